Background: an optimization exercise with open tools, aiming at small area and a short achievable clock period. Do not read the settings as production practice. RTL that was checked went through simulation tests only; none was proved equivalent to the original. Order is by start time. A run may have started before the one above it ended, and the first run may already hold edits. The series may have gaps, and a smaller design here may also do less where the tests do not look. Function not checked in run 2: the RTL went through the layout flow alone. Power is estimated from default activity; no workload was simulated.

### run.sh
#!/bin/bash
# synth_recipe.tcl (not shown) runs the flow's synth.tcl, then flattens the netlist and writes it again
# the make line also repeats each setting of config.mk as NAME=value (left out here)
make -C /OpenROAD-flow-scripts/flow DESIGN_CONFIG=/design/flow/config.mk WORK_HOME=/design/flow/orfs CLKGATE_MAP_FILE= SYNTH_SCRIPT=/design/flow/synth_recipe.tcl finish
### constraint.sdc
create_clock -name core_clock -period 8.0 [get_ports {clk_i}]
set_input_delay 1.6000 -clock core_clock [delete_from_list [all_inputs] [get_ports {clk_i}]]
set_output_delay 1.6000 -clock core_clock [all_outputs]
set_load 0.01 [all_outputs]
### config.mk
export PLATFORM = sky130hd
export DESIGN_NAME = branch_predictor
export DESIGN_NICKNAME = branch_predictor
export VERILOG_FILES = /design/flow/design.v
export SDC_FILE = /design/flow/constraint.sdc
export NUM_CORES = 4
export LEC_CHECK = 0
export CAP_MARGIN = 20
export CORE_MARGIN = 2
export CORE_UTILIZATION = 40
export SETUP_SLACK_MARGIN = 0.5
export SLEW_MARGIN = 20
### design.v
module branch_predictor #(
  parameter int XLEN    = 32,
  parameter int ENTRIES = 64,
  parameter int TAG_W   = 10,
  parameter int GHR_W   = 6,
  parameter int STAT_W  = 16
) (
  input  logic              clk_i,
  input  logic              rst_i,
  input  logic [XLEN-1:0]   pc_f_i,
  output logic              pred_taken_o,
  output logic [XLEN-1:0]   pred_pc_o,
  output logic [GHR_W-1:0]  pred_ghr_o,
  input  logic              upd_valid_i,
  input  logic [XLEN-1:0]   upd_pc_i,
  input  logic              upd_is_branch_i,
  input  logic              upd_is_jump_i,
  input  logic              upd_taken_i,
  input  logic [XLEN-1:0]   upd_target_i,
  input  logic              upd_pred_taken_i,
  input  logic [XLEN-1:0]   upd_pred_pc_i,
  input  logic [GHR_W-1:0]  upd_ghr_i,
  output logic              mispredict_o,
  output logic [XLEN-1:0]   correct_pc_o,
  output logic [STAT_W-1:0] stat_lookups_o,
  output logic [STAT_W-1:0] stat_mispred_o
);
  localparam int IDX_W = $clog2(ENTRIES);
  logic [ENTRIES-1:0] valid_q;
  logic [TAG_W-1:0]   tag_q    [ENTRIES];
  logic [XLEN-1:0]    target_q [ENTRIES];
  logic               jump_q   [ENTRIES];
  logic [1:0]         pht_q    [ENTRIES];
  logic [STAT_W-1:0]  lookups_q;
  logic [STAT_W-1:0]  mispred_q;
  logic [IDX_W-1:0] f_idx, f_pidx, u_idx, u_pidx;
  logic [TAG_W-1:0] f_tag, u_tag;
  logic             f_hit, u_hit, u_ctrl, u_cnt;
  assign f_idx  = pc_f_i[IDX_W+1:2];
  assign f_tag  = pc_f_i[IDX_W+TAG_W+1:IDX_W+2];
  assign u_idx  = upd_pc_i[IDX_W+1:2];
  assign u_tag  = upd_pc_i[IDX_W+TAG_W+1:IDX_W+2];
  assign u_ctrl = upd_is_branch_i | upd_is_jump_i;
  assign u_cnt  = upd_is_branch_i & ~upd_is_jump_i;
  logic [GHR_W-1:0] ghr_q;
  logic [GHR_W:0]   ghr_shift;
  logic             unused_ok;
  assign ghr_shift  = {ghr_q, upd_taken_i};
  assign f_pidx     = f_idx ^ IDX_W'(ghr_q);
  assign u_pidx     = u_idx ^ IDX_W'(upd_ghr_i);
  assign pred_ghr_o = ghr_q;
  assign unused_ok  = ^{pc_f_i, upd_pc_i, ghr_shift[GHR_W]};
  always_ff @(posedge clk_i or posedge rst_i) begin
    if (rst_i) begin
      ghr_q <= '0;
    end else if (upd_valid_i && upd_is_branch_i) begin
      ghr_q <= ghr_shift[GHR_W-1:0];
    end
  end
  assign f_hit        = valid_q[f_idx] && (tag_q[f_idx] == f_tag);
  assign u_hit        = valid_q[u_idx] && (tag_q[u_idx] == u_tag);
  assign pred_taken_o = f_hit && (jump_q[f_idx] || pht_q[f_pidx][1]);
  assign pred_pc_o    = pred_taken_o ? target_q[f_idx] : pc_f_i + XLEN'(4);
  assign mispredict_o = upd_valid_i &&
                        ((upd_taken_i != upd_pred_taken_i) ||
                         (upd_taken_i && (upd_target_i != upd_pred_pc_i)));
  assign correct_pc_o = !upd_valid_i ? '0 :
                        (upd_taken_i ? upd_target_i : upd_pc_i + XLEN'(4));
  function automatic logic [1:0] sat2(input logic [1:0] c, input logic up);
    if (up) sat2 = (c == 2'd3) ? 2'd3 : c + 2'd1;
    else    sat2 = (c == 2'd0) ? 2'd0 : c - 2'd1;
  endfunction
  always_ff @(posedge clk_i or posedge rst_i) begin
    if (rst_i) begin
      valid_q <= '0;
      for (int i = 0; i < ENTRIES; i++) pht_q[i] <= 2'b01;
    end else if (upd_valid_i && u_ctrl) begin
      if (u_hit) begin
        if (u_cnt) pht_q[u_pidx] <= sat2(pht_q[u_pidx], upd_taken_i);
      end else if (upd_taken_i) begin
        valid_q[u_idx] <= 1'b1;
        if (u_cnt) pht_q[u_pidx] <= 2'b10;
      end
    end
  end
  always_ff @(posedge clk_i) begin
    if (!rst_i && upd_valid_i && u_ctrl && upd_taken_i) begin
      tag_q[u_idx]    <= u_tag;
      target_q[u_idx] <= upd_target_i;
      jump_q[u_idx]   <= upd_is_jump_i;
    end
  end
  always_ff @(posedge clk_i or posedge rst_i) begin
    if (rst_i) begin
      lookups_q <= '0;
      mispred_q <= '0;
    end else begin
      if (upd_valid_i && (lookups_q != '1))  lookups_q <= lookups_q + STAT_W'(1);
      if (mispredict_o && (mispred_q != '1)) mispred_q <= mispred_q + STAT_W'(1);
    end
  end
  assign stat_lookups_o = lookups_q;
  assign stat_mispred_o = mispred_q;
endmodule
==> results of run 1 <==
metrics by stage:
stage | instance area, um2 | setup WS, ns
2_1_floorplan | 125800 | 1.390
3_5_place_dp | 135400 | -0.3962
6_report | 146500 | 0.4714
5_1_grt | 146500 | 0.4957
3_3_place_gp | 135300 | -0.4685
4_1_cts | 146300 | 0.4835
repair_timing:
| action | in CTS | in global routing |
|---|---|---|
| cloned | 3 | 3 |
| setup buffers | 2 | 2 |
| pin swaps | 2 | 2 |
| resized for setup | 14 | 17 |
| setup endpoints to repair | 33 | 32 |
cell usage after synthesis (64+ instances only):
cell type  number
mux2i_1       157
dfrtp_1       166
dfstp_2        64
nor2_1        283
nand4_1        65
edfxtp_1     2752
a21oi_1        76
mux4_2        971
nand3_1       105
nor3_1         73
nand2_1       250
clkbuf_1      180
xor2_1         68
xnor2_1        86
o21ai_0       118
buf_2         140
cell families (layout without fill, tap and decap cells):
group	after synthesis	after routing
adders and majority gates	10	10
DFF	2982	2982
muxes	1196	1196
other	0	8
AOI/OAI and AO/OA	679	679
and+or+nand+nor	960	960
xor gates and xnor gates	159	159
buffers and inverters	447	1252
sequential cells by signal, summed over array words and instances, names as in the netlist:
name       flops
ghr_q          6
tag_q        640
mispred_q     16
target_q    2048
pht_q        128
lookups_q     16
jump_q        64
valid_q       64
power by group through the flow:
| stage | registers, mW | clock network, mW | logic (mW) |
|---|---|---|---|
| after CTS | 17.3 | 15.3 | 2.85 |
| after detailed placement | 17.6 | 0 | 2.82 |
| after floorplan | 17.6 | 0 | 1.52 |
| after global placement | 17.6 | 0 | 2.80 |
| after global routing | 17.3 | 15.9 | 3.01 |
| final | 17.3 | 15.2 | 2.89 |
area by class of cell:
type,instances,area share [%]
antenna,8,0.01366
clock buffer,383,5.778
clock inverter,209,1.526
inverter,45,0.1196
multi-input combinational,3004,24.54
sequential,2982,60.39
tap,4140,3.536
timing repair buffer,615,4.098
routing by layer:
metal | GRT usage, % | vias up
met5 | 0 | -
met4 | 14.01 | 20
li1 | - | 28180
met3 | 6.388 | 1056
met1 | 37.87 | 40130
met2 | 42.58 | 4758
worst max-delay path: cells and delay by family:
kind | cells | cell delay (ns)
and+or+nand+nor | 1 | 0.53
muxes | 3 | 0.88
xor gates and xnor gates | 1 | 0.37
buffers and inverters | 4 | 1.49
AOI/OAI and AO/OA | 3 | 0.91
worst max-delay path by stage:
| stage | to | slack (ns) | depth (start not counted) |
|---|---|---|---|
| 6_report | pred_pc_o[19] | 0.47 | 12 |
| 3_3_place_gp | pred_pc_o[31] | -0.47 | 15 |
| 3_5_place_dp | pred_pc_o[31] | -0.40 | 15 |
| 2_1_floorplan | pred_pc_o[0] | 1.39 | 13 |
| 5_1_grt | pred_pc_o[31] | 0.50 | 17 |
| 4_1_cts | pred_pc_o[31] | 0.48 | 17 |
==> impl_metrics.tcl, run 1 <==
set metrics [dict create \
    syn_inst 6433 \
    cts_sinks 2982 \
    synth_top_cell_by_area "edfxtp_1" \
    power_density_mw_per_mm2 241.7 \
    synth_top_area_share_pct 65.67 \
    worstSetupEndpointType "output port" \
    finalHoldViolCount 0 \
    power_leakage_nw 47.23 \
    synth.distinct_cells 87 \
    seq_area_mm2 0.08847 \
    maxCapViolations 0 \
    fmax_mhz 132.8 \
    finalCritPeriodShare_pct 94.11 \
    cp.required_ns 6.40 \
    globalplace.congestion 0.9636 \
    cts_hold_buf 0 \
    skew_ns 0.05291 \
    min_path_cells 2 \
    cp_slowest_cell "or3_4" \
    switching_share_pct 23.36 \
    clk_pin_slew_ns 0.06 \
    rrSetupSlack_ns 3.72 \
    top_layer_used "met5" \
    cts_buffer_depth 4 \
    r2r.worst_path.cells 10 \
    synth-simple-area-share_pct 3.603 \
    grt-ovfl-total 0 \
    grt_max_degree 125 \
    io_buffer_count 244 \
    wl_met1_um 172600 \
    grt_pass1_wl_um 611000 \
    yosys.area_share.adder_pct 0.09545 \
    critical_path.cell_chain "buf_8 > buf_4 > mux4_2 > mux2i_1 > a21oi_1 > a221oi_1 > xor2_1 > o2111ai_4 > or3_4 > buf_12 > mux2_4 > clkdlybuf4s50_1" \
    vias 74140 \
    seqPwrFrac_pct 48.9 \
    setup_tns_ns 0 \
    postLayoutCoreUtil_pct 46.90 \
    rsz0062_at_grt "false" \
    fin_cells 11390 \
    insertion_delay_ns 0.94 \
    area_delta_synth_final_pct 16.42 \
    drive_gt1_share_pct 29.36 \
    tightest_slew_ns 1.330 \
    wl_met2_um 204900 \
    drtAntennaViolNets 0 \
    start_util_pct 40.28 \
    startpoint "pc_f_i[5]" \
    dpl.hpwl_um 265900 \
    die_x_um 564.9 \
    max_slew_margin_pct 11.35 \
    numCtsBuffers 326 \
    hp-start "pht_q[26][0]" \
    dpl.cell_count 10770 \
    min_to "pht_q[26][0]" \
    worstPathMaxFanout 34 \
    status "no timing/DRC/antenna violations" \
    synth.avg_cell_area_um2 19.56 \
    vias_per_cell 6.511 \
    fin_crit_ns 7.529 \
    muxShareOfSynthArea_pct 19.32 \
    ys_seq_area_share_pct 70.31 \
    synthFlopType "edfxtp_1" \
    slew_violations 0 \
    grt_antenna_before_repair 28 \
    power.share.combinational_pct 8.1 \
    mostFrequentLayoutCell "edfxtp_1" \
    multi_input_area_mm2 0.03595 \
    ys_warn_count 2 \
    critical_path_class "in2out" \
    nNetsFinal 7123 \
    grtUsageTotal_pct 27.95 \
    synthXorXnorAreaFrac_pct 1.136 \
    p_int_mw 27.14 \
    p_clk_share_pct 42.9 \
    final-setup-viol-count 0 \
    critPathArrivalTime_ns 5.93 \
    cts_root_buf "clkbuf_16" \
    synth_comb_area_leader "multiplexers" \
    hold_path.class "reg2reg" \
    slowest_delay_ns 0.53 \
    finalWirelength_um 452000 \
    firstDrtPassIters 6 \
    synth_edf_count 2752 \
    reg2reg_to "valid_q[13]" \
    drt_iter0_markers 11470 \
    power_switching_mw 8.271 \
    row_count 205 \
    fill_cells 26010 \
    hold_ws_ns 0.4838 \
    netlist_area_mm2 0.1258 \
    routedWlPerCell_um 39.70 \
    synth_area_leaders "edfxtp_1 (66%), mux4_2 (17%), dfrtp_1 (3.3%), dfstp_2 (1.3%), mux2i_1 (1.2%)" \
    design.die.area_mm2 0.3191 \
    total_power_mw 35.41 \
    die_h_um 564.9 \
    cts_tree "built" \
    mostFrequentLayoutCells "edfxtp_1 (2,752), mux4_2 (971), clkbuf_16 (332), buf_4 (307), nand2_1 (250)" \
    core_area_mm2 0.3124 \
    async_flop_share_pct 7.713 \
    syn_nets 6582 \
    ir_drop_mv 0.2112 \
    synth_compound_area_share_pct 3.897 \
    first_global_vias 72050 \
    crit_path_start_kind "primary input" \
    htreeDepth 5 \
    timing.rr.start "tag_q[46][0]" \
    drc 0 \
    pin_count 245 \
    ys_seq_elements 2982 \
    dr_wl_met3_um 47770 \
]
==> run 2, diff against run 1 <==
==> design.v (replaced) <==
module branch_predictor #(
  parameter int XLEN    = 32,
  parameter int ENTRIES = 64,
  parameter int TAG_W   = 10,
  parameter int GHR_W   = 6,
  parameter int STAT_W  = 16
) (
  input  logic              clk_i,
  input  logic              rst_i,
  input  logic [XLEN-1:0]   pc_f_i,
  output logic              pred_taken_o,
  output logic [XLEN-1:0]   pred_pc_o,
  output logic [GHR_W-1:0]  pred_ghr_o,
  input  logic              upd_valid_i,
  input  logic [XLEN-1:0]   upd_pc_i,
  input  logic              upd_is_branch_i,
  input  logic              upd_is_jump_i,
  input  logic              upd_taken_i,
  input  logic [XLEN-1:0]   upd_target_i,
  input  logic              upd_pred_taken_i,
  input  logic [XLEN-1:0]   upd_pred_pc_i,
  input  logic [GHR_W-1:0]  upd_ghr_i,
  output logic              mispredict_o,
  output logic [XLEN-1:0]   correct_pc_o,
  output logic [STAT_W-1:0] stat_lookups_o,
  output logic [STAT_W-1:0] stat_mispred_o
);
  localparam int IDX_W = $clog2(ENTRIES);
  logic [ENTRIES-1:0] valid_q;
  logic [TAG_W-1:0]   tag_q    [ENTRIES];
  logic [XLEN-1:0]    target_q [ENTRIES];
  logic [ENTRIES-1:0] jump_q;
  logic [ENTRIES-1:0] pht1_q, pht0_q;
  logic [GHR_W-1:0]   ghr_q;
  logic [STAT_W-1:0]  lookups_q;
  logic [STAT_W-1:0]  mispred_q;
  logic [IDX_W-1:0] f_idx, f_pidx, u_idx, u_pidx;
  logic [TAG_W-1:0] f_tag, u_tag;
  logic [ENTRIES-1:0] f_dec, fp_dec, u_dec, up_dec;
  assign f_idx  = pc_f_i[IDX_W+1:2];
  assign f_tag  = pc_f_i[IDX_W+TAG_W+1:IDX_W+2];
  assign u_idx  = upd_pc_i[IDX_W+1:2];
  assign u_tag  = upd_pc_i[IDX_W+TAG_W+1:IDX_W+2];
  assign f_pidx = f_idx ^ IDX_W'(ghr_q);
  assign u_pidx = u_idx ^ IDX_W'(upd_ghr_i);
  always_comb begin
    for (int e = 0; e < ENTRIES; e++) begin
      f_dec[e]  = (f_idx  == IDX_W'(e));
      fp_dec[e] = (f_pidx == IDX_W'(e));
      u_dec[e]  = (u_idx  == IDX_W'(e));
      up_dec[e] = (u_pidx == IDX_W'(e));
    end
  end
  logic [TAG_W-1:0] f_tag_rd, u_tag_rd;
  logic [XLEN-1:0]  f_tgt_rd;
  logic             f_val_rd, f_jmp_rd, f_pht_rd, u_val_rd;
  logic [1:0]       u_pht_rd;
  always_comb begin
    f_tag_rd = '0; f_tgt_rd = '0; f_val_rd = 1'b0; f_jmp_rd = 1'b0; f_pht_rd = 1'b0;
    u_tag_rd = '0; u_val_rd = 1'b0; u_pht_rd = '0;
    for (int e = 0; e < ENTRIES; e++) begin
      f_tag_rd = f_tag_rd | ({TAG_W{f_dec[e]}} & tag_q[e]);
      f_tgt_rd = f_tgt_rd | ({XLEN{f_dec[e]}} & target_q[e]);
      f_val_rd = f_val_rd | (f_dec[e] & valid_q[e]);
      f_jmp_rd = f_jmp_rd | (f_dec[e] & jump_q[e]);
      f_pht_rd = f_pht_rd | (fp_dec[e] & pht1_q[e]);
      u_tag_rd = u_tag_rd | ({TAG_W{u_dec[e]}} & tag_q[e]);
      u_val_rd = u_val_rd | (u_dec[e] & valid_q[e]);
      u_pht_rd = u_pht_rd | ({2{up_dec[e]}} & {pht1_q[e], pht0_q[e]});
    end
  end
  logic f_hit, u_hit;
  assign f_hit        = f_val_rd && (f_tag_rd == f_tag);
  assign u_hit        = u_val_rd && (u_tag_rd == u_tag);
  assign pred_taken_o = f_hit && (f_jmp_rd || f_pht_rd);
  assign pred_pc_o    = pred_taken_o ? f_tgt_rd : pc_f_i + XLEN'(4);
  assign pred_ghr_o   = ghr_q;
  assign mispredict_o = upd_valid_i &&
                        ((upd_taken_i != upd_pred_taken_i) ||
                         (upd_taken_i && (upd_target_i != upd_pred_pc_i)));
  assign correct_pc_o = !upd_valid_i ? '0 :
                        (upd_taken_i ? upd_target_i : upd_pc_i + XLEN'(4));
  logic u_ctrl, u_cnt, u_alloc, u_train;
  logic [1:0] pht_new;
  assign u_ctrl  = upd_is_branch_i | upd_is_jump_i;
  assign u_cnt   = upd_is_branch_i & ~upd_is_jump_i;
  assign u_alloc = upd_valid_i & u_ctrl & upd_taken_i;
  assign u_train = upd_valid_i & u_cnt & (u_hit | upd_taken_i);
  always_comb begin
    if (!u_hit)           pht_new = 2'b10;
    else if (upd_taken_i) pht_new = (u_pht_rd == 2'd3) ? 2'd3 : u_pht_rd + 2'd1;
    else                  pht_new = (u_pht_rd == 2'd0) ? 2'd0 : u_pht_rd - 2'd1;
  end
  always_ff @(posedge clk_i or posedge rst_i) begin
    if (rst_i) begin
      valid_q <= '0;
      pht1_q  <= '0;
      pht0_q  <= '1;
    end else begin
      for (int e = 0; e < ENTRIES; e++) begin
        if (u_alloc && u_dec[e]) valid_q[e] <= 1'b1;
        if (u_train && up_dec[e]) begin
          pht1_q[e] <= pht_new[1];
          pht0_q[e] <= pht_new[0];
        end
      end
    end
  end
  always_ff @(posedge clk_i) begin
    for (int e = 0; e < ENTRIES; e++) begin
      if (!rst_i && u_alloc && u_dec[e]) begin
        tag_q[e]    <= u_tag;
        target_q[e] <= upd_target_i;
        jump_q[e]   <= upd_is_jump_i;
      end
    end
  end
  always_ff @(posedge clk_i or posedge rst_i) begin
    if (rst_i) begin
      ghr_q <= '0;
    end else if (upd_valid_i && upd_is_branch_i) begin
      ghr_q <= {ghr_q[GHR_W-2:0], upd_taken_i};
    end
  end
  always_ff @(posedge clk_i or posedge rst_i) begin
    if (rst_i) begin
      lookups_q <= '0;
      mispred_q <= '0;
    end else begin
      if (upd_valid_i && (lookups_q != '1))  lookups_q <= lookups_q + STAT_W'(1);
      if (mispredict_o && (mispred_q != '1)) mispred_q <= mispred_q + STAT_W'(1);
    end
  end
  assign stat_lookups_o = lookups_q;
  assign stat_mispred_o = mispred_q;
endmodule
==> run 2 against run 1 <==
Still clean; first-iteration DRC count grew 94%; power decreased by 1.5%; die area shrank 5.3%; combinational power is 13% lower; critical path type unchanged; largest cell class unchanged.
==> impl_metrics.tcl, run 2 <==
set metrics [dict create \
    async_flop_share_pct 7.713 \
    drtAntennaViolNets 0 \
    die_h_um 549.6 \
    critPathArrivalTime_ns 5.90 \
    synth.avg_cell_area_um2 15.02 \
    fin_crit_ns 7.502 \
    cts_sinks 2982 \
    power_switching_mw 8.541 \
    cp.required_ns 6.40 \
    rsz0062_at_grt "false" \
    grt_pass1_wl_um 922000 \
    cp_top_family "buffers and inverters" \
    vias 96760 \
    fmax_mhz 133.3 \
    row_count 200 \
    worstPathMaxFanout 5 \
    switching_share_pct 24.49 \
    cp_slowest_cell "clkdlybuf4s50_1" \
    synth_edf_count 2752 \
    mostFrequentLayoutCell "edfxtp_1" \
    finalWirelength_um 730500 \
    setup_tns_ns 0 \
    numCtsBuffers 324 \
    status "no timing/DRC/antenna violations" \
    critical_path.cell_chain "clkdlybuf4s50_1 > buf_4 > and3_1 > and3_2 > and2_1 > and3_1 > buf_4 > nand3_1 > or2_2 > o21a_1 > o311a_1 > buf_12 > clkdlybuf4s50_1" \
    syn_nets 8080 \
    core_area_mm2 0.2965 \
    fin_cells 13180 \
    design.die.area_mm2 0.3020 \
    ys_warn_count 3 \
    drt_iter0_markers 22250 \
    synth_top_cell_by_area "edfxtp_1" \
    skew_ns 0.08197 \
    max_slew_margin_pct 11.97 \
    syn_inst 7929 \
    synth.top_cells.by_count "edfxtp_1 (2,752), a22oi_1 (1,298), nand2_1 (779), nand3_1 (342), clkbuf_1 (316)" \
    finalHoldViolCount 0 \
    first_global_vias 86940 \
    cts_tree "built" \
    seqPwrFrac_pct 49.8 \
    grt_antenna_before_repair 100 \
    final-setup-viol-count 0 \
    firstDrtPassIters 8 \
    reg_top3 "target_q: 2048 flops, tag_q: 640 flops" \
    grtUsageTotal_pct 47.39 \
    globalplace.congestion 1.054 \
    netlist_area_mm2 0.1191 \
    crit_path_start_kind "primary input" \
    synth.distinct_cells 84 \
    path_buf_inv 5 \
    nNetsFinal 9096 \
    io_buffer_count 244 \
    grt_max_degree 77 \
    tightest_slew_ns 1.308 \
    area_delta_synth_final_pct 22.47 \
    dpl.hpwl_um 464500 \
    synth_top_area_share_pct 69.41 \
    htreeDepth 5 \
    insertion_delay_ns 0.96 \
    p_clk_share_pct 43.0 \
    cts_hold_buf 0 \
    clk_pin_slew_ns 0.06 \
    die_x_um 549.6 \
    maxCapViolations 0 \
    drive_gt1_share_pct 20.59 \
    power_leakage_nw 49.85 \
    synth_area_leaders "edfxtp_1 (69%), a22oi_1 (8.2%), dfrtp_1 (3.5%), nand2_1 (2.5%), nand3_1 (1.4%)" \
    drc 0 \
    power.share.combinational_pct 7.2 \
    mostFrequentLayoutCells "edfxtp_1 (2,752), a22oi_1 (1,285), nand2_1 (776), buf_4 (741), nand3_1 (340)" \
    largest-register "target_q" \
    slew_violations 0 \
    power_density_mw_per_mm2 239.2 \
    grt-ovfl-total 0 \
    ys_seq_area_share_pct 74.31 \
    ys_seq_elements 2982 \
    cts_buffer_depth 4 \
    vias_per_cell 7.340 \
    pin_count 245 \
    synthFlopType "edfxtp_1" \
    routedWlPerCell_um 55.41 \
    hold_path.class "reg2reg" \
    critical_path_class "in2out" \
    ir_drop_mv 0.2014 \
    worstSetupEndpointType "output port" \
    dpl.cell_count 12490 \
    cts_root_buf "clkbuf_16" \
    total_power_mw 34.88 \
    slowest_delay_ns 0.68 \
    finalCritPeriodShare_pct 93.77 \
    hold_ws_ns 0.4587 \
    p_int_mw 26.34 \
    largest_reg_flops 2048 \
    start_util_pct 40.15 \
    synth_most_common_cell "edfxtp_1" \
]
-- run 2: cell count changes after synthesis, moves of 96 or more --
cell      before   now
a22oi_1       49  1298
mux4_2       971     3
nand2_1      250   779
nand3_1      105   342
nand4_1       65   211
a22o_1        21   158
clkbuf_1     180   316
nor4_1        31   162
mux2i_1      157    29
buf_2        140    35
buf_1         41   137
-- run 2: worst reg2reg max path, delay by kind of cell, from the launching register on --
kind                      cells  cell delay, ns
and+or+nand+nor               4            1.72
AOI/OAI and AO/OA             4            1.17
buffers and inverters         3            0.62
DFF                           1            0.55
muxes                         1            0.44
xor gates and xnor gates      1            0.41
-- run 2: cell families after synthesis --
| kind of cell | synth area share [%] |
|---|---|
| AOI/OAI and AO/OA | 13.07 |
| buffers and inverters | 1.783 |
| and+or+nand+nor | 8.733 |
| DFF | 74.31 |
| xor gates and xnor gates | 1.139 |
| adders and majority gates | 0.1219 |
| muxes | 0.8491 |
-- run 2: metal layers --
metal	routed length, um	global-route usage [%]
met4	58420	30.59
met1	261700	62.58
met2	297100	65.50
met3	112900	17.36
met5	337	0
-- run 2: stage by stage --
| step | util, % | worst slack, ns | instance area, um2 |
|---|---|---|---|
| final | 49.17 | 0.4981 | 145800 |
| after CTS | 49.08 | 0.4369 | 145500 |
| after detailed placement | 45.22 | -0.7116 | 134100 |
| after global placement | 45.17 | -0.8145 | 134000 |
| after floorplan | - | 1.226 | 119100 |
| after global routing | 49.14 | 0.5286 | 145700 |
-- run 2: final timing paths --
path	start	end	slack, ns	cells after the start
max in group asynchronous	rst_i	pht0_q[24]	4.80	5
min in group asynchronous	rst_i	pht1_q[32]	1.19	2
max reg2reg	tag_q[40][2]	pht1_q[62]	3.03	13
min	pht0_q[39]	pht0_q[39]	0.46	2
max	upd_pc_i[2]	correct_pc_o[29]	0.50	13
min reg2reg	pht0_q[39]	pht0_q[39]	0.46	2
-- run 2: area by class of cell --
type / count / area, um2
Fill cell: 25210 / 150700
Sequential cell: 2982 / 88470
Multi-Input combinational cell: 4410 / 30200
Timing Repair Buffer: 1189 / 11590
Clock buffer: 400 / 8635
Tap cell: 3939 / 4928
Clock inverter: 179 / 1723
Inverter: 38 / 148.9
Antenna cell: 47 / 117.6
-- run 2: power groups by stage --
stage	Combinational (mW)	Clock (mW)	Sequential, mW
after floorplan	0.763	0	17.6
after global placement	2.33	0	17.7
after detailed placement	2.33	0	17.7
after CTS	2.36	15.0	17.4
after global routing	2.50	15.5	17.4
final	2.50	15.0	17.4
-- run 2: what timing repair did --
item                                   in CTS  in global routing
setup buffers                              58                  6
gates resized for setup                   166                 73
pin swaps                                  51                 24
setup endpoints to repair                  34                 34
endpoints found under the hold margin       0                  0
==> run 3, diff against run 2 <==
==> design.v (replaced) <==
module branch_predictor #(
  parameter int XLEN    = 32,
  parameter int ENTRIES = 64,
  parameter int TAG_W   = 10,
  parameter int GHR_W   = 6,
  parameter int STAT_W  = 16
) (
  input  logic              clk_i,
  input  logic              rst_i,
  input  logic [XLEN-1:0]   pc_f_i,
  output logic              pred_taken_o,
  output logic [XLEN-1:0]   pred_pc_o,
  output logic [GHR_W-1:0]  pred_ghr_o,
  input  logic              upd_valid_i,
  input  logic [XLEN-1:0]   upd_pc_i,
  input  logic              upd_is_branch_i,
  input  logic              upd_is_jump_i,
  input  logic              upd_taken_i,
  input  logic [XLEN-1:0]   upd_target_i,
  input  logic              upd_pred_taken_i,
  input  logic [XLEN-1:0]   upd_pred_pc_i,
  input  logic [GHR_W-1:0]  upd_ghr_i,
  output logic              mispredict_o,
  output logic [XLEN-1:0]   correct_pc_o,
  output logic [STAT_W-1:0] stat_lookups_o,
  output logic [STAT_W-1:0] stat_mispred_o
);
  localparam int IDX_W = $clog2(ENTRIES);
  logic [ENTRIES-1:0] valid_q;
  logic [TAG_W-1:0]   tag_q    [ENTRIES];
  logic [XLEN-1:0]    target_q [ENTRIES];
  logic               jump_q   [ENTRIES];
  logic [1:0]         pht_q    [ENTRIES];
  logic [STAT_W-1:0]  lookups_q;
  logic [STAT_W-1:0]  mispred_q;
  logic [IDX_W-1:0] f_idx, f_pidx, u_idx, u_pidx;
  logic [TAG_W-1:0] f_tag, u_tag;
  logic             f_hit, u_hit, u_ctrl, u_cnt;
  assign f_idx  = pc_f_i[IDX_W+1:2];
  assign f_tag  = pc_f_i[IDX_W+TAG_W+1:IDX_W+2];
  assign u_idx  = upd_pc_i[IDX_W+1:2];
  assign u_tag  = upd_pc_i[IDX_W+TAG_W+1:IDX_W+2];
  assign u_ctrl = upd_is_branch_i | upd_is_jump_i;
  assign u_cnt  = upd_is_branch_i & ~upd_is_jump_i;
  logic [GHR_W-1:0] ghr_q;
  logic [GHR_W:0]   ghr_shift;
  logic             unused_ok;
  assign ghr_shift  = {ghr_q, upd_taken_i};
  assign f_pidx     = f_idx ^ IDX_W'(ghr_q);
  assign u_pidx     = u_idx ^ IDX_W'(upd_ghr_i);
  assign pred_ghr_o = ghr_q;
  assign unused_ok  = ^{pc_f_i, upd_pc_i, ghr_shift[GHR_W]};
  always_ff @(posedge clk_i or posedge rst_i) begin
    if (rst_i) begin
      ghr_q <= '0;
    end else if (upd_valid_i && upd_is_branch_i) begin
      ghr_q <= ghr_shift[GHR_W-1:0];
    end
  end
  logic [ENTRIES-1:0] f_match;
  always_comb begin
    for (int e = 0; e < ENTRIES; e++)
      f_match[e] = valid_q[e] && (tag_q[e] == f_tag);
  end
  assign f_hit        = f_match[f_idx];
  assign u_hit        = valid_q[u_idx] && (tag_q[u_idx] == u_tag);
  assign pred_taken_o = f_hit && (jump_q[f_idx] || pht_q[f_pidx][1]);
  assign pred_pc_o    = pred_taken_o ? target_q[f_idx] : pc_f_i + XLEN'(4);
  assign mispredict_o = upd_valid_i &&
                        ((upd_taken_i != upd_pred_taken_i) ||
                         (upd_taken_i && (upd_target_i != upd_pred_pc_i)));
  assign correct_pc_o = !upd_valid_i ? '0 :
                        (upd_taken_i ? upd_target_i : upd_pc_i + XLEN'(4));
  function automatic logic [1:0] sat2(input logic [1:0] c, input logic up);
    if (up) sat2 = (c == 2'd3) ? 2'd3 : c + 2'd1;
    else    sat2 = (c == 2'd0) ? 2'd0 : c - 2'd1;
  endfunction
  always_ff @(posedge clk_i or posedge rst_i) begin
    if (rst_i) begin
      valid_q <= '0;
      for (int i = 0; i < ENTRIES; i++) pht_q[i] <= 2'b01;
    end else if (upd_valid_i && u_ctrl) begin
      if (u_hit) begin
        if (u_cnt) pht_q[u_pidx] <= sat2(pht_q[u_pidx], upd_taken_i);
      end else if (upd_taken_i) begin
        valid_q[u_idx] <= 1'b1;
        if (u_cnt) pht_q[u_pidx] <= 2'b10;
      end
    end
  end
  always_ff @(posedge clk_i) begin
    if (!rst_i && upd_valid_i && u_ctrl && upd_taken_i) begin
      tag_q[u_idx]    <= u_tag;
      target_q[u_idx] <= upd_target_i;
      jump_q[u_idx]   <= upd_is_jump_i;
    end
  end
  always_ff @(posedge clk_i or posedge rst_i) begin
    if (rst_i) begin
      lookups_q <= '0;
      mispred_q <= '0;
    end else begin
      if (upd_valid_i && (lookups_q != '1))  lookups_q <= lookups_q + STAT_W'(1);
      if (mispredict_o && (mispred_q != '1)) mispred_q <= mispred_q + STAT_W'(1);
    end
  end
  assign stat_lookups_o = lookups_q;
  assign stat_mispred_o = mispred_q;
endmodule
--- a/config.mk
+++ b/config.mk
@@ -6,7 +6,11 @@
 export NUM_CORES = 4
 export LEC_CHECK = 0
+export ABC_AREA = 1
 export CAP_MARGIN = 20
 export CORE_MARGIN = 2
-export CORE_UTILIZATION = 40
-export SETUP_SLACK_MARGIN = 0.5
+export CORE_UTILIZATION = 55
+export CTS_BUF_LIST = sky130_fd_sc_hd__clkbuf_16
+export CTS_CLUSTER_DIAMETER = 100
+export CTS_CLUSTER_SIZE = 24
+export SETUP_SLACK_MARGIN = 2.0
 export SLEW_MARGIN = 20
==> run 3 against run 2 <==
Final cell count up 18%; routed wire length is 26% lower; non-clock buffer count decreased by 379; die area down 19%; critical path depth grew 8; area after synthesis is 11% higher; register-to-register slack improved by 1.1 ns.
==> impl_metrics.tcl, run 3 <==
set metrics [dict create \
    synth_top_area_share_pct 62.72 \
    worstPathMaxFanout 10 \
    finalHoldViolCount 0 \
    fin_cells 15580 \
    core_area_mm2 0.2381 \
    critical_path_class "in2out" \
    htreeDepth 4 \
    final-setup-viol-count 0 \
    fin_crit_ns 6.112 \
    postLayoutCoreUtil_pct 62.68 \
    grt-ovfl-total 0 \
    synth_edf_count 2752 \
    grt_pass1_wl_um 735900 \
    post-place-ws_ns 0.3952 \
    area_delta_synth_final_pct 13.26 \
    clk_pin_slew_ns 0.10 \
    drt_iter0_markers 18090 \
    numCtsBuffers 146 \
    firstDrtPassIters 10 \
    mostFrequentLayoutCell "nand2_1" \
    nNetsFinal 12500 \
    reg_top3 "target_q: 2048 flops, tag_q: 640 flops, pht_q: 128 flops" \
    start_util_pct 55.34 \
    synth.top_cells.by_count "nand2_1 (3,348), edfxtp_1 (2,752), o21ai_0 (1,161), nor2_1 (1,024), nand3_1 (728)" \
    synth.avg_cell_area_um2 10.86 \
    power_density_mw_per_mm2 198.6 \
    cts_buffer_depth 3 \
    postLayoutSetupSlackWorst_ns 1.888 \
    routedWlPerCell_um 34.56 \
    die_x_um 493.4 \
    skew_ns 0.05844 \
    rrSetupSlack_ns 4.14 \
    fmax_mhz 163.6 \
    maxCapViolations 0 \
    status "no timing/DRC/antenna violations" \
    stdcell_area_mm2 0.1492 \
    worstSetupEndpointType "output port" \
    power_leakage_nw 53.73 \
    setup_tns_ns 0 \
    hold_ws_ns 0.4766 \
    synth_most_common_cell "nand2_1" \
    max_slew_margin_pct 18.93 \
    ys_warn_count 2 \
    finalCritPeriodShare_pct 76.40 \
    cts_hold_buf 0 \
    drive_gt1_share_pct 11.04 \
    grtUsageTotal_pct 42.88 \
    total_power_mw 29.63 \
    mostFrequentLayoutCells "nand2_1 (3,258), edfxtp_1 (2,752), o21ai_0 (1,155), nor2_1 (921), nand3_1 (651)" \
    ys_seq_area_share_pct 67.15 \
    ir_drop_mv 0.2314 \
    cts_root_buf "clkbuf_16" \
    rsz0062_at_grt "true" \
    largest-register "target_q" \
    cts_tree "built" \
    critPathArrivalTime_ns 4.51 \
    synth_area_leaders "edfxtp_1 (63%), nand2_1 (9.5%), o21ai_0 (4.4%), dfrtp_1 (3.2%), nor2_1 (2.9%)" \
    io_buffer_count 244 \
    cp.required_ns 6.40 \
    dpl.cell_count 15190 \
    slew_violations 0 \
    synthFlopType "edfxtp_1" \
    design.die.area_mm2 0.2435 \
    grt_antenna_before_repair 31 \
    drc 0 \
    grt_max_degree 167 \
    cts_sinks 2982 \
    die_h_um 493.4 \
    finalWirelength_um 538500 \
    async_flop_share_pct 7.713 \
    crit_path_start_kind "primary input" \
    synth.distinct_cells 59 \
    dpl.hpwl_um 305800 \
    syn_inst 12140 \
    syn_nets 12280 \
    tightest_slew_ns 1.216 \
    row_count 179 \
    first_global_vias 95650 \
    vias_per_cell 6.703 \
    vias 104400 \
    hold_path.class "reg2reg" \
    ys_seq_elements 2982 \
    insertion_delay_ns 0.89 \
    drtAntennaViolNets 0 \
    synth_top_cell_by_area "edfxtp_1" \
    netlist_area_mm2 0.1318 \
    largest_reg_flops 2048 \
    globalplace.congestion 0.9993 \
    pin_count 245 \
    dpl-instance-area_mm2 0.1393 \
]
==> run 3: layer usage <==
| layer | vias to the layer above | track usage [%] | part of all wire, % |
|---|---|---|---|
| li1 | 43290 | - | - |
| met1 | 51250 | 58.08 | 36 |
| met2 | 8300 | 62.94 | 43 |
| met3 | 1575 | 10.00 | 13 |
| met4 | 24 | 26.55 | 7.5 |
| met5 | - | 0 | 0.077 |
==> run 3: kinds of logic after synthesis <==
family	share of synthesized area (%)
AO/OA/AOI/OAI	10.15
XOR/XNOR	2.061
adder cells (fa/ha/maj)	0.07598
buffers and inverters	3.649
flip-flops	67.15
multiplexers	0.008546
AND/OR/NAND/NOR	16.91
==> run 3: path summary, 6_finish.rpt <==
path	depth (start not counted)	from	end
worst max-delay path	21	pc_f_i[3]	pred_pc_o[14]
worst min-delay path	2	pht_q[5][0]	pht_q[5][0]
worst max register to register	16	valid_q[22]	valid_q[20]
worst min register to register	2	pht_q[5][0]	pht_q[5][0]
max in group asynchronous	3	rst_i	mispred_q[14]
min in group asynchronous	3	rst_i	lookups_q[0]
==> run 3: where the power goes <==
group / internal, mW / switching, mW / leakage (nW)
clock network: 3.45 / 5.11 / 2.10
logic: 1.18 / 2.64 / 24.2
registers: 17.1 / 0.134 / 27.4
total: 21.7 / 7.89 / 53.7
==> run 3: repair_timing <==
action                                  4_1_cts  5_1_grt
pin swaps                                    65      106
setup buffers                                88       35
gates cloned                                 49       10
resized for setup                           582      263
endpoints found under the setup margin       52       47
==> run 3: critical path, stage by stage <==
cell,delay [ns]
buf_8,0.10
buf_12,0.15
buf_4,0.19
inv_16,0.17
buf_6,0.28
nand2_1,0.10
nor2_2,0.26
nor2_2,0.10
nor2_2,0.20
nor2_4,0.10
nand3_2,0.11
nand2_2,0.07
nand2_2,0.09
nand2_4,0.08
buf_12,0.15
buf_8,0.13
buf_16,0.14
buf_8,0.14
nand3_1,0.09
nand2_2,0.09
buf_6,0.12
==> run 3: final cells by class <==
cell class / count / area [um2]
antenna: 20 / 50.05
clock buffer: 149 / 3729
clock inverter: 44 / 457.9
fill: 18960 / 88850
inverter: 428 / 1823
multi-input combinational: 7975 / 40790
sequential: 2982 / 88470
tap: 3167 / 3963
timing repair buffer: 810 / 9871
timing repair inverter: 7 / 63.81
==> run 4, diff against run 3 <==
--- a/config.mk
+++ b/config.mk
@@ -9,8 +9,8 @@
 export CAP_MARGIN = 20
 export CORE_MARGIN = 2
-export CORE_UTILIZATION = 55
+export CORE_UTILIZATION = 50
 export CTS_BUF_LIST = sky130_fd_sc_hd__clkbuf_16
 export CTS_CLUSTER_DIAMETER = 100
-export CTS_CLUSTER_SIZE = 24
-export SETUP_SLACK_MARGIN = 2.0
+export CTS_CLUSTER_SIZE = 20
+export SETUP_SLACK_MARGIN = 3.0
 export SLEW_MARGIN = 20
==> run 4 against run 3 <==
Global-route usage decreased by 2.7 points; power increased by 2.9%; via count shrank 0.19%; final cell count up 2.7%; worst hold slack got worse by 0.0040 ns; first-iteration DRC count decreased by 7.4%; clock power grew about 10%; cell area increased by 1.2%; die area rose by 9.9%.
==> impl_metrics.tcl, run 4 <==
set metrics [dict create \
    critical_path_class "in2out" \
    cts_sinks 2982 \
    crit_path_start_kind "primary input" \
    rsz0062_at_grt "true" \
    die_x_um 517.3 \
    fin_cells 16010 \
    ir_drop_mv 0.2055 \
    ys_seq_elements 2982 \
    dr_wl_met3_um 70110 \
    core_area_mm2 0.2623 \
    synth_area_leaders "edfxtp_1 (63%), nand2_1 (9.5%), o21ai_0 (4.4%), dfrtp_1 (3.2%), nor2_1 (2.9%)" \
    wl_met2_um 238300 \
    cp_slowest_cell "nand3_1" \
    yosys.area_share.adder_pct 0.07597 \
    maxCapViolations 0 \
    grt_antenna_before_repair 39 \
    largest_reg_flops 2048 \
    die_h_um 517.3 \
    drive_gt1_share_pct 11.74 \
    status "no timing/DRC/antenna violations" \
    cts_tree "built" \
    skew_ns 0.06408 \
    drt_iter0_markers 16750 \
    synth.distinct_cells 59 \
    async_flop_share_pct 7.713 \
    io_buffer_count 244 \
    htreeDepth 4 \
    syn_nets 12280 \
    insertion_delay_ns 0.91 \
    drtAntennaViolNets 0 \
    cp_top_family "simple AND/OR/NAND/NOR gates" \
    critPathMostFrequentCell "nand3_1" \
    synth-simple-area-share_pct 16.91 \
    row_count 188 \
    finalWirelength_um 551700 \
    nNetsFinal 12580 \
    finalHoldViolCount 0 \
    first_global_vias 95970 \
    power_leakage_nw 54.67 \
    postLayoutCoreUtil_pct 57.60 \
    setup_tns_ns 0 \
    synth.top_cells.by_count "nand2_1 (3,348), edfxtp_1 (2,752), o21ai_0 (1,161), nor2_1 (1,024), nand3_1 (728)" \
    grt_pass1_wl_um 752800 \
    ys_warn_count 2 \
    top_layer_used "met5" \
    final-setup-viol-count 0 \
    slew_violations 0 \
    vias 104200 \
    reg_top3 "target_q: 2048 flops, tag_q: 640 flops, pht_q: 128 flops" \
    power_density_mw_per_mm2 201.9 \
    largest-register "target_q" \
    synth_edf_count 2752 \
    max_slew_margin_pct 15.85 \
    dpl.hpwl_um 312500 \
    numCtsBuffers 180 \
    synthFlopType "edfxtp_1" \
    synth_top_cell_by_area "edfxtp_1" \
    wl_met1_um 205300 \
    synthXorXnorAreaFrac_pct 2.061 \
    grt-ovfl-total 0 \
    routedWlPerCell_um 34.47 \
    worstPathMaxFanout 50 \
    firstDrtPassIters 9 \
    worstSetupEndpointType "output port" \
    fin_crit_ns 6.024 \
    synth_compound_area_share_pct 10.15 \
    globalplace.congestion 0.9842 \
    tightest_slew_ns 1.262 \
    synth.avg_cell_area_um2 10.86 \
    cts_hold_buf 0 \
    grtUsageTotal_pct 40.22 \
    mostFrequentLayoutCell "nand2_1" \
    area_delta_synth_final_pct 14.67 \
    postLayoutSetupSlackWorst_ns 1.976 \
    ys_seq_area_share_pct 67.15 \
    drc 0 \
    critPathArrivalTime_ns 4.42 \
    cp.required_ns 6.40 \
    post-place-ws_ns 0.4137 \
    synth_comb_area_leader "simple AND/OR/NAND/NOR gates" \
    vias_per_cell 6.513 \
    synth_top_area_share_pct 62.72 \
    fmax_mhz 166.0 \
    muxShareOfSynthArea_pct 0.008547 \
    cts_buffer_depth 4 \
    syn_inst 12140 \
    slowest_delay_ns 0.35 \
    start_util_pct 50.23 \
    dpl.cell_count 15550 \
    hold_path.class "reg2reg" \
    mostFrequentLayoutCells "nand2_1 (3,254), edfxtp_1 (2,752), o21ai_0 (1,149), nor2_1 (924), nand3_1 (653)" \
    design.die.area_mm2 0.2676 \
    pin_count 245 \
    synth_most_common_cell "nand2_1" \
    finalCritPeriodShare_pct 75.31 \
    grt_max_degree 184 \
    path_buf_inv 6 \
    critical_path.cell_chain "bufbuf_16 > buf_16 > buf_4 > buf_12 > buf_16 > o21ai_0 > o2111ai_1 > o211ai_1 > nand3_1 > nand3_2 > nand3_1 > nand3_1 > nand2_1 > buf_6" \
    clk_pin_slew_ns 0.09 \
    netlist_area_mm2 0.1318 \
    cts_root_buf "clkbuf_16" \
]
run 4: changes by cell type in the layout (fill, tap and decap cells not counted), moves of 12 or more:
cell | before | now
buf_4 | 344 | 379
bufbuf_16 | 22 | 37
clkdlybuf4s50_1 | 136 | 116
clkbuf_16 | 159 | 186
nand3_2 | 47 | 62
nor3_1 | 81 | 93
nor3_2 | 37 | 17
buf_6 | 65 | 81
nand3_4 | 31 | 14
run 4: worst register-to-register path: stages, from the launching register on:
cell,delay [ns]
edfxtp_1,0.46
nand2_1,0.12
o21ai_0,0.09
nand2_1,0.08
nand2_1,0.08
nand2_1,0.09
nand2_1,0.06
nand2_1,0.17
nand2_1,0.17
nor2_2,0.32
nand2_1,0.09
nand2_1,0.11
nand2_1,0.07
nor2_1,0.09
nand2_1,0.05
nor2_1,0.13
nand2_1,0.34
nand2_2,0.20
buf_12,0.32
nand3_1,0.21
nand2_1,0.11
nand2_1,0.05
run 4: final cells by class:
type | count | area [um2]
clock inverter | 53 | 370.4
multi-input combinational | 7975 | 40900
tap | 3515 | 4398
fill | 21880 | 111200
antenna | 11 | 27.53
timing repair buffer | 847 | 10330
timing repair inverter | 12 | 103.9
inverter | 428 | 1923
sequential | 2982 | 88470
clock buffer | 182 | 4554
run 4: cell families after synthesis:
logic type / Yosys count
simple gates: 5474
compound gates: 2182
flops: 2982
xor+xnor: 310
fa+ha+maj: 8
mux: 1
buf+inv: 1178
run 4: report_power, final:
part	internal, mW	switching, mW
clock	4.18	5.24
sequential	17.1	0.132
combinational	1.16	2.67
run 4: metrics by stage:
step                power, mW  hold WS (ns)  area (um2)
floorplan               19.07        0.4355      132400
global placement        20.70        0.4565      139800
detailed placement      20.73        0.4579      139900
CTS                     30.32        0.4725      150000
global route            31.15        0.4856      151100
finish                  30.50        0.4726      151100
run 4: timing repair:
action,CTS,global route
setup buffers,109,31
gates resized for setup,784,179
gates cloned,68,4
setup endpoints to repair,485,200
pin swaps,94,76
run 4: final timing paths:
path | depth (start not counted) | to | start | slack, ns
worst min register to register | 2 | pht_q[34][0] | pht_q[34][0] | 0.47
max in group asynchronous | 4 | valid_q[25] | rst_i | 5.12
min in group asynchronous | 3 | ghr_q[4] | rst_i | 1.36
worst max-delay path | 14 | pred_pc_o[21] | pc_f_i[2] | 1.98
worst min-delay path | 2 | pht_q[34][0] | pht_q[34][0] | 0.47
worst max register to register | 21 | pht_q[53][1] | tag_q[21][0] | 4.43
run 4: metal layers:
metal,vias up,global-route usage (%)
li1,43460,-
met1,51850,54.75
met2,7575,59.34
met3,1351,9.569
met4,10,22.74
met5,-,0
==> run 5, diff against run 4 <==
--- a/config.mk
+++ b/config.mk
@@ -9,5 +9,5 @@
 export CAP_MARGIN = 20
 export CORE_MARGIN = 2
-export CORE_UTILIZATION = 50
+export CORE_UTILIZATION = 40
 export CTS_BUF_LIST = sky130_fd_sc_hd__clkbuf_16
 export CTS_CLUSTER_DIAMETER = 100
@@ -15,2 +15,3 @@
 export SETUP_SLACK_MARGIN = 3.0
 export SLEW_MARGIN = 20
+export TNS_END_PERCENT = 5
==> run 5 against run 4 <==
Worst setup slack got worse by 0.036 ns; critical path depth down 7; cell area is 0.47% higher; area after synthesis stayed put; maximum frequency shrank 0.59%; routed wire length is 3.4% lower; flip-flop and latch count stayed put; synthesized cell count unchanged; non-clock buffer count shrank 33; clock power rose by 0.8%; still clean; power barely moved; via count decreased by 1.4%; largest power group unchanged.
==> impl_metrics.tcl, run 5 <==
set metrics [dict create \
    async_flop_share_pct 7.713 \
    finalWirelength_um 533000 \
    met3_usage_pct 6.072 \
    grt_pass1_wl_um 729200 \
    dpl.cell_count 16340 \
    grt_antenna_before_repair 27 \
    pin_count 245 \
    synth_edf_count 2752 \
    critical_path_class "in2out" \
    routedWlPerCell_um 31.72 \
    skew_ns 0.04142 \
    worstSetupEndpointType "output port" \
    grt_max_degree 161 \
    vias_per_cell 6.119 \
    netlist_area_mm2 0.1318 \
    io_buffer_count 244 \
    syn_nets 12280 \
    crit_path_start_kind "primary input" \
    die_x_um 577.9 \
    ys_seq_area_share_pct 67.15 \
    largest-register "target_q" \
    power_leakage_nw 54.29 \
    grt-busiest-layer "met2" \
    synth_top_area_share_pct 62.72 \
    row_count 210 \
    cts_buffer_depth 4 \
    use_met2_pct 46.79 \
    ys_seq_elements 2982 \
    fmax_mhz 165.0 \
    synth_comb_area_leader "simple AND/OR/NAND/NOR gates" \
    cts_sinks 2982 \
    synth-simple-area-share_pct 16.91 \
    postLayoutSetupSlackWorst_ns 1.939 \
    drive_gt1_share_pct 11.35 \
    finalHoldViolCount 0 \
    muxShareOfSynthArea_pct 0.008547 \
    vias 102800 \
    clk_pin_slew_ns 0.08 \
    synth_compound_area_share_pct 10.15 \
    mostFrequentLayoutCell "nand2_1" \
    synthXorXnorAreaFrac_pct 2.061 \
    grt-ovfl-total 0 \
    final-setup-viol-count 0 \
    drc 0 \
    finalCritPeriodShare_pct 75.76 \
    rsz0062_at_grt "true" \
    synth.top_cells.by_count "nand2_1 (3,348), edfxtp_1 (2,752), o21ai_0 (1,161), nor2_1 (1,024), nand3_1 (728)" \
    worstPathMaxFanout 39 \
    htreeDepth 4 \
    synth.distinct_cells 59 \
    firstDrtPassIters 9 \
    grtUsageTotal_pct 30.66 \
    synthFlopType "edfxtp_1" \
    cp.required_ns 6.40 \
    slew_violations 0 \
    max_slew_margin_pct 20.37 \
    ir_drop_mv 0.1639 \
    met1_usage_pct 40.83 \
    fin_cells 16800 \
    drt_iter0_markers 17080 \
    tightest_slew_ns 1.195 \
    insertion_delay_ns 0.90 \
    start_util_pct 40.24 \
    critPathArrivalTime_ns 4.46 \
    total_power_mw 30.52 \
    syn_inst 12140 \
    dpl.hpwl_um 299400 \
    setup_tns_ns 0 \
    synth_top_cell_by_area "edfxtp_1" \
    cts_tree "built" \
    die_h_um 577.9 \
    area_delta_synth_final_pct 15.21 \
    largest_reg_flops 2048 \
    first_global_vias 94230 \
    globalplace.congestion 0.9829 \
    maxCapViolations 0 \
    dpl-instance-area_mm2 0.1404 \
    nNetsFinal 12540 \
    yosys.area_share.adder_pct 0.07597 \
    synth_most_common_cell "nand2_1" \
    cts_root_buf "clkbuf_16" \
    core_area_mm2 0.3274 \
    status "no timing/DRC/antenna violations" \
    power_density_mw_per_mm2 201.1 \
    post-place-ws_ns 0.3156 \
    synth.avg_cell_area_um2 10.86 \
    design.die.area_mm2 0.3340 \
    stdcell_area_mm2 0.1518 \
    numCtsBuffers 179 \
    ys_warn_count 2 \
    hold_path.class "reg2reg" \
    reg_top3 "target_q: 2048 flops, tag_q: 640 flops, pht_q: 128 flops" \
    mostFrequentLayoutCells "nand2_1 (3,262), edfxtp_1 (2,752), o21ai_0 (1,149), nor2_1 (921), nand3_1 (645)" \
    synth_area_leaders "edfxtp_1 (63%), nand2_1 (9.5%), o21ai_0 (4.4%), dfrtp_1 (3.2%), nor2_1 (2.9%)" \
    drtAntennaViolNets 0 \
    fin_crit_ns 6.061 \
]
==> run 5: cell types whose count changed in the layout (fill, tap and decap cells not counted), sizes merged <==
cell           delta
dlygate4sd2       +2
clkinvlp          -6
clkbuf            +7
buf              -44
inv              -10
clkdlybuf4s15     +6
dlymetal6s2s      -2
bufinv            +2
diode             +7
bufbuf           -17
clkinv            +3
clkdlybuf4s50    +18
==> run 5: per-layer routing <==
metal / vias up / part of all wire [%]
met5: - / 0.019
met4: 16 / 6.7
met3: 1320 / 12
met2: 6996 / 44
met1: 51090 / 37
li1: 43400 / -
==> run 5: area by class of cell <==
type / count / area (um2)
Fill cell: 29890 / 175600
Sequential cell: 2982 / 88470
Multi-Input combinational cell: 7975 / 40810
Timing Repair Buffer: 814 / 10010
Tap cell: 4346 / 5438
Clock buffer: 185 / 4629
Inverter: 428 / 1917
Clock inverter: 41 / 331.6
Timing Repair inverter: 13 / 131.4
Antenna cell: 18 / 45.04
==> run 5: worst paths after layout <==
| kind | start | to | slack, ns | depth (start not counted) |
|---|---|---|---|---|
| max | upd_pc_i[11] | correct_pc_o[11] | 1.94 | 7 |
| min reg2reg | pht_q[29][0] | pht_q[29][0] | 0.47 | 2 |
| min | pht_q[29][0] | pht_q[29][0] | 0.47 | 2 |
| max reg2reg | tag_q[21][0] | pht_q[6][1] | 4.28 | 20 |
| max in group asynchronous | rst_i | lookups_q[8] | 5.54 | 3 |
| min in group asynchronous | rst_i | ghr_q[0] | 1.19 | 2 |
==> run 5: through the flow <==
step                hold WS (ns)  util [%]
floorplan                 0.4355         -
global placement          0.4561     42.87
detailed placement        0.4596     42.89
CTS                       0.4738     45.78
global route              0.4893     46.36
finish                    0.4723     46.36
==> run 5: where the power goes <==
part           leakage, nW  switching [mW]  total, mW  internal [mW]
Combinational         24.4            2.62       3.79           1.17
Sequential            27.4           0.122       17.2           17.1
Clock                 2.53            5.21       9.50           4.29
Total                 54.3            7.95       30.5           22.6
==> run 5: worst max-delay path: stages <==
cell             delay (ns)
buf_4                  0.17
buf_4                  0.62
inv_1                  0.37
xor2_1                 0.24
o21ai_0                0.67
inv_1                  0.09
clkdlybuf4s50_1        0.62
==> run 5: repair_timing <==
item,in CTS,in global routing
pin swaps,74,79
setup buffers,82,73
gates cloned,52,15
resized for setup,679,208
endpoints found under the setup margin,264,361
hold buffers,0,0
==> run 5: cells by family (layout without fill, tap and decap cells) <==
| family | Yosys count | after routing |
|---|---|---|
| simple gates | 5474 | 5474 |
| flops | 2982 | 2982 |
| xor+xnor | 310 | 310 |
| mux | 1 | 1 |
| fa+ha+maj | 8 | 8 |
| other cells | 0 | 18 |
| buf+inv | 1178 | 1481 |
| compound gates | 2182 | 2182 |
==> run 6, diff against run 5 <==
--- a/design.v
+++ b/design.v
@@ -66,5 +66,26 @@
   assign u_hit        = valid_q[u_idx] && (tag_q[u_idx] == u_tag);
   assign pred_taken_o = f_hit && (jump_q[f_idx] || pht_q[f_pidx][1]);
-  assign pred_pc_o    = pred_taken_o ? target_q[f_idx] : pc_f_i + XLEN'(4);
+  logic [3:0]      f_sel0, f_sel1, f_sel2;
+  logic [XLEN-1:0] f_tgt_l0 [ENTRIES/4];
+  logic [XLEN-1:0] f_tgt_l1 [ENTRIES/16];
+  logic [XLEN-1:0] f_tgt;
+  always_comb begin
+    for (int k = 0; k < 4; k++) begin
+      f_sel0[k] = (f_idx[1:0] == 2'(k));
+      f_sel1[k] = (f_idx[3:2] == 2'(k));
+      f_sel2[k] = (f_idx[5:4] == 2'(k));
+    end
+    for (int g = 0; g < ENTRIES/4; g++) begin
+      f_tgt_l0[g] = '0;
+      for (int k = 0; k < 4; k++) f_tgt_l0[g] = f_tgt_l0[g] | ({XLEN{f_sel0[k]}} & target_q[4*g+k]);
+    end
+    for (int g = 0; g < ENTRIES/16; g++) begin
+      f_tgt_l1[g] = '0;
+      for (int k = 0; k < 4; k++) f_tgt_l1[g] = f_tgt_l1[g] | ({XLEN{f_sel1[k]}} & f_tgt_l0[4*g+k]);
+    end
+    f_tgt = '0;
+    for (int k = 0; k < 4; k++) f_tgt = f_tgt | ({XLEN{f_sel2[k]}} & f_tgt_l1[k]);
+  end
+  assign pred_pc_o    = pred_taken_o ? f_tgt : pc_f_i + XLEN'(4);
   assign mispredict_o = upd_valid_i &&
                         ((upd_taken_i != upd_pred_taken_i) ||
--- a/config.mk
+++ b/config.mk
@@ -9,5 +9,5 @@
 export CAP_MARGIN = 20
 export CORE_MARGIN = 2
-export CORE_UTILIZATION = 40
+export CORE_UTILIZATION = 50
 export CTS_BUF_LIST = sky130_fd_sc_hd__clkbuf_16
 export CTS_CLUSTER_DIAMETER = 100
==> run 6 against run 5 <==
Via count decreased by 0.40%; area after synthesis down 0.59%; still clean on timing, DRC and antenna; utilization rose by 12 points; largest power group unchanged; sequential power hardly changed; cell area decreased by 0.48%; clock power decreased by 1%; combinational power down 7.1%; first-iteration DRC count up 1.5%.
==> impl_metrics.tcl, run 6 <==
set metrics [dict create \
    ys_seq_elements 2982 \
    power_switching_mw 7.869 \
    cts_sinks 2982 \
    seq_area_mm2 0.08847 \
    critPathArrivalTime_ns 4.50 \
    die_x_um 515.8 \
    area_delta_synth_final_pct 15.33 \
    grt-ovfl-total 0 \
    max_slew_margin_pct 22.04 \
    power.share.combinational_pct 11.7 \
    r2r.worst_path.cells 17 \
    status "no timing/DRC/antenna violations" \
    synth_top_area_share_pct 63.10 \
    drive_gt1_share_pct 12.81 \
    grt_pass1_wl_um 744200 \
    vias_per_cell 6.553 \
    fmax_mhz 163.9 \
    clk_pin_slew_ns 0.08 \
    die_h_um 515.8 \
    cp.required_ns 6.40 \
    drtAntennaViolNets 0 \
    synthFlopType "edfxtp_1" \
    core_area_mm2 0.2599 \
    synth.top_cells.by_count "nand2_1 (3,560), edfxtp_1 (2,752), inv_1 (675), a22o_1 (524), nor2_1 (516)" \
    synth.distinct_cells 64 \
    skew_ns 0.05168 \
    insertion_delay_ns 0.89 \
    largest-register "target_q" \
    tightest_slew_ns 1.162 \
    synth_top_cell_by_area "edfxtp_1" \
    globalplace.congestion 0.9850 \
    cts_buffer_depth 3 \
    htreeDepth 4 \
    slew_violations 0 \
    async_flop_share_pct 7.713 \
    power_leakage_nw 54.87 \
    finalWirelength_um 556200 \
    final-setup-viol-count 0 \
    synth.avg_cell_area_um2 11.25 \
    mostFrequentLayoutCells "nand2_1 (3,481), edfxtp_1 (2,752), inv_1 (669), a22o_1 (524), o21ai_0 (460)" \
    p_int_mw 22.30 \
    min_to "pht_q[61][0]" \
    synth_edf_count 2752 \
    row_count 187 \
    reg2reg_to "pht_q[45][1]" \
    netlist_area_mm2 0.1310 \
    synth_area_leaders "edfxtp_1 (63%), nand2_1 (10%), a22o_1 (3.5%), dfrtp_1 (3.2%), o21ai_0 (1.9%)" \
    startpoint "pc_f_i[6]" \
    first_global_vias 93940 \
    mostFrequentLayoutCell "nand2_1" \
    nNetsFinal 12200 \
    fin_crit_ns 6.102 \
    routedWlPerCell_um 35.59 \
    drc 0 \
    fill_cells 21230 \
    ir_drop_mv 0.2214 \
    cts_hold_buf 0 \
    start_util_pct 50.38 \
    firstDrtPassIters 7 \
    grt_antenna_before_repair 47 \
    power_density_mw_per_mm2 199.7 \
    min_path_cells 2 \
    ys_seq_area_share_pct 67.55 \
    cts_root_buf "clkbuf_16" \
    hold_path.class "reg2reg" \
    worstSetupEndpointType "output port" \
    finalHoldViolCount 0 \
    finalCritPeriodShare_pct 76.27 \
    timing.rr.start "tag_q[41][5]" \
    hp-start "pht_q[61][0]" \
    design.die.area_mm2 0.2661 \
    rrSetupSlack_ns 3.98 \
    vias 102400 \
    crit_path_start_kind "primary input" \
    grtUsageTotal_pct 40.29 \
    syn_inst 11650 \
    multi_input_area_mm2 0.03956 \
    numCtsBuffers 173 \
    worstPathMaxFanout 9 \
    cts_tree "built" \
    dpl.hpwl_um 320400 \
    grt_max_degree 153 \
    ys_warn_count 4 \
    maxCapViolations 0 \
    reg_top3 "target_q: 2048 flops, tag_q: 640 flops, pht_q: 128 flops" \
    synth_most_common_cell "nand2_1" \
    p_clk_share_pct 31.2 \
    rsz0062_at_grt "true" \
    total_power_mw 30.17 \
    switching_share_pct 26.08 \
    drt_iter0_markers 17340 \
    critical_path_class "in2out" \
    hold_ws_ns 0.4714 \
    syn_nets 11800 \
    pin_count 245 \
    seqPwrFrac_pct 57.2 \
    largest_reg_flops 2048 \
    io_buffer_count 244 \
]
==> run 6: changes by cell type after synthesis, moves of 134 or more <==
cell	change
a41oi_1	+171
o21ai_0	-651
inv_1	+262
a221oi_1	-196
nand3_1	-287
nor2_1	-508
a22oi_1	-198
nand2_1	+212
a22o_1	+520
o2111ai_1	-134
==> run 6: logic make-up after synthesis <==
logic type,share of synthesized area (%)
AOI/OAI and AO/OA,10.29
xor gates and xnor gates,1.967
adders and majority gates,0.1051
buffers and inverters,4.212
DFF,67.55
muxes,0.01719
and+or+nand+nor,15.85
==> run 6: per-layer routing <==
metal	vias to the layer above	track usage [%]	share of wire [%]
li1	42000	-	-
met1	51000	54.34	37
met2	7848	59.95	43
met3	1540	9.195	13
met4	16	23.43	7.0
met5	-	0	0.019
==> run 6: worst max path at each step <==
stage / end / slack (ns)
after floorplan: pred_pc_o[22] / 1.93
after global placement: pred_pc_o[26] / -0.12
after detailed placement: pred_pc_o[26] / -0.18
after CTS: pred_pc_o[5] / 2.03
after global routing: pred_pc_o[27] / 1.96
final: pred_pc_o[17] / 1.90
==> run 6: area by class of cell <==
cell class | instances | share of cell area [%]
timing repair inverter | 3 | 0.02154
antenna | 27 | 0.04473
clock inverter | 60 | 0.3885
clock buffer | 176 | 2.916
multi-input combinational | 7305 | 26.19
inverter | 701 | 1.882
timing repair buffer | 878 | 7.094
tap | 3496 | 2.896
sequential | 2982 | 58.57
==> run 6: power groups by stage <==
stage / logic (mW) / clock network (mW) / registers, mW
6_report: 3.52 / 9.40 / 17.3
5_1_grt: 3.62 / 9.91 / 17.3
4_1_cts: 3.23 / 9.41 / 17.2
3_5_place_dp: 2.89 / 0 / 17.6
3_3_place_gp: 2.87 / 0 / 17.6
2_1_floorplan: 1.36 / 0 / 17.5
==> run 6: per-stage QoR <==
step                instance area [um2]  std cells  setup slack [ns]  util, %  setup TNS, ns
finish                           151100      15630             1.898    58.11              0
global route                     151000      15610             1.956    58.09              0
CTS                              148800      15520             2.033    57.24              0
detailed placement               140100      15170           -0.1813    53.90        -0.2290
global placement                 140000      15160           -0.1166    53.85        -0.1886
floorplan                        131000      11650             1.931        -              0
==> run 6: timing repair <==
action | CTS | global route
cloned | 35 | 23
endpoints found under the hold margin | 0 | 0
gates resized for setup | 551 | 373
setup buffers | 84 | 53
setup endpoints to repair | 287 | 378
pin swaps | 80 | 100
==> run 6: worst max-delay path, stage by stage <==
cell and delay (ns):
buf_6 0.10, buf_12 0.14, buf_4 0.14, nor2_2 0.57, inv_2 0.47, buf_4 0.35, a31oi_1 0.46, nor4_4 0.15
o21ai_0 0.19, dlygate4sd2_1 0.29
==> run 7, diff against run 6 <==
--- a/design.v
+++ b/design.v
@@ -66,26 +66,5 @@
   assign u_hit        = valid_q[u_idx] && (tag_q[u_idx] == u_tag);
   assign pred_taken_o = f_hit && (jump_q[f_idx] || pht_q[f_pidx][1]);
-  logic [3:0]      f_sel0, f_sel1, f_sel2;
-  logic [XLEN-1:0] f_tgt_l0 [ENTRIES/4];
-  logic [XLEN-1:0] f_tgt_l1 [ENTRIES/16];
-  logic [XLEN-1:0] f_tgt;
-  always_comb begin
-    for (int k = 0; k < 4; k++) begin
-      f_sel0[k] = (f_idx[1:0] == 2'(k));
-      f_sel1[k] = (f_idx[3:2] == 2'(k));
-      f_sel2[k] = (f_idx[5:4] == 2'(k));
-    end
-    for (int g = 0; g < ENTRIES/4; g++) begin
-      f_tgt_l0[g] = '0;
-      for (int k = 0; k < 4; k++) f_tgt_l0[g] = f_tgt_l0[g] | ({XLEN{f_sel0[k]}} & target_q[4*g+k]);
-    end
-    for (int g = 0; g < ENTRIES/16; g++) begin
-      f_tgt_l1[g] = '0;
-      for (int k = 0; k < 4; k++) f_tgt_l1[g] = f_tgt_l1[g] | ({XLEN{f_sel1[k]}} & f_tgt_l0[4*g+k]);
-    end
-    f_tgt = '0;
-    for (int k = 0; k < 4; k++) f_tgt = f_tgt | ({XLEN{f_sel2[k]}} & f_tgt_l1[k]);
-  end
-  assign pred_pc_o    = pred_taken_o ? f_tgt : pc_f_i + XLEN'(4);
+  assign pred_pc_o    = pred_taken_o ? target_q[f_idx] : pc_f_i + XLEN'(4);
   assign mispredict_o = upd_valid_i &&
                         ((upd_taken_i != upd_pred_taken_i) ||
--- a/config.mk
+++ b/config.mk
@@ -13,4 +13,5 @@
 export CTS_CLUSTER_DIAMETER = 100
 export CTS_CLUSTER_SIZE = 20
+export PLACE_DENSITY = 0.75
 export SETUP_SLACK_MARGIN = 3.0
 export SLEW_MARGIN = 20
==> run 7 against run 6 <==
Largest cell class unchanged; synthesized cell count grew 4.2%; worst setup slack gained 0.13 ns; utilization shrank 0.73 points; register-to-register slack gained 0.14 ns; first-iteration DRC count grew 13%; still clean; flip-flop and latch count is the same; sequential power is essentially flat; critical endpoint is now pred_pc_o[31]; highest routed layer unchanged; area after synthesis grew 0.59%.
==> impl_metrics.tcl, run 7 <==
set metrics [dict create \
    routedWlPerCell_um 31.84 \
    nNetsFinal 12540 \
    drtAntennaViolNets 0 \
    timing.rr.start "tag_q[35][3]" \
    stdcell_area_mm2 0.1505 \
    dpl-instance-area_mm2 0.1392 \
    ir_drop_mv 0.2017 \
    crit_path_start_kind "primary input" \
    synth_edf_count 2752 \
    ys_seq_area_share_pct 67.15 \
    synth.top_cells.by_count "nand2_1 (3,348), edfxtp_1 (2,752), o21ai_0 (1,161), nor2_1 (1,024), nand3_1 (728)" \
    finalCritPeriodShare_pct 74.71 \
    ys_seq_elements 2982 \
    fin_crit_ns 5.977 \
    synth_top_cell_by_area "edfxtp_1" \
    cts_root_buf "clkbuf_16" \
    rsz0062_at_grt "true" \
    synthFlopType "edfxtp_1" \
    insertion_delay_ns 0.90 \
    cts_buffer_depth 3 \
    setup_tns_ns 0 \
    numCtsBuffers 169 \
    rrSetupSlack_ns 4.12 \
    syn_nets 12280 \
    synth_top_area_share_pct 62.72 \
    grt_pass1_wl_um 703000 \
    firstDrtPassIters 9 \
    start_util_pct 50.23 \
    cp_slowest_cell "o311ai_4" \
    core_area_mm2 0.2623 \
    fmax_mhz 167.3 \
    netlist_area_mm2 0.1318 \
    min_path_cells 2 \
    mostFrequentLayoutCell "nand2_1" \
    postLayoutCoreUtil_pct 57.39 \
    r2r.worst_path.cells 21 \
    post-place-ws_ns 0.7006 \
    reg_top3 "target_q: 2048 flops, tag_q: 640 flops, pht_q: 128 flops" \
    row_count 188 \
    max_slew_margin_pct 10.85 \
    cts_tree "built" \
    cts_hold_buf 0 \
    critical_path_class "in2out" \
    grt-ovfl-total 0 \
    io_buffer_count 244 \
    largest-register "target_q" \
    power_density_mw_per_mm2 200.2 \
    cts_sinks 2982 \
    slowest_delay_ns 0.80 \
    min_to "pht_q[13][0]" \
    pin_count 245 \
    synth_area_leaders "edfxtp_1 (63%), nand2_1 (9.5%), o21ai_0 (4.4%), dfrtp_1 (3.2%), nor2_1 (2.9%)" \
    grt_antenna_before_repair 34 \
    first_global_vias 97010 \
    drive_gt1_share_pct 10.88 \
    die_h_um 517.3 \
    grtUsageTotal_pct 36.84 \
    synth.distinct_cells 59 \
    syn_inst 12140 \
    drt_iter0_markers 19580 \
    vias 105100 \
    worstPathMaxFanout 43 \
    dpl.hpwl_um 282100 \
    final-setup-viol-count 0 \
    power_leakage_nw 54.36 \
    grt_max_degree 167 \
    critPathArrivalTime_ns 4.38 \
    reg2reg_to "pht_q[8][1]" \
    critPathMostFrequentCell "nand2_1" \
    maxCapViolations 0 \
    slew_violations 0 \
    clk_pin_slew_ns 0.09 \
    finalHoldViolCount 0 \
    design.die.area_mm2 0.2676 \
    area_delta_synth_final_pct 14.24 \
    worstSetupEndpointType "output port" \
    drc 0 \
    globalplace.congestion 1.022 \
    hp-start "pht_q[13][0]" \
    synth.avg_cell_area_um2 10.86 \
    ys_warn_count 2 \
    largest_reg_flops 2048 \
    async_flop_share_pct 7.713 \
    synth_most_common_cell "nand2_1" \
    status "no timing/DRC/antenna violations" \
    critical_path.cell_chain "buf_8 > inv_16 > nor2_4 > buf_4 > bufbuf_16 > nand2_1 > nand2_1 > o311ai_4 > nand2_4 > nand3_2 > nand2_1 > buf_2" \
    tightest_slew_ns 1.323 \
    htreeDepth 4 \
    postLayoutSetupSlackWorst_ns 2.023 \
    cp.required_ns 6.40 \
    hold_path.class "reg2reg" \
    vias_per_cell 6.575 \
    finalWirelength_um 508700 \
    die_x_um 517.3 \
    skew_ns 0.05301 \
    mostFrequentLayoutCells "nand2_1 (3,274), edfxtp_1 (2,752), o21ai_0 (1,143), nor2_1 (931), nand3_1 (664)" \
]
## run 7: changes by cell type in the layout (fill, tap and decap cells not counted), moves of 167 or more
cell,previous run,this run
nand3_1,403,664
a22o_1,524,4
a22oi_1,10,208
inv_1,669,420
a41oi_1,167,0
nor2_1,418,931
o21ai_0,460,1143
nand2_1,3481,3274
a221oi_1,0,198
## run 7: power breakdown
group / internal, mW / total (mW) / switching, mW
logic: 1.16 / 3.73 / 2.57
clock network: 4.01 / 9.15 / 5.14
registers: 17.1 / 17.2 / 0.136
total: 22.3 / 30.1 / 7.85
## run 7: worst max path at each step
stage,end,cells past startpoint,startpoint,slack (ns)
3_3_place_gp,pred_pc_o[30],16,pc_f_i[3],0.71
5_1_grt,pred_pc_o[7],21,pc_f_i[12],1.96
6_report,pred_pc_o[31],12,pc_f_i[5],2.02
4_1_cts,pred_pc_o[1],17,pc_f_i[4],2.20
2_1_floorplan,correct_pc_o[30],17,upd_pc_i[4],2.72
3_5_place_dp,pred_pc_o[30],16,pc_f_i[3],0.70
## run 7: what timing repair did
action                                  in CTS  in global routing
endpoints found under the setup margin     258                258
pin swaps                                   78                 96
hold endpoints to repair                     0                  0
resized for setup                          680                170
gates cloned                                64                  9
setup buffers                              118                 49
## run 7: layout make-up
type | instances | area [um2]
clock inverter | 53 | 489.2
sequential | 2982 | 88470
timing repair inverter | 10 | 106.4
clock buffer | 175 | 4379
antenna | 20 | 50.05
timing repair buffer | 821 | 10210
tap | 3515 | 4398
inverter | 428 | 1908
fill | 20930 | 111800
multi-input combinational | 7975 | 40490
## run 7: through the flow
step / hold WS [ns] / instances / total power [mW]
2_1_floorplan: 0.4355 / 12140 / 19.03
3_3_place_gp: 0.4543 / 15480 / 20.53
3_5_place_dp: 0.4570 / 15490 / 20.56
4_1_cts: 0.4721 / 15900 / 29.77
5_1_grt: 0.4861 / 15960 / 30.71
6_report: 0.4706 / 15980 / 30.13
## run 7: cells by family after synthesis
kind of cell | share of synthesized area (%)
AO/OA/AOI/OAI | 10.15
XOR/XNOR | 2.061
adder cells (fa/ha/maj) | 0.07598
buffers and inverters | 3.649
flip-flops | 67.15
multiplexers | 0.008546
AND/OR/NAND/NOR | 16.91
## run 7: routing by layer
| layer | track usage [%] | vias to the layer above | share of wire [%] |
|---|---|---|---|
| met4 | 27.62 | 28 | 9.2 |
| met5 | 0 | - | 0.059 |
| met3 | 11.72 | 2153 | 16 |
| met2 | 53.41 | 9424 | 42 |
| li1 | - | 43420 | - |
| met1 | 46.20 | 50040 | 33 |
## run 7: worst max-delay path: cells and delay by family
family	cells	cell delay, ns
simple gates	6	0.71
compound gates	1	0.80
buf+inv	5	1.17
==> run 8, diff against run 7 <==
--- a/config.mk
+++ b/config.mk
@@ -9,5 +9,5 @@
 export CAP_MARGIN = 20
 export CORE_MARGIN = 2
-export CORE_UTILIZATION = 50
+export CORE_UTILIZATION = 55
 export CTS_BUF_LIST = sky130_fd_sc_hd__clkbuf_16
 export CTS_CLUSTER_DIAMETER = 100
==> run 8 against run 7 <==
Power down 0.65%; first-iteration DRC count up 3.0%; via count about the same; critical endpoint is now correct_pc_o[5]; worst setup slack worse by 0.12 ns.
==> impl_metrics.tcl, run 8 <==
set metrics [dict create \
    status "no timing/DRC/antenna violations" \
    worstSetupEndpointType "output port" \
    dpl.hpwl_um 291100 \
    finalHoldViolCount 0 \
    critPathArrivalTime_ns 4.50 \
    start_util_pct 55.34 \
    r2r.worst_path.cells 18 \
    multi_input_area_mm2 0.04028 \
    grt-ovfl-total 0 \
    largest-register "target_q" \
    worstPathMaxFanout 10 \
    drt_iter0_markers 20160 \
    cts_hold_buf 0 \
    drtAntennaViolNets 0 \
    cts_sinks 2982 \
    synth_most_common_cell "nand2_1" \
    fill_cells 18050 \
    drc 0 \
    die_h_um 493.4 \
    skew_ns 0.05062 \
    maxCapViolations 0 \
    async_flop_share_pct 7.713 \
    p_clk_share_pct 30.4 \
    row_count 179 \
    tightest_slew_ns 1.223 \
    p_int_mw 22.10 \
    firstDrtPassIters 10 \
    io_buffer_count 244 \
    synth_comb_area_leader "simple AND/OR/NAND/NOR gates" \
    cts_tree "built" \
    ys_seq_elements 2982 \
    core_area_mm2 0.2381 \
    globalplace.congestion 1.016 \
    nNetsFinal 12460 \
    cts_buffer_depth 3 \
    grt_max_degree 195 \
    power_leakage_nw 53.61 \
    first_global_vias 98130 \
    reg_top3 "target_q: 2048 flops, tag_q: 640 flops, pht_q: 128 flops" \
    final-setup-viol-count 0 \
    dpl-instance-area_mm2 0.1386 \
    mostFrequentLayoutCells "nand2_1 (3,300), edfxtp_1 (2,752), o21ai_0 (1,148), nor2_1 (936), nand3_1 (678)" \
    insertion_delay_ns 0.93 \
    stdcell_area_mm2 0.1484 \
    synth.distinct_cells 59 \
    power_density_mw_per_mm2 201.6 \
    synth.avg_cell_area_um2 10.86 \
    hold_path.class "reg2reg" \
    critical_path_class "in2out" \
    largest_reg_flops 2048 \
    cp.required_ns 6.40 \
    synth_area_leaders "edfxtp_1 (63%), nand2_1 (9.5%), o21ai_0 (4.4%), dfrtp_1 (3.2%), nor2_1 (2.9%)" \
    ys_seq_area_share_pct 67.15 \
    htreeDepth 4 \
    crit_path_start_kind "primary input" \
    fin_crit_ns 6.099 \
    switching_share_pct 26.18 \
    synth_edf_count 2752 \
    numCtsBuffers 170 \
    design.die.area_mm2 0.2435 \
    pin_count 245 \
    synth_compound_area_share_pct 10.15 \
    clk_pin_slew_ns 0.08 \
    fmax_mhz 164.0 \
    ir_drop_mv 0.2452 \
    synth_top_cell_by_area "edfxtp_1" \
    hp-start "pht_q[14][0]" \
    max_slew_margin_pct 18.26 \
    vias 105100 \
    area_delta_synth_final_pct 12.67 \
    slew_violations 0 \
    reg2reg_to "pht_q[9][1]" \
    grt_antenna_before_repair 39 \
    cts_root_buf "clkbuf_16" \
    min_to "pht_q[14][0]" \
    grtUsageTotal_pct 41.34 \
    syn_nets 12280 \
    syn_inst 12140 \
    muxShareOfSynthArea_pct 0.008547 \
    netlist_area_mm2 0.1318 \
    finalWirelength_um 516100 \
    power.share.combinational_pct 12.1 \
    synthXorXnorAreaFrac_pct 2.061 \
    synth.top_cells.by_count "nand2_1 (3,348), edfxtp_1 (2,752), o21ai_0 (1,161), nor2_1 (1,024), nand3_1 (728)" \
    die_x_um 493.4 \
    mostFrequentLayoutCell "nand2_1" \
    seqPwrFrac_pct 57.6 \
    grt_pass1_wl_um 715100 \
    seq_area_mm2 0.08847 \
    rrSetupSlack_ns 4.25 \
    yosys.area_share.adder_pct 0.07597 \
    timing.rr.start "valid_q[19]" \
    routedWlPerCell_um 33.19 \
    drive_gt1_share_pct 9.994 \
    setup_tns_ns 0 \
    ys_warn_count 2 \
    finalCritPeriodShare_pct 76.23 \
    synthFlopType "edfxtp_1" \
    vias_per_cell 6.761 \
    synth_top_area_share_pct 62.72 \
    power_switching_mw 7.838 \
    rsz0062_at_grt "true" \
    min_path_cells 2 \
    synth-simple-area-share_pct 16.91 \
]
==> run 8: worst max-delay path: stages <==
cell and delay, ns:
clkdlybuf4s50_1 0.46, buf_4 0.19, inv_1 0.08, nor2_1 0.29
buf_6 0.31, clkinv_4 0.22, nor2_1 0.13, o21ai_0 0.16
o21ai_1 0.38, clkdlybuf4s50_1 0.67
==> run 8: worst max-delay path by stage <==
stage | start | endpoint | cells after the start
global placement | pc_f_i[2] | pred_pc_o[30] | 17
CTS | upd_pc_i[5] | correct_pc_o[29] | 13
global route | pc_f_i[16] | pred_pc_o[18] | 22
floorplan | upd_pc_i[4] | correct_pc_o[30] | 17
detailed placement | pc_f_i[2] | pred_pc_o[5] | 16
finish | upd_valid_i | correct_pc_o[5] | 10
==> run 8: cells by family after synthesis <==
logic type | count (synthesis)
compound gates | 2182
xor+xnor | 310
fa+ha+maj | 8
buf+inv | 1178
flops | 2982
mux | 1
simple gates | 5474
==> run 8: metrics by stage <==
stage | instances | hold WS, ns | utilization (%) | power, mW | setup WS (ns)
after detailed placement | 15140 | 0.4584 | 58.22 | 20.60 | 0.3255
final | 15550 | 0.4688 | 62.35 | 29.93 | 1.901
after CTS | 15500 | 0.4697 | 61.97 | 29.68 | 2.148
after global routing | 15540 | 0.4881 | 62.34 | 30.52 | 1.907
after global placement | 15130 | 0.4556 | 58.20 | 20.56 | 0.3313
after floorplan | 12140 | 0.4355 | - | 19.03 | 2.718
==> run 8: layout make-up <==
type / count / area share (%)
multi-input combinational: 7976 / 27.14
clock inverter: 59 / 0.3447
sequential: 2982 / 59.60
clock buffer: 172 / 2.899
antenna: 16 / 0.02697
timing repair inverter: 9 / 0.05479
inverter: 428 / 1.264
timing repair buffer: 742 / 6.000
tap: 3167 / 2.669
==> run 8: metal layers <==
metal	GRT usage, %	up-vias	share of wire (%)
li1	-	43240	-
met1	52.22	50350	33
met2	60.02	9509	43
met3	13.02	2018	15
met4	30.56	30	9.0
met5	0	-	0.069
==> run 8: timing repair <==
item	4_1_cts	5_1_grt
gates resized for setup	606	123
pin swaps	62	43
cloned	56	4
setup buffers	76	29
setup endpoints to repair	322	380
==> run 8: power groups by stage <==
stage / clock, mW / combinational, mW / sequential, mW
2_1_floorplan: 0 / 1.47 / 17.6
3_3_place_gp: 0 / 2.98 / 17.6
3_5_place_dp: 0 / 3.02 / 17.6
4_1_cts: 9.04 / 3.40 / 17.2
5_1_grt: 9.56 / 3.72 / 17.2
6_report: 9.09 / 3.61 / 17.2

afterwards: timing with drivers on the ports:
How much do the figures lean on ideal ports? The routed layouts below were timed once more, with nothing changed but the port constraints. Step 1 sets driving cells, clkbuf_16 on the clock port and buf_2 on the other inputs (assumed; they add their load-dependent delay and slew). Step 2 adds t to the input delays and takes it off the output delays; t is the mean of the earliest and latest rising clock arrival at the registers after step 1. Input paths then give back, and output paths get back, about the clock's delay inside the block. a / b / c = ideal / step 1 / step 2; a / b = the first two.
run | t, ns | setup WS [ns] | hold WS [ns] | worst slew at a driven data input, ns | cell pins on the clock port's net
run 1 | 1.016 | 0.471 / 0.265 / 0.265 | 0.484 / 0.484 / 0.484 | 0.39 | 1
run 2 | 1.033 | 0.498 / 0.468 / 0.121 | 0.459 / 0.459 / 0.459 | 0.32 | 1
run 3 | 0.958 | 1.888 / 1.710 / 1.533 | 0.477 / 0.477 / 0.477 | 0.28 | 1
run 4 | 0.996 | 1.976 / 1.603 / 1.603 | 0.473 / 0.473 / 0.473 | 0.46 | 1
run 5 | 0.974 | 1.939 / 1.766 / 1.535 | 0.472 / 0.472 / 0.472 | 0.34 | 1
run 6 | 0.964 | 1.898 / 1.697 / 1.473 | 0.471 / 0.471 / 0.471 | 0.29 | 1
run 7 | 0.980 | 2.023 / 1.897 / 1.448 | 0.471 / 0.471 / 0.471 | 0.28 | 1
run 8 | 0.995 | 1.901 / 1.531 / 1.531 | 0.469 / 0.469 / 0.469 | 0.50 | 1
After both steps setup and hold are still met in every run listed. The setup slack of run 7, which loses most, moves by -0.126 ns with the drivers and by -0.575 ns with both steps.
